Source: an optimization exercise on an open RTL-to-GDS flow (aim: a short achievable clock period and few clock cycles). Production flows keep margins and buffers that such runs may drop. The RTL was checked by simulation tests, not by an equivalence proof against the original design. Runs are listed by start time; runs that overlapped did not see each other's results, and the first one shown may already differ from the original design. The series may have gaps, and a smaller design here may also do less where the tests do not look. Power is estimated from default activity; no workload was simulated.

[design/flow/design.v]
`default_nettype none
package ss_pkg;
	localparam int WAYS  = 3;   
	localparam int XLEN  = 16;
	localparam int PC_W  = 8;   
	localparam int REG_W = 3;
	localparam logic [3:0] OP_NOP  = 4'h0;
	localparam logic [3:0] OP_ADD  = 4'h1;
	localparam logic [3:0] OP_SUB  = 4'h2;
	localparam logic [3:0] OP_ADDI = 4'h3;
	localparam logic [3:0] OP_BNZ  = 4'h4;   
	localparam logic [3:0] OP_HALT = 4'h5;
endpackage
`default_nettype wire
`timescale 1ns/1ps
`default_nettype none
module reg_file (
	input  logic         clock,
	input  logic         reset,
	input  logic [2:0]   wr_valid,
	input  logic [2:0]   wr_en,
	input  logic [8:0]   wr_rd,
	input  logic [47:0]  wr_data,
	input  logic [17:0]  rd_idx,    
	output logic [95:0]  rd_data    
);
	logic [16*8-1:0] regs;
	always_ff @(posedge clock) begin
		if (!reset) begin
			regs <= '0;
		end else begin
			for (int w = 0; w < ss_pkg::WAYS; w++) begin   
				for (int r = 1; r < 8; r++)
					if (wr_valid[w] && wr_en[w] && wr_rd[3*w +: 3] == 3'(r))
						regs[16*r +: 16] <= wr_data[16*w +: 16];
			end
		end
	end
	always_comb begin
		for (int p = 0; p < 2*ss_pkg::WAYS; p++) begin
			rd_data[16*p +: 16] = regs[16*rd_idx[3*p +: 3] +: 16];
			for (int w = 0; w < ss_pkg::WAYS; w++) begin
				if (wr_valid[w] && wr_en[w] && wr_rd[3*w +: 3] == rd_idx[3*p +: 3])
					rd_data[16*p +: 16] = wr_data[16*w +: 16];
			end
			if (rd_idx[3*p +: 3] == 3'd0)
				rd_data[16*p +: 16] = '0;   
		end
	end
endmodule
`default_nettype wire
`timescale 1ns/1ps
`default_nettype none
module fetch_unit (
	input  logic         clock,
	input  logic         reset,
	input  logic         redirect_valid,
	input  logic [7:0]   redirect_target,
	input  logic         redirect_stop,
	input  logic         replay_valid,
	input  logic [7:0]   replay_pc,      
	output logic [7:0]   imem_addr,
	input  logic [47:0]  imem_data,
	output logic [2:0]   slot_valid,
	output logic [23:0]  slot_pc,
	output logic [47:0]  slot_instr
);
	logic [7:0] pc;
	logic [7:0] next_pc;
	logic       stopped;   
	logic       drop;      
	assign imem_addr = pc;
	assign drop      = redirect_valid || replay_valid || stopped;
	always_comb begin
		if (redirect_valid)
			next_pc = redirect_target;
		else if (replay_valid)
			next_pc = replay_pc;   
		else if (stopped)
			next_pc = pc;
		else
			next_pc = pc + 8'(ss_pkg::WAYS);
	end
	always_ff @(posedge clock) begin
		if (!reset) begin
			pc      <= '0;
			stopped <= 1'b0;
		end else begin
			pc      <= next_pc;
			stopped <= stopped | (redirect_valid & redirect_stop);
		end
	end
	always_ff @(posedge clock) begin
		for (int w = 0; w < ss_pkg::WAYS; w++) begin
			slot_pc[8*w +: 8]     <= pc + 8'(w);
			slot_instr[16*w +: 16] <= imem_data[16*w +: 16];
			slot_valid[w]         <= !drop;
			if (!reset)
				slot_valid[w] <= 1'b0;
		end
	end
endmodule
`default_nettype wire
`timescale 1ns/1ps
`default_nettype none
module decode_stage (
	input  logic         clock,
	input  logic         reset,
	input  logic [2:0]   slot_valid,
	input  logic [23:0]  slot_pc,
	input  logic [47:0]  slot_instr,
	input  logic         redirect_valid,
	input  logic [2:0]   commit_valid,
	input  logic [2:0]   commit_wr_en,
	input  logic [8:0]   commit_rd,
	input  logic [47:0]  commit_data,
	output logic         replay_valid,
	output logic [7:0]   replay_pc,
	output logic [2:0]   iss_valid,
	output logic [23:0]  iss_pc,
	output logic [11:0]  iss_op,
	output logic [8:0]   iss_rd,
	output logic [8:0]   iss_rs1,
	output logic [8:0]   iss_rs2,
	output logic [47:0]  iss_rs1_val,   
	output logic [47:0]  iss_rs2_val,
	output logic [47:0]  iss_imm
);
	logic [11:0] op;
	logic [8:0]  rd;
	logic [47:0] imm;
	logic [2:0]  uses_rs1;
	logic [2:0]  uses_rs2;
	logic [2:0]  writes_rd;
	logic [2:0]  accept;
	logic        older_ok;
	logic        hazard;
	logic [17:0] rd_idx;
	logic [95:0] rd_data;
	always_comb begin
		for (int w = 0; w < ss_pkg::WAYS; w++) begin
			rd_idx[3*(2*w)   +: 3] = slot_instr[16*w+6 +: 3];
			rd_idx[3*(2*w+1) +: 3] = slot_instr[16*w+3 +: 3];
		end
	end
	reg_file u_reg_file (
		.clock    (clock),
		.reset    (reset),
		.wr_valid (commit_valid),
		.wr_en    (commit_wr_en),
		.wr_rd    (commit_rd),
		.wr_data  (commit_data),
		.rd_idx   (rd_idx),
		.rd_data  (rd_data)
	);
	always_comb begin
		for (int w = 0; w < ss_pkg::WAYS; w++) begin
			op[4*w +: 4] = slot_instr[16*w+12 +: 4];
			rd[3*w +: 3] = slot_instr[16*w+9 +: 3];
			if (op[4*w +: 4] == ss_pkg::OP_ADDI)
				imm[16*w +: 16] = {{10{slot_instr[16*w+5]}}, slot_instr[16*w +: 6]};
			else
				imm[16*w +: 16] = {10'd0, slot_instr[16*w +: 6]};   
			uses_rs1[w]  = op[4*w +: 4] == ss_pkg::OP_ADD || op[4*w +: 4] == ss_pkg::OP_SUB ||
				op[4*w +: 4] == ss_pkg::OP_ADDI || op[4*w +: 4] == ss_pkg::OP_BNZ;
			uses_rs2[w]  = op[4*w +: 4] == ss_pkg::OP_ADD || op[4*w +: 4] == ss_pkg::OP_SUB;
			writes_rd[w] = op[4*w +: 4] == ss_pkg::OP_ADD || op[4*w +: 4] == ss_pkg::OP_SUB ||
				op[4*w +: 4] == ss_pkg::OP_ADDI;
		end
		older_ok = 1'b1;
		for (int w = 0; w < ss_pkg::WAYS; w++) begin
			hazard = 1'b0;
			for (int j = 0; j < w; j++) begin
				if (writes_rd[j] && rd[3*j +: 3] != 3'd0 &&
						((uses_rs1[w] && rd[3*j +: 3] == rd_idx[3*(2*w) +: 3]) ||
						 (uses_rs2[w] && rd[3*j +: 3] == rd_idx[3*(2*w+1) +: 3])))
					hazard = 1'b1;
			end
			accept[w] = older_ok && slot_valid[w] && !hazard;
			older_ok  = accept[w];
		end
		replay_valid = 1'b0;
		replay_pc    = '0;
		for (int w = ss_pkg::WAYS-1; w >= 0; w--) begin   
			if (slot_valid[w] && !accept[w]) begin
				replay_valid = 1'b1;
				replay_pc    = slot_pc[8*w +: 8];
			end
		end
	end
	always_ff @(posedge clock) begin
		for (int w = 0; w < ss_pkg::WAYS; w++) begin
			iss_valid[w]            <= accept[w];
			iss_pc[8*w +: 8]        <= slot_pc[8*w +: 8];
			iss_op[4*w +: 4]        <= op[4*w +: 4];
			iss_rd[3*w +: 3]        <= rd[3*w +: 3];
			iss_rs1[3*w +: 3]       <= rd_idx[3*(2*w) +: 3];
			iss_rs2[3*w +: 3]       <= rd_idx[3*(2*w+1) +: 3];
			iss_rs1_val[16*w +: 16] <= rd_data[16*(2*w) +: 16];
			iss_rs2_val[16*w +: 16] <= rd_data[16*(2*w+1) +: 16];
			iss_imm[16*w +: 16]     <= imm[16*w +: 16];
			if (!reset || redirect_valid)
				iss_valid[w] <= 1'b0;
		end
	end
endmodule
`default_nettype wire
`timescale 1ns/1ps
`default_nettype none
module exec_stage (
	input  logic         clock,
	input  logic         reset,
	input  logic [2:0]   iss_valid,
	input  logic [23:0]  iss_pc,
	input  logic [11:0]  iss_op,
	input  logic [8:0]   iss_rd,
	input  logic [8:0]   iss_rs1,
	input  logic [8:0]   iss_rs2,
	input  logic [47:0]  iss_rs1_val,
	input  logic [47:0]  iss_rs2_val,
	input  logic [47:0]  iss_imm,
	output logic         redirect_valid,
	output logic [7:0]   redirect_target,
	output logic         redirect_stop,
	output logic [2:0]   commit_valid,
	output logic [23:0]  commit_pc,
	output logic [2:0]   commit_wr_en,
	output logic [8:0]   commit_rd,
	output logic [47:0]  commit_data,
	output logic [2:0]   commit_stop
);
	logic [47:0] op_a;
	logic [47:0] op_b;
	logic [47:0] result;
	logic [2:0]  fires;   
	logic        squash;
	logic [2:0]  nxt_valid;
	logic [2:0]  nxt_wr_en;
	logic [2:0]  nxt_stop;
	always_comb begin
		for (int w = 0; w < ss_pkg::WAYS; w++) begin
			op_a[16*w +: 16] = iss_rs1_val[16*w +: 16];
			op_b[16*w +: 16] = iss_rs2_val[16*w +: 16];
			for (int c = 0; c < ss_pkg::WAYS; c++) begin   
				if (commit_valid[c] && commit_wr_en[c] && commit_rd[3*c +: 3] != 3'd0) begin
					if (commit_rd[3*c +: 3] == iss_rs1[3*w +: 3])
						op_a[16*w +: 16] = commit_data[16*c +: 16];
					if (commit_rd[3*c +: 3] == iss_rs2[3*w +: 3])
						op_b[16*w +: 16] = commit_data[16*c +: 16];
				end
			end
			case (iss_op[4*w +: 4])
				ss_pkg::OP_ADD:  result[16*w +: 16] = op_a[16*w +: 16] + op_b[16*w +: 16];
				ss_pkg::OP_SUB:  result[16*w +: 16] = op_a[16*w +: 16] - op_b[16*w +: 16];
				ss_pkg::OP_ADDI: result[16*w +: 16] = op_a[16*w +: 16] + iss_imm[16*w +: 16];
				default:         result[16*w +: 16] = '0;
			endcase
			fires[w] = iss_valid[w] &&
				((iss_op[4*w +: 4] == ss_pkg::OP_BNZ && op_a[16*w +: 16] != 16'd0) ||
				 iss_op[4*w +: 4] == ss_pkg::OP_HALT);
		end
	end
	always_comb begin
		redirect_valid  = 1'b0;
		redirect_target = '0;
		redirect_stop   = 1'b0;
		squash          = 1'b0;
		for (int w = 0; w < ss_pkg::WAYS; w++) begin
			nxt_valid[w] = iss_valid[w] && !squash;
			nxt_wr_en[w] = iss_op[4*w +: 4] == ss_pkg::OP_ADD ||
				iss_op[4*w +: 4] == ss_pkg::OP_SUB || iss_op[4*w +: 4] == ss_pkg::OP_ADDI;
			nxt_stop[w]  = iss_op[4*w +: 4] == ss_pkg::OP_HALT;
			if (fires[w] && !squash) begin
				squash          = 1'b1;   
				redirect_valid  = 1'b1;
				redirect_stop   = nxt_stop[w];
				redirect_target = nxt_stop[w] ? iss_pc[8*w +: 8] : iss_imm[16*w +: 8];
			end
		end
	end
	always_ff @(posedge clock) begin
		commit_valid <= nxt_valid;
		commit_pc    <= iss_pc;
		commit_wr_en <= nxt_wr_en;
		commit_rd    <= iss_rd;
		commit_data  <= result;
		commit_stop  <= nxt_stop;
		if (!reset)
			commit_valid <= '0;
	end
endmodule
`default_nettype wire
`timescale 1ns/1ps
`default_nettype none
module ss_pipeline (
	input  logic         clock,
	input  logic         reset,
	output logic [7:0]   imem_addr,
	input  logic [47:0]  imem_data,
	output logic [2:0]   commit_valid,
	output logic [23:0]  commit_pc,
	output logic [2:0]   commit_wr_en,
	output logic [8:0]   commit_rd,
	output logic [47:0]  commit_data,
	output logic [2:0]   commit_stop,
	output logic         halted
);
	logic [2:0]  fd_valid;
	logic [23:0] fd_pc;
	logic [47:0] fd_instr;
	logic [2:0]  de_valid;
	logic [23:0] de_pc;
	logic [11:0] de_op;
	logic [8:0]  de_rd;
	logic [8:0]  de_rs1;
	logic [8:0]  de_rs2;
	logic [47:0] de_rs1_val;
	logic [47:0] de_rs2_val;
	logic [47:0] de_imm;
	logic        redirect_valid;
	logic [7:0]  redirect_target;
	logic        redirect_stop;
	logic        replay_valid;
	logic [7:0]  replay_pc;
	fetch_unit u_fetch (
		.clock           (clock),
		.reset           (reset),
		.redirect_valid  (redirect_valid),
		.redirect_target (redirect_target),
		.redirect_stop   (redirect_stop),
		.replay_valid    (replay_valid),
		.replay_pc       (replay_pc),
		.imem_addr       (imem_addr),
		.imem_data       (imem_data),
		.slot_valid      (fd_valid),
		.slot_pc         (fd_pc),
		.slot_instr      (fd_instr)
	);
	decode_stage u_decode (
		.clock          (clock),
		.reset          (reset),
		.slot_valid     (fd_valid),
		.slot_pc        (fd_pc),
		.slot_instr     (fd_instr),
		.redirect_valid (redirect_valid),
		.commit_valid   (commit_valid),
		.commit_wr_en   (commit_wr_en),
		.commit_rd      (commit_rd),
		.commit_data    (commit_data),
		.replay_valid   (replay_valid),
		.replay_pc      (replay_pc),
		.iss_valid      (de_valid),
		.iss_pc         (de_pc),
		.iss_op         (de_op),
		.iss_rd         (de_rd),
		.iss_rs1        (de_rs1),
		.iss_rs2        (de_rs2),
		.iss_rs1_val    (de_rs1_val),
		.iss_rs2_val    (de_rs2_val),
		.iss_imm        (de_imm)
	);
	exec_stage u_exec (
		.clock           (clock),
		.reset           (reset),
		.iss_valid       (de_valid),
		.iss_pc          (de_pc),
		.iss_op          (de_op),
		.iss_rd          (de_rd),
		.iss_rs1         (de_rs1),
		.iss_rs2         (de_rs2),
		.iss_rs1_val     (de_rs1_val),
		.iss_rs2_val     (de_rs2_val),
		.iss_imm         (de_imm),
		.redirect_valid  (redirect_valid),
		.redirect_target (redirect_target),
		.redirect_stop   (redirect_stop),
		.commit_valid    (commit_valid),
		.commit_pc       (commit_pc),
		.commit_wr_en    (commit_wr_en),
		.commit_rd       (commit_rd),
		.commit_data     (commit_data),
		.commit_stop     (commit_stop)
	);
	always_ff @(posedge clock) begin
		if (!reset)
			halted <= 1'b0;
		else if (|(commit_valid & commit_stop))
			halted <= 1'b1;   
	end
endmodule
`default_nettype wire
[design/flow/run.sh]
#!/bin/bash
# synth_recipe.tcl (not shown) runs the flow's synth.tcl, then flattens the netlist and writes it again
# the make line also repeats each setting of config.mk as NAME=value (left out here)
make -C /OpenROAD-flow-scripts/flow DESIGN_CONFIG=/design/flow/config.mk WORK_HOME=/design/flow/orfs CLKGATE_MAP_FILE= SYNTH_SCRIPT=/design/flow/synth_recipe.tcl finish
[design/flow/config.mk]
export PLATFORM = sky130hd
export DESIGN_NAME = ss_pipeline
export DESIGN_NICKNAME = ss_pipeline
export VERILOG_FILES = /design/flow/design.v
export SDC_FILE = /design/flow/constraint.sdc
export NUM_CORES = 4
export LEC_CHECK = 0
export CAP_MARGIN = 20
export CORE_MARGIN = 2
export CORE_UTILIZATION = 40
export SLEW_MARGIN = 20
[design/flow/constraint.sdc]
create_clock -name core_clock -period 6.0 [get_ports {clock}]
set_input_delay 1.2000 -clock core_clock [delete_from_list [all_inputs] [get_ports {clock}]]
set_output_delay 1.2000 -clock core_clock [all_outputs]
set_load 0.01 [all_outputs]
==> impl_metrics.json, run 1 <==
{
  "synth-seq-cells": 456,
  "post-route-period-util_pct": 93.8,
  "post_route_cells_drive_above_1_share_pct": 14.5,
  "place_hpwl_um": 102000,
  "grt_pass1_wl_um": 213000,
  "yosysSeqAreaShare_pct": 28.4,
  "pwr_density_cell_nw_per_um2": 232,
  "cts_tree": "done",
  "reg2reg_depth": 20,
  "setup_violations": 0,
  "grt_max_degree": 56,
  "yosysMostFrequentCell": "nor2_1",
  "seq_area_sq_um": 9150,
  "ant_nets": 0,
  "grt-ovfl-total": 0,
  "num-fill-cells": 7898,
  "fp-row-count": 104,
  "hold_viol_final": 0,
  "fmax_mhz": 178,
  "ir_drop_v": 0.000429,
  "gp_congestion": 1.07,
  "netlist.top_cell.by_area": "dfxtp_1",
  "netlist_area_sq_um": 32200,
  "worstPathArrival_ns": 6.12,
  "ios": 149,
  "die_h_um": 288,
  "synth_ff_type": "dfxtp_1",
  "clock_sinks": 456,
  "ys_types": 101,
  "cts-root-buf": "clkbuf_16",
  "clock_path_buffers": 3,
  "max-cap-violations": 0,
  "worst_pin_slew_ns": 1.29,
  "rsz0062_at_grt": "no",
  "whs_path_depth": 0,
  "synthCells": 3959,
  "ys_warn_count": 5,
  "synth_edf_count": 0,
  "p_leak_uw": 0.0141,
  "cts_made_buffers": 51,
  "synth_common_cells": "581 x nor2_1, 456 x dfxtp_1, 402 x a21oi_1, 310 x clkbuf_1, 213 x a211oi_1",
  "initial_core_util_pct": 40.2,
  "tns_ns": 0,
  "crit_path_end_kind": "flop",
  "num_vias": 33100,
  "drt_iter0_drc": 4640,
  "grt_pass1_vias": 30600,
  "critPathLaunchType": "flop",
  "run_status": "complete, no violations",
  "syn2layout_area_growth_pct": 13.7,
  "place.port_buffers": 148,
  "postSynthAreaPerCell_sq_um": 8.13,
  "postCtsHoldBufs": 0,
  "min_period_ns": 5.63,
  "fin_util_pct": 45.7,
  "clock_latency_ns": 0.66,
  "post-route-drc-count": 0,
  "vias_per_cell": 6.61,
  "hp-class": "flop to flop",
  "worst_clock_skew_ns": 0.0605,
  "netlist_top_cells_area": "dfxtp_1 28%, nor2_1 6.8%, mux4_2 6.7%",
  "critical_path_class": "flop to flop",
  "core_area_sq_um": 80000,
  "multi_input_area_sq_um": 21200,
  "final_nets": 4019,
  "die_w_um": 288,
  "yosysTopAreaCellShare_pct": 28.4,
  "dieArea_sq_um": 82700,
  "critPathMaxFanout": 12,
  "worstPathRequired_ns": 6.49,
  "drt_wl_total_um": 147000,
  "postSynth.asyncResetShare_pct": 0,
  "slew_headroom_pct": 14.0,
  "wire_per_inst_um": 29.4,
  "htreeDepth": 2,
  "drv_slew": 0,
  "grt_antenna_before_repair": 5,
  "clk_pin_slew_ns": 0.07,
  "dr.pass1.iters": 9,
  "grt_usage_pct": 34.7
}
[logic make-up (layout without fill, tap and decap cells)]
kind of cell             after synthesis  after routing  share of synthesized area (%)
multiplexers                         413            413                           17.1
XOR/XNOR                             162            162                           4.49
AO/OA/AOI/OAI                       1136           1136                           23.7
flip-flops                           456            456                           28.4
AND/OR/NAND/NOR                     1244           1244                           18.0
other                                  0              1                              0
adder cells (fa/ha/maj)               56             56                           2.25
buffers and inverters                492            486                           6.14
[layout make-up]
| class | count | share of cell area [%] |
|---|---|---|
| diodes | 1 | 0.00684 |
| clock buffers | 68 | 3.94 |
| clock inverters | 25 | 1.09 |
| inverters | 82 | 0.845 |
| multi-input cells | 3011 | 58.1 |
| flip-flops and latches | 456 | 25.0 |
| well taps | 1060 | 3.63 |
| repair buffers | 311 | 7.40 |
[sequential cells by signal (all words and copies together) (netlist names), 3 cells and up]
signal / flops
u_decode.u_reg_file.regs: 112
u_decode.iss_rs1_val: 48
u_decode.iss_rs2_val: 48
u_exec.commit_data: 48
u_fetch.slot_instr: 48
u_decode.iss_pc: 23
u_exec.commit_pc: 23
u_fetch.slot_pc: 23
u_decode.iss_imm: 13
u_decode.iss_op: 12
u_decode.iss_rd: 9
u_decode.iss_rs1: 9
u_exec.commit_rd: 9
u_decode.iss_rs2: 8
u_fetch.pc: 8
u_decode.iss_valid: 3
u_exec.commit_stop: 3
u_exec.commit_valid: 3
u_exec.commit_wr_en: 3
[final timing paths]
| kind | start | to | slack, ns |
|---|---|---|---|
| setup / recovery | u_exec.commit_valid[0] | u_exec.commit_data[47] | 0.37 |
| hold / removal | u_fetch.slot_pc[2] | u_decode.iss_pc[2] | 0.32 |
| setup reg to reg | u_exec.commit_valid[0] | u_exec.commit_data[47] | 0.37 |
| hold reg to reg | u_fetch.slot_pc[2] | u_decode.iss_pc[2] | 0.32 |
[metal layers]
| layer | share of wire (%) | GRT usage (%) | vias to the layer above |
|---|---|---|---|
| li1 | - | - | 14400 |
| met1 | 40 | 46.3 | 15800 |
| met2 | 41 | 50.4 | 2364 |
| met3 | 12 | 8.76 | 558 |
| met4 | 6.8 | 20.3 | 2 |
| met5 | 0.0088 | 0 | - |
[worst max-delay path: stages (launching register included)]
cell and delay [ns]:
dfxtp_1 0.46, and2_1 0.36, o2111a_1 0.59, nand3_1 0.15
a311oi_1 0.38, a21oi_1 0.17, ha_1 0.29, or3_1 0.36
a21oi_1 0.15, a211oi_1 0.07, ha_1 0.35, a21oi_1 0.10
o21ai_0 0.19, a21oi_1 0.13, o21ai_0 0.32, a211oi_1 0.15
o41ai_1 0.56, a21o_1 0.20, a21oi_1 0.08, and2_1 0.16
mux2_4 0.25
[per-stage QoR]
stage                     setup WS (ns)  area (sq um)  total power (uW)  hold WS, ns  cells
after global routing             0.0140         36600              8760        0.330   5013
after detailed placement          0.500         34700              5050        0.312   4919
after CTS                         0.515         36600              8470        0.320   5012
after global placement            0.582         34700              5050        0.310   4919
after floorplan                    1.08         32200              4350        0.310   3959
final                             0.370         36600              8490        0.321   5014
[repair_timing]
item / CTS / global route
setup buffers: 0 / 0
setup endpoints to repair: 0 / 3
resized for setup: 0 / 3
[power breakdown]
group	total [uW]	switching [uW]	internal, uW
Clock	3450	1440	2010
Sequential	3430	219	3210
Combinational	1610	1000	611
Total	8490	2660	5830
[layout by cell type, fill, tap and decap left out, types with 101 or more instances in the layout]
cell type	instances
clkdlybuf4s50_1	148
a221oi_1	101
buf_4	163
o21ai_0	119
mux2i_1	188
a211oi_1	213
nor3_1	136
nand2_1	205
dfxtp_1	436
mux2_2	125
nor2_1	575
a21oi_1	401
Testbench counts, summed over its fixed seeds: cycles 9,567.
==> inputs of run 2 (changes only) <==
==> design/flow/design.v (replaced) <==
`default_nettype none
package ss_pkg;
	localparam int WAYS  = 3;   
	localparam int XLEN  = 16;
	localparam int PC_W  = 8;   
	localparam int REG_W = 3;
	localparam logic [3:0] OP_NOP  = 4'h0;
	localparam logic [3:0] OP_ADD  = 4'h1;
	localparam logic [3:0] OP_SUB  = 4'h2;
	localparam logic [3:0] OP_ADDI = 4'h3;
	localparam logic [3:0] OP_BNZ  = 4'h4;   
	localparam logic [3:0] OP_HALT = 4'h5;
endpackage
`default_nettype wire
`timescale 1ns/1ps
`default_nettype none
module reg_file (
	input  logic         clock,
	input  logic         reset,
	input  logic [2:0]   wr_en,      
	input  logic [8:0]   wr_rd,
	input  logic [47:0]  wr_data,
	input  logic [17:0]  rd_idx,     
	output logic [95:0]  rd_data,    
	input  logic [2:0]   wr_nz,      
	output logic [7:0]   nz          
);
	logic [16*8-1:0] regs;
	logic [16*8-1:0] cur;   
	logic [7:0]      nz_q;  
	always_comb begin
		cur = regs;
		for (int w = 0; w < 3; w++)   
			for (int r = 1; r < 8; r++)
				if (wr_en[w] && wr_rd[3*w +: 3] == 3'(r))
					cur[16*r +: 16] = wr_data[16*w +: 16];
		cur[15:0] = '0;
		nz = nz_q;
		for (int w = 0; w < 3; w++)
			for (int r = 1; r < 8; r++)
				if (wr_en[w] && wr_rd[3*w +: 3] == 3'(r))
					nz[r] = wr_nz[w];
		nz[0] = 1'b0;
		for (int p = 0; p < 6; p++)
			rd_data[16*p +: 16] = cur[16*rd_idx[3*p +: 3] +: 16];
	end
	always_ff @(posedge clock) begin
		if (!reset)
			regs <= '0;
		else
			regs <= cur;
	end
	always_ff @(posedge clock) begin
		if (!reset)
			nz_q <= '0;
		else
			nz_q <= nz;
	end
endmodule
`default_nettype wire
`timescale 1ns/1ps
`default_nettype none
module fetch_unit (
	input  logic         clock,
	input  logic         reset,
	input  logic         redirect_valid,
	input  logic [7:0]   redirect_target,
	output logic [7:0]   imem_addr,
	input  logic [47:0]  imem_data,
	output logic [17:0]  rf_idx,
	input  logic [95:0]  rf_data,
	input  logic [7:0]   rf_nz,      
	output logic [2:0]   x_valid,
	output logic [7:0]   x_pc,
	output logic [2:0]   x_alu,
	output logic [2:0]   x_sub,
	output logic [2:0]   x_br,
	output logic [2:0]   x_halt,
	output logic [2:0]   x_wr,
	output logic [8:0]   x_rd,
	output logic [4:0]   x_gsrc,     
	output logic [7:0]   x_fall,     
	output logic [47:0]  x_v1,       
	output logic [47:0]  x_v2,
	output logic [47:0]  x_v3,
	output logic [11:0]  x_t1sel,
	output logic [11:0]  x_t2sel,
	output logic [11:0]  x_t3sel,
	output logic [2:0]   x_inv1,
	output logic [2:0]   x_inv2,
	output logic [2:0]   x_inv3,
	output logic [2:0]   x_ci1
);
	logic [7:0]  pc;
	logic        stopped;
	logic [2:0]  is_alu, is_sub, is_addi, is_br, is_halt, uses_a, uses_b, wr;
	logic [8:0]  rd, rs1, rs2;
	logic [47:0] opa, opb;        
	logic [7:0]  pend;            
	logic [7:0]  pred_reg;        
	logic [2:0]  valid;
	logic        halt_seen;
	logic [7:0]  next_pc;
	logic [17:0] asel, bsel;      
	logic [4:0]  gsrc;
	logic [7:0]  fall;
	logic [11:0] t1sel, t2sel, t3sel;
	logic [47:0] v1, v2, v3;
	logic [2:0]  inv1, inv2, inv3, ci1;
	logic [2:0]  inb_a, inb_b;
	assign imem_addr = pc;
	always_comb begin
		for (int w = 0; w < 3; w++) begin
			is_sub[w]  = imem_data[16*w+12 +: 4] == ss_pkg::OP_SUB;
			is_addi[w] = imem_data[16*w+12 +: 4] == ss_pkg::OP_ADDI;
			is_alu[w]  = imem_data[16*w+12 +: 4] == ss_pkg::OP_ADD || is_sub[w] || is_addi[w];
			is_br[w]   = imem_data[16*w+12 +: 4] == ss_pkg::OP_BNZ;
			is_halt[w] = imem_data[16*w+12 +: 4] == ss_pkg::OP_HALT;
			uses_a[w]  = is_alu[w] || is_br[w];
			uses_b[w]  = is_alu[w] && !is_addi[w];
			rd[3*w +: 3]  = imem_data[16*w+9 +: 3];
			rs1[3*w +: 3] = imem_data[16*w+6 +: 3];
			rs2[3*w +: 3] = imem_data[16*w+3 +: 3];
			wr[w]      = is_alu[w] && rd[3*w +: 3] != 3'd0;
			rf_idx[6*w +: 3]   = rs1[3*w +: 3];
			rf_idx[6*w+3 +: 3] = rs2[3*w +: 3];
			opa[16*w +: 16] = rf_data[16*(2*w) +: 16];
			opb[16*w +: 16] = is_addi[w] ? {{10{imem_data[16*w+5]}}, imem_data[16*w +: 6]} :
				rf_data[16*(2*w+1) +: 16];
		end
		for (int r = 0; r < 8; r++) begin
			pend[r] = 1'b0;
			for (int c = 0; c < 3; c++)
				if (x_valid[c] && x_wr[c] && x_rd[3*c +: 3] == 3'(r))
					pend[r] = 1'b1;
			pred_reg[r] = pend[r] || rf_nz[r];
		end
	end
	decode_stage u_bundle (
		.instr     (imem_data),
		.pc        (pc),
		.stopped   (stopped),
		.pred_reg  (pred_reg),
		.valid     (valid),
		.halt_seen (halt_seen),
		.next_pc   (next_pc)
	);
	function automatic logic [5:0] src(input int w, input logic [2:0] idx, input logic used,
			input logic [2:0] wr_i, input logic [8:0] rd_i,
			input logic [2:0] xv, input logic [2:0] xw, input logic [8:0] xr);
		logic [5:0] s;
		s = 6'b000001;
		if (used) begin
			for (int c = 0; c < 3; c++)
				if (xv[c] && xw[c] && xr[3*c +: 3] == idx)
					s = 6'(1) << (1 + c);
			for (int j = 0; j < w; j++)
				if (wr_i[j] && rd_i[3*j +: 3] == idx)
					s = 6'(1) << (4 + j);
		end
		src = s;
	endfunction
	always_comb begin
		for (int w = 0; w < 3; w++) begin
			asel[6*w +: 6] = src(w, rs1[3*w +: 3], uses_a[w], wr, rd, x_valid, x_wr, x_rd);
			bsel[6*w +: 6] = src(w, rs2[3*w +: 3], uses_b[w], wr, rd, x_valid, x_wr, x_rd);
			inb_a[w] = asel[6*w+4] || asel[6*w+5];
			inb_b[w] = bsel[6*w+4] || bsel[6*w+5];
		end
		gsrc = '0;
		fall = pc + 8'd1;
		for (int w = 0; w < 3; w++)
			if (valid[w] && is_br[w] && !asel[6*w]) begin
				gsrc = {asel[6*w+1 +: 3], asel[6*w+4 +: 2]};
				fall = pc + 8'(w + 1);
			end
		for (int w = 0; w < 3; w++) begin
			t1sel[4*w +: 4] = {asel[6*w+1 +: 3], asel[6*w]} & {4{is_alu[w]}};
			t2sel[4*w +: 4] = {bsel[6*w+1 +: 3], bsel[6*w]} & {4{is_alu[w]}};
			t3sel[4*w +: 4] = '0;
			v1[16*w +: 16]  = opa[16*w +: 16];
			v2[16*w +: 16]  = opb[16*w +: 16];
			v3[16*w +: 16]  = opb[16*w +: 16];
			inv1[w] = 1'b0;
			inv2[w] = is_sub[w];
			inv3[w] = 1'b0;
			ci1[w]  = 1'b0;
			for (int j = 0; j < w; j++) begin
				if (is_alu[w] && (asel[6*w+4+j] || bsel[6*w+4+j])) begin
					t1sel[4*w +: 4] = {asel[6*j+1 +: 3], asel[6*j]};
					t2sel[4*w +: 4] = {bsel[6*j+1 +: 3], bsel[6*j]};
					v1[16*w +: 16]  = opa[16*j +: 16];
					v2[16*w +: 16]  = opb[16*j +: 16];
					inv1[w] = inb_b[w] && is_sub[w];
					inv2[w] = is_sub[j] ^ (inb_b[w] && is_sub[w]);
					ci1[w]  = is_sub[j] ^ (inb_b[w] && is_sub[w]);
					if (inb_b[w]) begin
						t3sel[4*w +: 4] = {asel[6*w+1 +: 3], asel[6*w]};
						v3[16*w +: 16]  = opa[16*w +: 16];
					end else begin
						t3sel[4*w +: 4] = {bsel[6*w+1 +: 3], bsel[6*w]};
						inv3[w] = is_sub[w];
					end
				end
			end
		end
	end
	always_ff @(posedge clock) begin
		if (!reset) begin
			pc      <= '0;
			stopped <= 1'b0;
		end else if (redirect_valid) begin
			pc      <= redirect_target;
			stopped <= 1'b0;
		end else begin
			pc      <= next_pc;
			stopped <= stopped | halt_seen;
		end
	end
	always_ff @(posedge clock) begin
		x_valid <= valid;
		x_gsrc  <= gsrc;
		if (!reset || redirect_valid) begin
			x_valid <= '0;
			x_gsrc  <= '0;
		end
		x_fall  <= fall;
		x_pc    <= pc;
		x_alu   <= is_alu;
		x_sub   <= is_sub;
		x_br    <= is_br;
		x_halt  <= is_halt;
		x_wr    <= wr;
		x_rd    <= rd;
		x_v1    <= v1;
		x_v2    <= v2;
		x_v3    <= v3;
		x_t1sel <= t1sel;
		x_t2sel <= t2sel;
		x_t3sel <= t3sel;
		x_inv1  <= inv1;
		x_inv2  <= inv2;
		x_inv3  <= inv3;
		x_ci1   <= ci1;
	end
endmodule
`default_nettype wire
`timescale 1ns/1ps
`default_nettype none
module decode_stage (
	input  logic [47:0] instr,
	input  logic [7:0]  pc,
	input  logic        stopped,
	input  logic [7:0]  pred_reg,
	output logic [2:0]  valid,
	output logic        halt_seen,
	output logic [7:0]  next_pc
);
	logic [3:0]  op [3];
	logic [2:0]  rd [3];
	logic [2:0]  rs1 [3];
	logic [2:0]  rs2 [3];
	logic [2:0]  is_alu, is_br, is_halt, uses_b, wr;
	logic        a1r0, b1r0, a2r0, b2r0, a2r1, b2r1;
	logic        split1, split2;
	logic [2:0]  pred;   
	always_comb begin
		for (int w = 0; w < 3; w++) begin
			op[w]      = instr[16*w+12 +: 4];
			rd[w]      = instr[16*w+9 +: 3];
			rs1[w]     = instr[16*w+6 +: 3];
			rs2[w]     = instr[16*w+3 +: 3];
			is_alu[w]  = op[w] == ss_pkg::OP_ADD || op[w] == ss_pkg::OP_SUB || op[w] == ss_pkg::OP_ADDI;
			is_br[w]   = op[w] == ss_pkg::OP_BNZ;
			is_halt[w] = op[w] == ss_pkg::OP_HALT;
			uses_b[w]  = op[w] == ss_pkg::OP_ADD || op[w] == ss_pkg::OP_SUB;
			wr[w]      = is_alu[w] && rd[w] != 3'd0;
		end
		a1r0 = wr[0] && rd[0] == rs1[1];
		b1r0 = wr[0] && rd[0] == rs2[1] && uses_b[1];
		a2r1 = wr[1] && rd[1] == rs1[2];
		b2r1 = wr[1] && rd[1] == rs2[2] && uses_b[2];
		a2r0 = wr[0] && rd[0] == rs1[2];
		b2r0 = wr[0] && rd[0] == rs2[2] && uses_b[2];
		pred[0] = pred_reg[rs1[0]];
		pred[1] = pred_reg[rs1[1]] || a1r0;
		pred[2] = pred_reg[rs1[2]] || a2r0 || a2r1;
		split1 = is_alu[1] && a1r0 && b1r0;
		split2 = ((a2r1 || b2r1) && is_alu[1] && (a1r0 || b1r0) && (is_alu[2] || is_br[2])) ||
			(is_alu[2] && (a2r0 || a2r1) && (b2r0 || b2r1));
		valid[0] = !stopped;
		valid[1] = !stopped && !(is_br[0] && pred[0]) && !is_halt[0] && !split1;
		valid[2] = valid[1] && !(is_br[1] && pred[1]) && !is_halt[1] && !split2;
		halt_seen = |(valid & is_halt);
		if (is_br[0] && pred[0])
			next_pc = {2'b00, instr[0 +: 6]};
		else if (valid[1] && is_br[1] && pred[1])
			next_pc = {2'b00, instr[16 +: 6]};
		else if (valid[2] && is_br[2] && pred[2])
			next_pc = {2'b00, instr[32 +: 6]};
		else if (valid[2])
			next_pc = pc + 8'd3;
		else if (valid[1])
			next_pc = pc + 8'd2;
		else
			next_pc = pc + 8'd1;
	end
endmodule
`default_nettype wire
`timescale 1ns/1ps
`default_nettype none
module exec_stage (
	input  logic         clock,
	input  logic         reset,
	input  logic [2:0]   x_valid,
	input  logic [7:0]   x_pc,
	input  logic [2:0]   x_alu,
	input  logic [2:0]   x_sub,
	input  logic [2:0]   x_br,
	input  logic [2:0]   x_halt,
	input  logic [2:0]   x_wr,
	input  logic [8:0]   x_rd,
	input  logic [4:0]   x_gsrc,
	input  logic [7:0]   x_fall,
	input  logic [47:0]  x_v1,
	input  logic [47:0]  x_v2,
	input  logic [47:0]  x_v3,
	input  logic [11:0]  x_t1sel,
	input  logic [11:0]  x_t2sel,
	input  logic [11:0]  x_t3sel,
	input  logic [2:0]   x_inv1,
	input  logic [2:0]   x_inv2,
	input  logic [2:0]   x_inv3,
	input  logic [2:0]   x_ci1,
	output logic         redirect_valid,
	output logic [7:0]   redirect_target,
	output logic [2:0]   commit_valid,
	output logic [23:0]  commit_pc,
	output logic [2:0]   commit_wr_en,
	output logic [8:0]   commit_rd,
	output logic [47:0]  commit_data,
	output logic [2:0]   commit_stop,
	output logic [2:0]   commit_nz     
);
	logic [47:0] t1, t2, t3;
	logic [47:0] res;
	logic [2:0]  res_nz;     
	logic [1:0]  own_nz;     
	logic [23:0] pcw;
	function automatic logic [15:0] pick(input logic [3:0] s, input logic [15:0] v,
			input logic [47:0] cd);
		pick = ({16{s[0]}} & v) | ({16{s[1]}} & cd[15:0]) | ({16{s[2]}} & cd[31:16]) |
			({16{s[3]}} & cd[47:32]);
	endfunction
	always_comb begin
		for (int w = 0; w < 3; w++) begin
			t1[16*w +: 16] = pick(x_t1sel[4*w +: 4], x_v1[16*w +: 16], commit_data) ^ {16{x_inv1[w]}};
			t2[16*w +: 16] = pick(x_t2sel[4*w +: 4], x_v2[16*w +: 16], commit_data) ^ {16{x_inv2[w]}};
			t3[16*w +: 16] = pick(x_t3sel[4*w +: 4], x_v3[16*w +: 16], commit_data) ^ {16{x_inv3[w]}};
		end
	end
	for (genvar w = 0; w < 3; w++) begin : g_add
		csa_add u_add (
			.t1  (t1[16*w +: 16]),
			.t2  (t2[16*w +: 16]),
			.t3  (t3[16*w +: 16]),
			.ci1 (x_ci1[w]),
			.ci2 (x_sub[w]),
			.sum (res[16*w +: 16]),
			.nz  (res_nz[w])
		);
	end
	for (genvar w = 0; w < 2; w++) begin : g_zero
		zero_test u_zero (
			.x  (t1[16*w +: 16]),
			.y  (t2[16*w +: 16]),
			.ci (x_sub[w]),
			.nz (own_nz[w])
		);
	end
	always_comb begin
		for (int w = 0; w < 3; w++)
			pcw[8*w +: 8] = x_pc + 8'(w);
		redirect_valid  = |(x_gsrc & ~{commit_nz, own_nz});
		redirect_target = x_fall;
	end
	always_ff @(posedge clock) begin
		commit_valid <= x_valid;
		if (!reset)
			commit_valid <= '0;
		commit_pc    <= pcw;
		commit_wr_en <= x_alu;
		commit_rd    <= x_rd;
		commit_stop  <= x_halt;
		commit_data  <= res;
		commit_nz    <= res_nz;
	end
endmodule
module csa_add (
	input  logic [15:0] t1,
	input  logic [15:0] t2,
	input  logic [15:0] t3,
	input  logic        ci1,
	input  logic        ci2,
	output logic [15:0] sum,
	output logic        nz
);
	logic [15:0] s, c;
	logic [16:0] g, p, g2, p2;
	always_comb begin
		s = t1 ^ t2 ^ t3;
		c = {(t1[14:0] & t2[14:0]) | (t1[14:0] & t3[14:0]) | (t2[14:0] & t3[14:0]), ci1};
		g = {s & c, ci2};
		p = {s ^ c, 1'b0};
		for (int d = 1; d < 17; d = d * 2) begin
			g2 = g;
			p2 = p;
			for (int i = d; i < 17; i++) begin
				g2[i] = g[i] | (p[i] & g[i-d]);
				p2[i] = p[i] & p[i-d];
			end
			g = g2;
			p = p2;
		end
		sum = (s ^ c) ^ g[15:0];
		nz = (s ^ c) != {s[14:0] | c[14:0], ci2};
	end
endmodule
module zero_test (
	input  logic [15:0] x,
	input  logic [15:0] y,
	input  logic        ci,
	output logic        nz
);
	assign nz = (x ^ y) != {x[14:0] | y[14:0], ci};
endmodule
`default_nettype wire
`timescale 1ns/1ps
`default_nettype none
module ss_pipeline (
	input  logic         clock,
	input  logic         reset,
	output logic [7:0]   imem_addr,
	input  logic [47:0]  imem_data,
	output logic [2:0]   commit_valid,
	output logic [23:0]  commit_pc,
	output logic [2:0]   commit_wr_en,
	output logic [8:0]   commit_rd,
	output logic [47:0]  commit_data,
	output logic [2:0]   commit_stop,
	output logic         halted
);
	logic         redirect_valid;
	logic [7:0]   redirect_target;
	logic [17:0]  rf_idx;
	logic [95:0]  rf_data;
	logic [7:0]   rf_nz;
	logic [2:0]   rf_wr_en;
	logic [2:0]   commit_nz;
	logic [8:0]   rf_wr_rd;
	logic [47:0]  rf_wr_data;
	logic [2:0]   x_valid, x_alu, x_sub, x_br, x_halt, x_wr;
	logic [7:0]   x_pc;
	logic [4:0]   x_gsrc;
	logic [7:0]   x_fall;
	logic [11:0]  x_t1sel, x_t2sel, x_t3sel;
	logic [47:0]  x_v1, x_v2, x_v3;
	logic [2:0]   x_inv1, x_inv2, x_inv3, x_ci1;
	logic [8:0]   x_rd;
	fetch_unit u_fetch (
		.clock           (clock),
		.reset           (reset),
		.redirect_valid  (redirect_valid),
		.redirect_target (redirect_target),
		.imem_addr       (imem_addr),
		.imem_data       (imem_data),
		.rf_idx          (rf_idx),
		.rf_data         (rf_data),
		.rf_nz           (rf_nz),
		.x_valid         (x_valid),
		.x_pc            (x_pc),
		.x_alu           (x_alu),
		.x_sub           (x_sub),
		.x_br            (x_br),
		.x_halt          (x_halt),
		.x_wr            (x_wr),
		.x_rd            (x_rd),
		.x_gsrc          (x_gsrc),
		.x_fall          (x_fall),
		.x_v1            (x_v1),
		.x_v2            (x_v2),
		.x_v3            (x_v3),
		.x_t1sel         (x_t1sel),
		.x_t2sel         (x_t2sel),
		.x_t3sel         (x_t3sel),
		.x_inv1          (x_inv1),
		.x_inv2          (x_inv2),
		.x_inv3          (x_inv3),
		.x_ci1           (x_ci1)
	);
	assign rf_wr_en   = commit_valid & commit_wr_en;
	assign rf_wr_rd   = commit_rd;
	assign rf_wr_data = commit_data;
	reg_file u_reg_file (
		.clock     (clock),
		.reset     (reset),
		.wr_en     (rf_wr_en),
		.wr_rd     (rf_wr_rd),
		.wr_data   (rf_wr_data),
		.rd_idx    (rf_idx),
		.rd_data   (rf_data),
		.wr_nz     (commit_nz),
		.nz        (rf_nz)
	);
	exec_stage u_exec (
		.clock           (clock),
		.reset           (reset),
		.x_valid         (x_valid),
		.x_pc            (x_pc),
		.x_alu           (x_alu),
		.x_sub           (x_sub),
		.x_br            (x_br),
		.x_halt          (x_halt),
		.x_wr            (x_wr),
		.x_rd            (x_rd),
		.x_gsrc          (x_gsrc),
		.x_fall          (x_fall),
		.x_v1            (x_v1),
		.x_v2            (x_v2),
		.x_v3            (x_v3),
		.x_t1sel         (x_t1sel),
		.x_t2sel         (x_t2sel),
		.x_t3sel         (x_t3sel),
		.x_inv1          (x_inv1),
		.x_inv2          (x_inv2),
		.x_inv3          (x_inv3),
		.x_ci1           (x_ci1),
		.redirect_valid  (redirect_valid),
		.redirect_target (redirect_target),
		.commit_valid    (commit_valid),
		.commit_pc       (commit_pc),
		.commit_wr_en    (commit_wr_en),
		.commit_rd       (commit_rd),
		.commit_data     (commit_data),
		.commit_stop     (commit_stop),
		.commit_nz       (commit_nz)
	);
	always_ff @(posedge clock) begin
		if (!reset)
			halted <= 1'b0;
		else if (|(commit_valid & commit_stop))
			halted <= 1'b1;   
	end
endmodule
`default_nettype wire
==> design/flow/flow/run.sh (new file) <==
#!/bin/bash
# The standard layout (standard.sh), with two changes to how it is made:
# port buffers are plain buffers instead of the delay-buffer cell that
# buffer_ports picks by default, and the resizer may swap a cell for one
# with another footprint. Everything else is the standard flow.
set -euo pipefail
bash standard.sh MATCH_CELL_FOOTPRINT=0 "BUFFER_PORTS_ARGS=-buffer_cell sky130_fd_sc_hd__buf_4" finish > standard_flow.log 2>&1
==> design/flow/standard.sh (new file) <==
#!/bin/bash
# synth_recipe.tcl (not shown) runs the flow's synth.tcl, then flattens the netlist and writes it again
# the make line also repeats each setting of config.mk as NAME=value (left out here)
make -C /OpenROAD-flow-scripts/flow DESIGN_CONFIG=/design/flow/config.mk WORK_HOME=/design/flow/orfs CLKGATE_MAP_FILE= SYNTH_SCRIPT=/design/flow/synth_recipe.tcl "${@:-finish}"
--- a/design/flow/config.mk
+++ b/design/flow/config.mk
@@ -7,2 +7,3 @@
 export LEC_CHECK = 0
+export ABC_CLOCK_PERIOD_IN_PS = 2500
 export CAP_MARGIN = 20
@@ -10,2 +11,5 @@
 export CORE_UTILIZATION = 40
+export SETUP_SLACK_MARGIN = 3.2
 export SLEW_MARGIN = 20
+export SYNTH_HIERARCHICAL = 1
+export TNS_END_PERCENT = 100
removed: design/flow/run.sh
==> run 2 against run 1 <==
- critical path type unchanged
- register-to-register slack improved by 1.7 ns
- via count rose by 30%
- largest cell class unchanged
- cell count rose by 26%
==> impl_metrics.json, run 2 <==
{
  "final_nets": 5233,
  "max-cap-violations": 0,
  "vias_per_cell": 6.79,
  "fmax_mhz": 257,
  "die_h_um": 315,
  "wire_per_inst_um": 33.0,
  "hp-class": "flop to flop",
  "fp-row-count": 114,
  "critical_path_class": "flop to flop",
  "grt_pass1_wl_um": 293000,
  "regMostFlops": "u_reg_file.regs",
  "cts_tree": "done",
  "drt_iter0_drc": 5849,
  "ant_nets": 0,
  "whs_path_depth": 0,
  "run_status": "complete, no violations",
  "grt_pass1_vias": 40800,
  "reg2reg_from": "u_exec.commit_wr_en[0]",
  "reg2reg_depth": 19,
  "r2r_slack_ns": 2.11,
  "worst_clock_skew_ns": 0.0434,
  "postSynthAreaPerCell_sq_um": 8.19,
  "worst_pin_slew_ns": 1.17,
  "post-route-drc-count": 0,
  "postCtsHoldBufs": 0,
  "setup_violations": 0,
  "dr.pass1.iters": 8,
  "critPathMaxFanout": 6,
  "grt_antenna_before_repair": 7,
  "htreeDepth": 2,
  "core_area_sq_um": 96400,
  "grt_max_degree": 62,
  "min_from": "u_fetch.x_halt[1]",
  "worstPathRequired_ns": 6.56,
  "ir_drop_v": 0.000250,
  "num-fill-cells": 8786,
  "worstPathArrival_ns": 4.46,
  "clock_latency_ns": 0.70,
  "post-route-period-util_pct": 64.9,
  "ys_warn_count": 16,
  "gp_congestion": 1.05,
  "clk_pin_slew_ns": 0.06,
  "initial_core_util_pct": 40.2,
  "critPathLaunchType": "flop",
  "ios": 149,
  "netlist_area_sq_um": 38800,
  "pwr_density_cell_nw_per_um2": 248,
  "grt-ovfl-total": 0,
  "synthCells": 4730,
  "place_hpwl_um": 141000,
  "dieArea_sq_um": 99400,
  "slew_headroom_pct": 22.0,
  "place.port_buffers": 148,
  "drt_wl_total_um": 209000,
  "hold_slack_ns": 0.324,
  "cts_made_buffers": 53,
  "clock_path_buffers": 3,
  "syn2layout_area_growth_pct": 34.2,
  "min_period_ns": 3.89,
  "cts-root-buf": "clkbuf_16",
  "hold_viol_final": 0,
  "rsz0062_at_grt": "yes",
  "fin_util_pct": 53.9,
  "final_cell_mix": "489 x buf_4, 345 x dfxtp_1, 336 x nor2_1",
  "tns_ns": 0,
  "drv_slew": 0,
  "crit_start": "u_exec.commit_wr_en[0]",
  "post_route_cells_drive_above_1_share_pct": 36.9,
  "p_leak_uw": 0.0206,
  "clock_sinks": 434,
  "crit_path_end_kind": "flop",
  "largest_reg_flops": 112,
  "die_w_um": 315,
  "grt_usage_pct": 40.5,
  "mostFrequentLayoutCell": "buf_4",
  "num_vias": 43100
}
==> run 2: area by class of cell <==
type                            instances  area, sq um  area share, %
Antenna cell                            2         5.00        0.00963
Clock buffer                           64         1410           2.71
Clock inverter                         33          413          0.794
Inverter                              258         1000           1.93
Multi-Input combinational cell       3542        31400           60.4
Sequential cell                       434         8950           17.2
Tap cell                             1276         1600           3.07
Timing Repair Buffer                  726         7220           13.9
Timing Repair inverter                  2         15.0         0.0289
==> run 2: path summary, 6_finish.rpt <==
path	endpoint
worst max-delay path	u_fetch.x_fall[2]
worst min register to register	u_exec.commit_stop[1]
worst min-delay path	u_exec.commit_stop[1]
worst max register to register	u_fetch.x_fall[2]
==> run 2: worst max-delay path, cell delays in order (launching register included) <==
cell and delay (ns):
dfxtp_2 0.32, and2_4 0.17, and4bb_2 0.28, buf_12 0.12, mux2i_4 0.21, a211oi_2 0.08
a21o_1 0.18, or4_4 0.44, mux2i_1 0.14, mux4_2 0.31, inv_2 0.05, o21ai_2 0.15
nand4b_4 0.19, nor2_4 0.21, nand2_4 0.09, a21oi_4 0.29, buf_6 0.15, and2_4 0.16
a21oi_2 0.03, o211a_1 0.19
==> run 2: layer usage <==
layer	routed length, um	up-vias	share of wire, %	track usage (%)
met5	32	-	0.015	0
met4	18700	6	9.0	28.9
met3	25900	963	12	13.0
li1	-	18000	-	-
met1	76900	20800	37	49.5
met2	87600	3306	42	59.9
==> run 2: repair_timing <==
action / CTS / global route
endpoints found under the setup margin: 273 / 215
pin swaps: 324 / 172
gates resized for setup: 1020 / 233
cloned: 22 / 0
setup buffers: 348 / 79
==> run 2: stage by stage <==
step	instance area (sq um)	worst slack [ns]	std cells	power [uW]
floorplan	39900	2.14	4736	6310
global placement	40500	1.37	5788	7950
detailed placement	40500	1.27	5788	7960
CTS	50200	2.20	6255	12400
global route	52000	1.96	6336	13200
finish	52000	2.11	6337	12900
==> run 2: where the power goes <==
group	internal, uW	switching [uW]
clock	1990	1500
sequential	3190	593
combinational	2340	3290
total	7520	5380
Testbench counts for the RTL of run 2, summed over its fixed seeds: cycles 4,102.
==> inputs of run 3 (changes only) <==
--- a/design/flow/design.v
+++ b/design/flow/design.v
@@ -19,8 +19,8 @@
 	input  logic         reset,
-	input  logic [2:0]   wr_en,      
-	input  logic [8:0]   wr_rd,
-	input  logic [47:0]  wr_data,
+	input  logic [2:0]   nx_en,      
+	input  logic [8:0]   nx_rd,      
+	input  logic [47:0]  wr_data,    
+	input  logic [2:0]   wr_nz,      
 	input  logic [17:0]  rd_idx,     
 	output logic [95:0]  rd_data,    
-	input  logic [2:0]   wr_nz,      
 	output logic [7:0]   nz          
@@ -28,17 +28,26 @@
 	logic [16*8-1:0] regs;
-	logic [16*8-1:0] cur;   
-	logic [7:0]      nz_q;  
+	logic [7:0]      nz_q;   
+	logic [23:0]     wsel;   
+	logic [23:0]     wsel_d;
+	logic [16*8-1:0] cur;    
+	always_comb begin
+		wsel_d = '0;
+		for (int r = 1; r < 8; r++)
+			for (int w = 0; w < 3; w++)
+				if (nx_en[w] && nx_rd[3*w +: 3] == 3'(r))
+					wsel_d[3*r +: 3] = 3'(1) << w;
+	end
 	always_comb begin
-		cur = regs;
-		for (int w = 0; w < 3; w++)   
-			for (int r = 1; r < 8; r++)
-				if (wr_en[w] && wr_rd[3*w +: 3] == 3'(r))
-					cur[16*r +: 16] = wr_data[16*w +: 16];
+		for (int r = 0; r < 8; r++) begin
+			if (wsel[3*r +: 3] == 3'd0) begin
+				cur[16*r +: 16] = regs[16*r +: 16];
+				nz[r]           = nz_q[r];
+			end else begin
+				cur[16*r +: 16] = ({16{wsel[3*r]}} & wr_data[15:0]) |
+					({16{wsel[3*r+1]}} & wr_data[31:16]) | ({16{wsel[3*r+2]}} & wr_data[47:32]);
+				nz[r]           = |(wsel[3*r +: 3] & wr_nz);
+			end
+		end
 		cur[15:0] = '0;
-		nz = nz_q;
-		for (int w = 0; w < 3; w++)
-			for (int r = 1; r < 8; r++)
-				if (wr_en[w] && wr_rd[3*w +: 3] == 3'(r))
-					nz[r] = wr_nz[w];
-		nz[0] = 1'b0;
+		nz[0]     = 1'b0;
 		for (int p = 0; p < 6; p++)
@@ -47,12 +56,11 @@
 	always_ff @(posedge clock) begin
-		if (!reset)
+		if (!reset) begin
 			regs <= '0;
-		else
-			regs <= cur;
-	end
-	always_ff @(posedge clock) begin
-		if (!reset)
 			nz_q <= '0;
-		else
+			wsel <= '0;
+		end else begin
+			regs <= cur;
 			nz_q <= nz;
+			wsel <= wsel_d;
+		end
 	end
@@ -76,3 +84,2 @@
 	output logic [2:0]   x_sub,
-	output logic [2:0]   x_br,
 	output logic [2:0]   x_halt,
@@ -80,4 +87,4 @@
 	output logic [8:0]   x_rd,
-	output logic [4:0]   x_gsrc,     
-	output logic [7:0]   x_fall,     
+	output logic [2:0]   x_gw,       
+	output logic [17:0]  x_gsrc,     
 	output logic [47:0]  x_v1,       
@@ -85,8 +92,5 @@
 	output logic [47:0]  x_v3,
-	output logic [11:0]  x_t1sel,
-	output logic [11:0]  x_t2sel,
-	output logic [11:0]  x_t3sel,
-	output logic [2:0]   x_inv1,
-	output logic [2:0]   x_inv2,
-	output logic [2:0]   x_inv3,
+	output logic [20:0]  x_t1sel,
+	output logic [20:0]  x_t2sel,
+	output logic [20:0]  x_t3sel,
 	output logic [2:0]   x_ci1
@@ -98,4 +102,6 @@
 	logic [47:0] opa, opb;        
-	logic [7:0]  pend;            
-	logic [7:0]  pred_reg;        
+	logic [7:0]  guess_q;         
+	logic [7:0]  pred_q;          
+	logic [7:0]  wr_f;            
+	logic [7:0]  wr_x;            
 	logic [2:0]  valid;
@@ -104,8 +110,9 @@
 	logic [17:0] asel, bsel;      
-	logic [4:0]  gsrc;
-	logic [7:0]  fall;
-	logic [11:0] t1sel, t2sel, t3sel;
-	logic [47:0] v1, v2, v3;
+	logic [2:0]  gw;
+	logic [17:0] gsrc;
+	logic [3:0]  s1, s2, s3;      
 	logic [2:0]  inv1, inv2, inv3, ci1;
 	logic [2:0]  inb_a, inb_b;
+	logic [20:0] t1sel, t2sel, t3sel;
+	logic [47:0] v1, v2, v3;
 	assign imem_addr = pc;
@@ -131,7 +138,10 @@
 		for (int r = 0; r < 8; r++) begin
-			pend[r] = 1'b0;
-			for (int c = 0; c < 3; c++)
-				if (x_valid[c] && x_wr[c] && x_rd[3*c +: 3] == 3'(r))
-					pend[r] = 1'b1;
-			pred_reg[r] = pend[r] || rf_nz[r];
+			wr_f[r] = 1'b0;
+			wr_x[r] = 1'b0;
+			for (int w = 0; w < 3; w++) begin
+				if (valid[w] && wr[w] && rd[3*w +: 3] == 3'(r))
+					wr_f[r] = 1'b1;
+				if (x_valid[w] && x_wr[w] && x_rd[3*w +: 3] == 3'(r))
+					wr_x[r] = 1'b1;
+			end
 		end
@@ -142,3 +152,3 @@
 		.stopped   (stopped),
-		.pred_reg  (pred_reg),
+		.pred_reg  (pred_q),
 		.valid     (valid),
@@ -162,2 +172,5 @@
 	endfunction
+	function automatic logic [6:0] tsel(input logic [3:0] s, input logic inv);
+		tsel = {s[3:1] & {3{inv}}, s[3:1] & {3{!inv}}, s[0]};
+	endfunction
 	always_comb begin
@@ -168,17 +181,12 @@
 			inb_b[w] = bsel[6*w+4] || bsel[6*w+5];
+			gw[w] = is_br[w] && (guess_q[rs1[3*w +: 3]] || inb_a[w]);
+			gsrc[6*w +: 6] = {asel[6*w], asel[6*w+1 +: 3], asel[6*w+4 +: 2]};
 		end
-		gsrc = '0;
-		fall = pc + 8'd1;
-		for (int w = 0; w < 3; w++)
-			if (valid[w] && is_br[w] && !asel[6*w]) begin
-				gsrc = {asel[6*w+1 +: 3], asel[6*w+4 +: 2]};
-				fall = pc + 8'(w + 1);
-			end
 		for (int w = 0; w < 3; w++) begin
-			t1sel[4*w +: 4] = {asel[6*w+1 +: 3], asel[6*w]} & {4{is_alu[w]}};
-			t2sel[4*w +: 4] = {bsel[6*w+1 +: 3], bsel[6*w]} & {4{is_alu[w]}};
-			t3sel[4*w +: 4] = '0;
-			v1[16*w +: 16]  = opa[16*w +: 16];
-			v2[16*w +: 16]  = opb[16*w +: 16];
-			v3[16*w +: 16]  = opb[16*w +: 16];
+			s1 = {asel[6*w+1 +: 3], asel[6*w]} & {4{is_alu[w]}};
+			s2 = {bsel[6*w+1 +: 3], bsel[6*w]} & {4{is_alu[w]}};
+			s3 = '0;
+			v1[16*w +: 16] = opa[16*w +: 16];
+			v2[16*w +: 16] = opb[16*w +: 16];
+			v3[16*w +: 16] = opb[16*w +: 16];
 			inv1[w] = 1'b0;
@@ -189,6 +197,6 @@
 				if (is_alu[w] && (asel[6*w+4+j] || bsel[6*w+4+j])) begin
-					t1sel[4*w +: 4] = {asel[6*j+1 +: 3], asel[6*j]};
-					t2sel[4*w +: 4] = {bsel[6*j+1 +: 3], bsel[6*j]};
-					v1[16*w +: 16]  = opa[16*j +: 16];
-					v2[16*w +: 16]  = opb[16*j +: 16];
+					s1 = {asel[6*j+1 +: 3], asel[6*j]};
+					s2 = {bsel[6*j+1 +: 3], bsel[6*j]};
+					v1[16*w +: 16] = opa[16*j +: 16];
+					v2[16*w +: 16] = opb[16*j +: 16];
 					inv1[w] = inb_b[w] && is_sub[w];
@@ -197,6 +205,6 @@
 					if (inb_b[w]) begin
-						t3sel[4*w +: 4] = {asel[6*w+1 +: 3], asel[6*w]};
-						v3[16*w +: 16]  = opa[16*w +: 16];
+						s3 = {asel[6*w+1 +: 3], asel[6*w]};
+						v3[16*w +: 16] = opa[16*w +: 16];
 					end else begin
-						t3sel[4*w +: 4] = {bsel[6*w+1 +: 3], bsel[6*w]};
+						s3 = {bsel[6*w+1 +: 3], bsel[6*w]};
 						inv3[w] = is_sub[w];
@@ -205,2 +213,17 @@
 			end
+			t1sel[7*w +: 7] = tsel(s1, inv1[w]);
+			t2sel[7*w +: 7] = tsel(s2, inv2[w]);
+			t3sel[7*w +: 7] = tsel(s3, inv3[w]);
+			v1[16*w +: 16] = v1[16*w +: 16] ^ {16{inv1[w]}};
+			v2[16*w +: 16] = v2[16*w +: 16] ^ {16{inv2[w]}};
+			v3[16*w +: 16] = v3[16*w +: 16] ^ {16{inv3[w]}};
+		end
+	end
+	always_ff @(posedge clock) begin
+		if (!reset) begin
+			guess_q <= '0;
+			pred_q  <= '0;
+		end else begin
+			guess_q <= wr_f | wr_x;
+			pred_q  <= wr_f | wr_x | rf_nz;
 		end
@@ -221,8 +244,4 @@
 		x_valid <= valid;
-		x_gsrc  <= gsrc;
-		if (!reset || redirect_valid) begin
+		if (!reset || redirect_valid)
 			x_valid <= '0;
-			x_gsrc  <= '0;
-		end
-		x_fall  <= fall;
 		x_pc    <= pc;
@@ -230,3 +249,2 @@
 		x_sub   <= is_sub;
-		x_br    <= is_br;
 		x_halt  <= is_halt;
@@ -234,2 +252,4 @@
 		x_rd    <= rd;
+		x_gw    <= gw;
+		x_gsrc  <= gsrc;
 		x_v1    <= v1;
@@ -240,5 +260,2 @@
 		x_t3sel <= t3sel;
-		x_inv1  <= inv1;
-		x_inv2  <= inv2;
-		x_inv3  <= inv3;
 		x_ci1   <= ci1;
@@ -318,8 +335,6 @@
 	input  logic [2:0]   x_sub,
-	input  logic [2:0]   x_br,
 	input  logic [2:0]   x_halt,
-	input  logic [2:0]   x_wr,
 	input  logic [8:0]   x_rd,
-	input  logic [4:0]   x_gsrc,
-	input  logic [7:0]   x_fall,
+	input  logic [2:0]   x_gw,
+	input  logic [17:0]  x_gsrc,
 	input  logic [47:0]  x_v1,
@@ -327,8 +342,5 @@
 	input  logic [47:0]  x_v3,
-	input  logic [11:0]  x_t1sel,
-	input  logic [11:0]  x_t2sel,
-	input  logic [11:0]  x_t3sel,
-	input  logic [2:0]   x_inv1,
-	input  logic [2:0]   x_inv2,
-	input  logic [2:0]   x_inv3,
+	input  logic [20:0]  x_t1sel,
+	input  logic [20:0]  x_t2sel,
+	input  logic [20:0]  x_t3sel,
 	input  logic [2:0]   x_ci1,
@@ -344,11 +356,15 @@
 );
+	logic [47:0] commit_data_n;   
 	logic [47:0] t1, t2, t3;
 	logic [47:0] res;
-	logic [2:0]  res_nz;     
 	logic [1:0]  own_nz;     
+	logic [2:0]  v_z;        
+	logic [2:0]  gv;         
+	logic [5:0]  gs;         
 	logic [23:0] pcw;
-	function automatic logic [15:0] pick(input logic [3:0] s, input logic [15:0] v,
-			input logic [47:0] cd);
+	function automatic logic [15:0] pick(input logic [6:0] s, input logic [15:0] v,
+			input logic [47:0] cd, input logic [47:0] cdn);
 		pick = ({16{s[0]}} & v) | ({16{s[1]}} & cd[15:0]) | ({16{s[2]}} & cd[31:16]) |
-			({16{s[3]}} & cd[47:32]);
+			({16{s[3]}} & cd[47:32]) | ({16{s[4]}} & cdn[15:0]) | ({16{s[5]}} & cdn[31:16]) |
+			({16{s[6]}} & cdn[47:32]);
 	endfunction
@@ -356,5 +372,5 @@
 		for (int w = 0; w < 3; w++) begin
-			t1[16*w +: 16] = pick(x_t1sel[4*w +: 4], x_v1[16*w +: 16], commit_data) ^ {16{x_inv1[w]}};
-			t2[16*w +: 16] = pick(x_t2sel[4*w +: 4], x_v2[16*w +: 16], commit_data) ^ {16{x_inv2[w]}};
-			t3[16*w +: 16] = pick(x_t3sel[4*w +: 4], x_v3[16*w +: 16], commit_data) ^ {16{x_inv3[w]}};
+			t1[16*w +: 16] = pick(x_t1sel[7*w +: 7], x_v1[16*w +: 16], commit_data, commit_data_n);
+			t2[16*w +: 16] = pick(x_t2sel[7*w +: 7], x_v2[16*w +: 16], commit_data, commit_data_n);
+			t3[16*w +: 16] = pick(x_t3sel[7*w +: 7], x_v3[16*w +: 16], commit_data, commit_data_n);
 		end
@@ -368,4 +384,3 @@
 			.ci2 (x_sub[w]),
-			.sum (res[16*w +: 16]),
-			.nz  (res_nz[w])
+			.sum (res[16*w +: 16])
 		);
@@ -381,6 +396,16 @@
 	always_comb begin
-		for (int w = 0; w < 3; w++)
+		for (int w = 0; w < 3; w++) begin
 			pcw[8*w +: 8] = x_pc + 8'(w);
-		redirect_valid  = |(x_gsrc & ~{commit_nz, own_nz});
-		redirect_target = x_fall;
+			commit_nz[w]  = commit_data[16*w +: 16] != 16'd0;
+			v_z[w]        = x_v1[16*w +: 16] == 16'd0;
+			gv[w]         = x_valid[w] && x_gw[w];
+		end
+		gs = '0;
+		for (int w = 0; w < 3; w++)
+			gs = gs | (x_gsrc[6*w +: 6] & {6{gv[w]}});
+		redirect_valid = |(gs[4:0] & ~{commit_nz, own_nz}) || |(gv & {3{gs[5]}} & v_z);
+		redirect_target = '0;
+		for (int w = 0; w < 3; w++)
+			if (gv[w])
+				redirect_target = x_pc + 8'(w + 1);
 	end
@@ -390,8 +415,8 @@
 			commit_valid <= '0;
-		commit_pc    <= pcw;
-		commit_wr_en <= x_alu;
-		commit_rd    <= x_rd;
-		commit_stop  <= x_halt;
-		commit_data  <= res;
-		commit_nz    <= res_nz;
+		commit_pc     <= pcw;
+		commit_wr_en  <= x_alu;
+		commit_rd     <= x_rd;
+		commit_stop   <= x_halt;
+		commit_data   <= res;
+		commit_data_n <= ~res;
 	end
@@ -404,4 +429,3 @@
 	input  logic        ci2,
-	output logic [15:0] sum,
-	output logic        nz
+	output logic [15:0] sum
 );
@@ -425,3 +449,2 @@
 		sum = (s ^ c) ^ g[15:0];
-		nz = (s ^ c) != {s[14:0] | c[14:0], ci2};
 	end
@@ -457,13 +480,9 @@
 	logic [7:0]   rf_nz;
-	logic [2:0]   rf_wr_en;
 	logic [2:0]   commit_nz;
-	logic [8:0]   rf_wr_rd;
-	logic [47:0]  rf_wr_data;
-	logic [2:0]   x_valid, x_alu, x_sub, x_br, x_halt, x_wr;
+	logic [2:0]   x_valid, x_alu, x_sub, x_halt, x_wr, x_gw;
 	logic [7:0]   x_pc;
-	logic [4:0]   x_gsrc;
-	logic [7:0]   x_fall;
-	logic [11:0]  x_t1sel, x_t2sel, x_t3sel;
+	logic [17:0]  x_gsrc;
+	logic [20:0]  x_t1sel, x_t2sel, x_t3sel;
 	logic [47:0]  x_v1, x_v2, x_v3;
-	logic [2:0]   x_inv1, x_inv2, x_inv3, x_ci1;
+	logic [2:0]   x_ci1;
 	logic [8:0]   x_rd;
@@ -483,3 +502,2 @@
 		.x_sub           (x_sub),
-		.x_br            (x_br),
 		.x_halt          (x_halt),
@@ -487,4 +505,4 @@
 		.x_rd            (x_rd),
+		.x_gw            (x_gw),
 		.x_gsrc          (x_gsrc),
-		.x_fall          (x_fall),
 		.x_v1            (x_v1),
@@ -495,10 +513,4 @@
 		.x_t3sel         (x_t3sel),
-		.x_inv1          (x_inv1),
-		.x_inv2          (x_inv2),
-		.x_inv3          (x_inv3),
 		.x_ci1           (x_ci1)
 	);
-	assign rf_wr_en   = commit_valid & commit_wr_en;
-	assign rf_wr_rd   = commit_rd;
-	assign rf_wr_data = commit_data;
 	reg_file u_reg_file (
@@ -506,8 +518,8 @@
 		.reset     (reset),
-		.wr_en     (rf_wr_en),
-		.wr_rd     (rf_wr_rd),
-		.wr_data   (rf_wr_data),
+		.nx_en     (x_valid & x_wr),
+		.nx_rd     (x_rd),
+		.wr_data   (commit_data),
+		.wr_nz     (commit_nz),
 		.rd_idx    (rf_idx),
 		.rd_data   (rf_data),
-		.wr_nz     (commit_nz),
 		.nz        (rf_nz)
@@ -521,8 +533,6 @@
 		.x_sub           (x_sub),
-		.x_br            (x_br),
 		.x_halt          (x_halt),
-		.x_wr            (x_wr),
 		.x_rd            (x_rd),
+		.x_gw            (x_gw),
 		.x_gsrc          (x_gsrc),
-		.x_fall          (x_fall),
 		.x_v1            (x_v1),
@@ -533,5 +543,2 @@
 		.x_t3sel         (x_t3sel),
-		.x_inv1          (x_inv1),
-		.x_inv2          (x_inv2),
-		.x_inv3          (x_inv3),
 		.x_ci1           (x_ci1),
--- a/design/flow/config.mk
+++ b/design/flow/config.mk
@@ -9,2 +9,4 @@
 export CAP_MARGIN = 20
+export CELL_PAD_IN_SITES_DETAIL_PLACEMENT = 1
+export CELL_PAD_IN_SITES_GLOBAL_PLACEMENT = 1
 export CORE_MARGIN = 2
==> run 3 against run 2 <==
- design area increased by 7.9%
- cell count increased by 7.1%
- die area increased by 5.7%
- combinational power decreased by 8.0%
- sequential share of layout area increased by 3.1 points
- non-clock buffer count increased by 166
- setup slack got worse by 0.38 ns
- clock power increased by 34%
- count of clock-buffer cells in the layout increased by 36
- largest cell class unchanged
- largest power group unchanged
- highest routed layer unchanged
==> impl_metrics.json, run 3 <==
{
  "hp-class": "flop to flop",
  "worstPathRequired_ns": 6.56,
  "postPlaceCellArea_sq_um": 43100,
  "synth_common_cells": "595 x a211oi_1, 552 x dfxtp_1, 455 x clkbuf_1, 403 x a21oi_1, 313 x a22oi_1",
  "core_area_sq_um": 102000,
  "final_cell_mix": "669 x buf_4, 419 x a211oi_1, 411 x dfxtp_1",
  "clock_latency_ns": 0.70,
  "postSynth.asyncResetShare_pct": 0,
  "crit_path_end_kind": "flop",
  "synth_ff_type": "dfxtp_1",
  "rsz0062_at_grt": "yes",
  "ys_types": 106,
  "syn2layout_area_growth_pct": 36.8,
  "largest_reg_flops": 112,
  "tns_ns": 0,
  "vias_per_cell": 7.70,
  "multi_input_area_sq_um": 31100,
  "num_vias": 52300,
  "num-fill-cells": 11300,
  "synth-simple-area-share_pct": 12.6,
  "pwr_density_cell_nw_per_um2": 267,
  "fmax_mhz": 234,
  "drt_wl_total_um": 285000,
  "initial_core_util_pct": 40.3,
  "setup_violations": 0,
  "grt_pass1_wl_um": 380000,
  "grt-ovfl-total": 0,
  "postCtsHoldBufs": 0,
  "clock_path_buffers": 3,
  "dieArea_sq_um": 105000,
  "critical_path_class": "flop to flop",
  "clk_pin_slew_ns": 0.06,
  "post-route-drc-count": 0,
  "max-cap-violations": 0,
  "yosysSeqAreaShare_pct": 26.9,
  "place.port_buffers": 148,
  "netlist_area_sq_um": 41000,
  "hold_viol_final": 0,
  "die_h_um": 324,
  "grt_usage_pct": 50.5,
  "ys_warn_count": 16,
  "slew_headroom_pct": 29.0,
  "finalPower_uw": 15000,
  "worst_clock_skew_ns": 0.0419,
  "post-route-cell-area_sq_um": 56100,
  "synth_edf_count": 0,
  "worst_pin_slew_ns": 1.06,
  "dr.pass1.iters": 17,
  "drv_slew": 0,
  "synthCells": 5001,
  "post_route_cells_drive_above_1_share_pct": 35.5,
  "netlist_top_cells_area": "dfxtp_1 27%, a211oi_1 11%, a222oi_1 6.4%",
  "post-route-period-util_pct": 71.2,
  "yosysMostFrequentCell": "a211oi_1",
  "regMostFlops": "u_reg_file.regs",
  "grt_pass1_vias": 48900,
  "yosysTopAreaCellShare_pct": 26.9,
  "synth_compound_area_share_pct": 38.0,
  "ios": 149,
  "final_nets": 5533,
  "cts-root-buf": "clkbuf_16",
  "synth-seq-cells": 552,
  "wire_per_inst_um": 41.9,
  "cts_made_buffers": 71,
  "worstPathArrival_ns": 4.83,
  "grt_max_degree": 61,
  "cts_tree": "done",
  "clock_sinks": 552,
  "muxShareOfSynthArea_pct": 2.79,
  "place_hpwl_um": 176000,
  "ir_drop_v": 0.000357,
  "p_leak_uw": 0.0204,
  "mostFrequentLayoutCell": "buf_4",
  "postSynthAreaPerCell_sq_um": 8.20,
  "gp_congestion": 1.01,
  "run_status": "complete, no violations",
  "critPathLaunchType": "flop",
  "min_period_ns": 4.27,
  "htreeDepth": 3,
  "ant_nets": 0,
  "critPathMaxFanout": 8,
  "synth_comb_area_leader": "compound AO/OA/AOI/OAI gates",
  "die_w_um": 324,
  "fp-row-count": 117,
  "synth-xor-area-share_pct": 5.89,
  "seq_area_sq_um": 11400,
  "grt_antenna_before_repair": 18,
  "drt_iter0_drc": 10200,
  "synthAdderAreaFrac_pct": 4.88,
  "netlist.top_cell.by_area": "dfxtp_1"
}
-- run 3: cell types whose count changed in the layout (fill, tap and decap cells not counted), sizes merged, moves of 115 or more --
cell and delta:
a211oi +477, a221oi -172, a222oi +249, a22o -145, a22oi +263, buf +159, dfxtp +118, mux2i -124
nand2 -175, nand3 +135, nor2 -177, o21ai +115
-- run 3: per-stage QoR --
step,setup slack (ns),hold WS (ns),std cells,util [%]
global placement,1.53,0.310,6053,42.3
CTS,2.50,0.317,6580,51.2
global route,1.86,0.325,6776,55.1
detailed placement,1.55,0.313,6058,42.4
finish,1.73,0.321,6788,55.1
floorplan,2.43,0.310,5014,-
-- run 3: layer usage --
| metal | vias to the layer above | routed length, um | global-route usage, % |
|---|---|---|---|
| li1 | 20300 | - | - |
| met1 | 25600 | 99500 | 60.1 |
| met2 | 4620 | 114000 | 72.8 |
| met3 | 1752 | 40100 | 19.8 |
| met4 | 14 | 30700 | 38.7 |
| met5 | - | 186 | 0.509 |
-- run 3: worst paths after layout --
check	startpoint	end	slack (ns)	cells after the start
worst max-delay path	u_fetch.x_t1sel[0]	u_fetch.pc[6]	1.73	15
worst min register to register	u_fetch.x_halt[1]	u_exec.commit_stop[1]	0.32	0
worst max register to register	u_fetch.x_t1sel[0]	u_fetch.pc[6]	1.73	15
worst min-delay path	u_fetch.x_halt[1]	u_exec.commit_stop[1]	0.32	0
-- run 3: power by group --
part           total, uW  switching, uW  leakage, uW  internal, uW
combinational       5180           3200       0.0146          1980
clock               4680           2000      0.00120          2670
sequential          5110           1040      0.00459          4070
-- run 3: cell families (layout without fill, tap and decap cells) --
kind of cell | Yosys count | count (layout)
buffers and inverters | 825 | 1200
adder cells (fa/ha/maj) | 131 | 131
other | 2 | 28
XOR/XNOR | 276 | 276
flip-flops | 552 | 552
AO/OA/AOI/OAI | 2147 | 2149
multiplexers | 99 | 99
AND/OR/NAND/NOR | 969 | 985
-- run 3: final cells by class --
class | count | share of cell area, %
flip-flops and latches | 552 | 20.4
diodes | 13 | 0.0580
clock inverters | 28 | 0.709
clock buffers | 100 | 3.71
inverters | 179 | 1.25
well taps | 1368 | 3.05
multi-input cells | 3655 | 55.5
repair inverters | 1 | 0.0290
repair buffers | 892 | 15.3
-- run 3: worst max-delay path, stage by stage, from the launching register on --
cell	delay, ns
dfxtp_4	0.44
buf_12	0.19
a222oi_1	0.40
nand3_1	0.18
inv_1	0.14
ha_4	0.21
xnor2_2	0.17
nand4_1	0.12
nor4_2	0.16
nand4_1	0.84
a21oi_2	0.41
nor4_2	0.09
o21ai_2	0.22
buf_6	0.24
mux2i_1	0.21
nor2b_1	0.07
-- run 3: per-module statistics from Yosys (local to each module, per instance) --
| module | cells | times used |
|---|---|---|
| reg_file | 1952 | 1 |
| fetch_unit | 1229 | 1 |
| exec_stage | 1082 | 1 |
| csa_add | 144 | 3 |
| decode_stage | 165 | 1 |
| zero_test | 67 | 2 |
| ss_pipeline | 7 | 1 |
-- run 3: timing repair --
item	in CTS	in global routing
gates cloned	23	11
endpoints found under the hold margin	0	0
pin swaps	258	244
setup buffers	371	184
endpoints found under the setup margin	327	240
resized for setup	774	488
Testbench counts for the RTL of run 3, summed over its fixed seeds: cycles 4,139.

afterwards: timing with drivers on the ports:
Ports are ideal in the flow. The routed layouts listed here were re-timed in OpenROAD. Step 1 (the two cells are an assumption about what drives the block):
set clk [get_ports {clock}]
set_driving_cell -lib_cell sky130_fd_sc_hd__clkbuf_16 $clk
set_driving_cell -lib_cell sky130_fd_sc_hd__buf_2 [delete_from_list [all_inputs] $clk]
Step 2 times the ports against the registers' clock, not the clock port: input delays grow and output delays shrink by t, the midpoint of the rising clock arrivals with the driver on. a / b / c = ideal / step 1 / step 2; a / b = the first two.
| run | t, ns | setup WS [ns] | latest minus earliest clock arrival (ns) |
|---|---|---|---|
| run 1 | 0.699 | 0.370 / 0.370 / 0.370 | 0.060 / 0.061 |
| run 2 | 0.752 | 2.106 / 2.106 / 1.841 | 0.044 / 0.043 |
| run 3 | 0.756 | 1.729 / 1.729 / 1.729 | 0.043 / 0.043 |
After both steps setup and hold are still met in every run listed. For run 2, which loses most, drivers alone change the setup slack by 0.000 ns; drivers and shift together by -0.265 ns.
